This design comes from an exercise in tuning for small area, a short achievable clock period and few clock cycles on the open sky130 flow, not from production work. Only simulation tests tie the RTL to the original design; equivalence was not proved. The runs stand in the order in which they began. Some may have run side by side, so a run need not build on the results above it, and the first need not be the original design. The series may have gaps, and a smaller design here may also do less where the tests do not look. No activity file was given, so power comes from the tool's default toggle rates.

**constraint.sdc**
```tcl
create_clock -name core_clock -period 5.0 [get_ports {clk}]
set_input_delay 1.0000 -clock core_clock [delete_from_list [all_inputs] [get_ports {clk}]]
set_output_delay 1.0000 -clock core_clock [all_outputs]
set_load 0.01 [all_outputs]
```
**config.mk**
```make
export PLATFORM = sky130hd
export DESIGN_NAME = lru_key_cache_tracker
export DESIGN_NICKNAME = lru_key_cache_tracker
export VERILOG_FILES = /design/flow/design.v
export SDC_FILE = /design/flow/constraint.sdc
export NUM_CORES = 4
export LEC_CHECK = 0
export CAP_MARGIN = 20
export CORE_MARGIN = 2
export CORE_UTILIZATION = 40
export SLEW_MARGIN = 20
```
**run.sh**
```bash
#!/bin/bash
# synth_recipe.tcl (not shown) runs the flow's synth.tcl, then flattens the netlist and writes it again
# the make line also repeats each setting of config.mk as NAME=value (left out here)
make -C /OpenROAD-flow-scripts/flow DESIGN_CONFIG=/design/flow/config.mk WORK_HOME=/design/flow/orfs CLKGATE_MAP_FILE= SYNTH_SCRIPT=/design/flow/synth_recipe.tcl finish
```
**design.v**
```verilog
package lkc_pkg;
  localparam int DEF_ENTRIES  = 16;
  localparam int DEF_KEY_BITS = 32;
  localparam int KEY_W  = 32;
  localparam int SLOT_W = 4;
  localparam int CAP_W  = 5;
  localparam logic [CAP_W-1:0] CAP_RESET = 5'd16;
  typedef struct packed {
    logic [KEY_W-1:0] key_value;
    logic             side;
  } req_t;
  typedef struct packed {
    logic              hit;
    logic [SLOT_W-1:0] slot;
    logic              evicted;
    logic [KEY_W-1:0]  evicted_key;
    logic              evicted_side;
  } rsp_t;
endpackage
module lkc_cell #(
  parameter int TAG_W = 33,
  parameter int AGE_W = 4
) (
  input  logic             clk,
  input  logic             rst,
  input  logic [TAG_W-1:0] cmp_tag,    
  output logic             match,      
  input  logic             upd,        
  input  logic             acc,        
  input  logic             fill,       
  input  logic             inv,        
  input  logic             older,      
  input  logic             miss,       
  input  logic [TAG_W-1:0] new_tag,
  output logic             valid,
  output logic [AGE_W-1:0] age,
  output logic [TAG_W-1:0] tag
);
  assign match = valid && (tag == cmp_tag);
  always_ff @(posedge clk) begin
    if (rst) begin
      valid <= 1'b0;
    end else if (upd) begin
      if (acc) begin
        valid <= 1'b1;
      end else if (inv) begin
        valid <= 1'b0;
      end
    end
  end
  always_ff @(posedge clk) begin
    if (upd) begin
      if (acc) begin
        age <= '0;
      end else if (valid && (miss || older)) begin
        age <= age + 1'b1;
      end
    end
  end
  always_ff @(posedge clk) begin
    if (fill) begin
      tag <= new_tag;
    end
  end
endmodule
module lru_key_cache_tracker #(
  parameter int ENTRIES  = lkc_pkg::DEF_ENTRIES,
  parameter int KEY_BITS = lkc_pkg::DEF_KEY_BITS
) (
  input  logic                      clk,
  input  logic                      rst,
  input  logic                      start,
  output logic                      busy,
  input  lkc_pkg::req_t             req,
  output logic                      done,
  output lkc_pkg::rsp_t             rsp,
  input  logic                      cfg_wr_en,
  input  logic [lkc_pkg::CAP_W-1:0] cfg_wr_data
);
  localparam int N     = 16;
  localparam int AGE_W = 4;
  localparam int TAG_W = 33;
  localparam int CNT_W = 5;
  logic             v1, v2;
  logic [TAG_W-1:0] t1, t2;
  logic [N-1:0]     mr;         
  logic             eqp;        
  logic [N-1:0]     fill_r;     
  logic [N-1:0]     inv_r;      
  logic [CNT_W-1:0] count;
  logic [CNT_W-1:0] cm1, cm2;   
  logic [CNT_W-1:0] capacity;
  logic [CNT_W-1:0] eff;
  logic [N-1:0]     valid;
  logic [N-1:0]     match;
  logic [AGE_W-1:0] age [N];
  logic [TAG_W-1:0] tag [N];
  logic [N-1:0]     m, is_old, is_sec, free_low, miss_slot, acc, fill, inv, victim, older;
  logic             hit, miss, hit_old, gt, ge, upd, ev;
  logic [AGE_W-1:0] h;
  logic [3:0]       slot;
  logic [TAG_W-1:0] ev_tag;
  assign busy = 1'b0;
  always_ff @(posedge clk) begin
    if (rst) begin
      v1 <= 1'b0;
    end else begin
      v1 <= start;
    end
    t1 <= {req.side, req.key_value};
  end
  always_ff @(posedge clk) begin
    if (rst) begin
      v2 <= 1'b0;
    end else begin
      v2 <= v1;
    end
    t2  <= t1;
    mr  <= match;
    eqp <= (t1 == t2);
  end
  for (genvar i = 0; i < N; i++) begin : g_cell
    lkc_cell #(
      .TAG_W (TAG_W),
      .AGE_W (AGE_W)
    ) u_cell (
      .clk     (clk),
      .rst     (rst),
      .cmp_tag (t1),
      .match   (match[i]),
      .upd     (upd),
      .acc     (acc[i]),
      .fill    (fill[i]),
      .inv     (inv[i]),
      .older   (older[i]),
      .miss    (miss),
      .new_tag (t2),
      .valid   (valid[i]),
      .age     (age[i]),
      .tag     (tag[i])
    );
  end
  always_ff @(posedge clk) begin
    if (rst) begin
      capacity <= lkc_pkg::CAP_RESET;
    end else if (cfg_wr_en) begin
      capacity <= cfg_wr_data;
    end
  end
  always_comb begin
    if (capacity == '0) begin
      eff = CNT_W'(1);
    end else if (capacity > CNT_W'(N)) begin
      eff = CNT_W'(N);
    end else begin
      eff = capacity;
    end
  end
  assign gt = (count > eff);
  assign ge = (count >= eff);
  always_comb begin
    for (int i = 0; i < N; i++) begin
      m[i]      = fill_r[i] ? eqp : (mr[i] && !inv_r[i]);
      is_old[i] = valid[i] && (CNT_W'(age[i]) == cm1);
      is_sec[i] = valid[i] && (CNT_W'(age[i]) == cm2);
    end
    free_low = ~valid & (valid + 1'b1);
    hit      = |m;
    miss     = !hit;
    upd      = v2;
    hit_old  = |(m & is_old);
    h        = '0;
    for (int i = 0; i < N; i++) begin
      h = h | (m[i] ? age[i] : '0);
    end
    for (int i = 0; i < N; i++) begin
      older[i] = (age[i] < h);
    end
    miss_slot = ge ? is_old : free_low;
    if (hit) begin
      acc    = m;
      fill   = '0;
      inv    = gt ? (hit_old ? is_sec : is_old) : '0;
      victim = inv;
      ev     = gt;
    end else begin
      acc    = miss_slot;
      fill   = v2 ? miss_slot : '0;
      inv    = '0;
      victim = ge ? is_old : '0;
      ev     = ge;
    end
    slot = '0;
    for (int i = 0; i < N; i++) begin
      slot = slot | (acc[i] ? 4'(i) : 4'd0);
    end
    ev_tag = '0;
    for (int i = 0; i < N; i++) begin
      ev_tag = ev_tag | (victim[i] ? tag[i] : '0);
    end
  end
  always_ff @(posedge clk) begin
    if (rst) begin
      count  <= '0;
      cm1    <= '1;
      cm2    <= '1 - 1'b1;
      fill_r <= '0;
      inv_r  <= '0;
      done   <= 1'b0;
    end else begin
      done   <= v2;
      fill_r <= fill;
      inv_r  <= v2 ? inv : '0;
      if (v2) begin
        if (miss && !ge) begin
          count <= count + 1'b1;
          cm1   <= cm1 + 1'b1;
          cm2   <= cm2 + 1'b1;
        end else if (hit && gt) begin
          count <= count - 1'b1;
          cm1   <= cm1 - 1'b1;
          cm2   <= cm2 - 1'b1;
        end
      end
    end
  end
  always_ff @(posedge clk) begin
    if (v2) begin
      rsp.hit          <= hit;
      rsp.slot         <= slot;
      rsp.evicted      <= ev;
      rsp.evicted_key  <= ev_tag[31:0];
      rsp.evicted_side <= ev_tag[32];
    end
  end
endmodule
```
==> impl_metrics.tcl, run 1 <==
set metrics [dict create \
    drive_above_1_share 0.1252 \
    crit_top_cell "buf_4" \
    min_period_ns 4.816 \
    die_x_um 325.2 \
    yosysWarnings 4 \
    cts.path.max_buffers 3 \
    power_frac_seq 0.473 \
    met1_usage 0.5128 \
    cts.clk_slew.worst_paths_ns 0.06 \
    cts_root_buffer "clkbuf_16" \
    nets 3715 \
    p_int_w 0.01150 \
    io_pins 83 \
    gp_congestion 1.091 \
    pwr-share-clk 0.454 \
    cp.arrival_ns 5.23 \
    initial_core_util 0.4043 \
    cp_cell_sequence "buf_4, xnor2_1, o2111ai_1, nor3_1, a22oi_1, nand4_2, buf_4, or4_1, nand2_2, buf_4, a22o_1, a2111oi_0, nand3_1" \
    nFillCells 9295 \
    post_drt_wl_per_cell_um 44.52 \
    cts_setup_buffers 0 \
    yosysSeqAreaShare 0.5340 \
    switchingPower_w 0.003830 \
    async_reset_ff_frac 0 \
    h-tree-depth 3 \
    avgSynthCellArea_um2 11.92 \
    cts_tree "done" \
    maxSlewViolCount 0 \
    grt_pass1_vias 32640 \
    use_met3 0.1274 \
    synth_xor_area_frac 0.1488 \
    fmax_mhz 207.7 \
    critPathLaunchType "flip-flop" \
    synthesis.nets 3583 \
    numCtsBuffers 88 \
    ys_ff_latch 785 \
    power_frac_comb 0.073 \
    hold_viol_final 0 \
    syn_to_final_growth_pct 16.69 \
    yosysMostFrequentCell "edfxtp_1" \
    fin_skew_ns 0.04797 \
    drt_iter0_markers 7124 \
    fin_util 0.4718 \
    synth_compound_area_frac 0.1517 \
    synth_edf_count 631 \
    cts_hold_buf 0 \
    antenna_found_initial 20 \
    rsz0062_at_grt "no" \
    yosys-top-cells-area "edfxtp_1, xnor2_1, dfxtp_1" \
    worst_skew_pair.late_latency_ns 0.70 \
    min-delay-path-class "flip-flop to flip-flop" \
    clock_sinks 785 \
    synth_fa_ha_area_frac 0.02511 \
    antenna_left 0 \
    netlist_top_cells_count "edfxtp_1, xnor2_1, xor2_1, clkbuf_1, nand4_1" \
    maxSlewHeadroom 0.1079 \
    synth_comb_area_leader "compound AO/OA/AOI/OAI gates" \
    met2_usage 0.6066 \
    busiest_layer "met2" \
    synth-simple-area-share 0.1079 \
    design.core.area_um2 102000 \
    muxShareOfSynthArea 0.001698 \
    die_area_um2 105700 \
    p_sw_frac 0.2498 \
    status "timing/DRC/antenna clean" \
    grt_max_degree 36 \
    grtUsageTotal 0.4149 \
    synthCells 3460 \
    power.density_nw_per_um2 318.5 \
    cp.required_ns 5.41 \
    port_buffers 81 \
    setup_violations 0 \
    critical_path_peak_fanout 15 \
    syn_area_um2 41260 \
    drc 0 \
    synth_top_flop_cell "edfxtp_1" \
    tightestPinTransition_ns 1.304 \
    fp.dieH_um 325.2 \
    cap_viol_max_count 0 \
    drtPass1Iterations 9 \
    rows 117 \
    ir_worst_vdd_uv 257.5 \
    cts_resized 0 \
    yosysTopAreaCellShare 0.4593 \
    finalCritPeriodShare 0.9631 \
    finalSetupTns_ns 0 \
    wl_mm 224.4 \
    hpwl_mm 159.4 \
    vias 35080 \
    reg2reg_slack_ns 0.18 \
    synth_cell_types 80 \
    grt_first_pass_wirelength_mm 298.8 \
    slowest_stage "dfxtp_1" \
    synth_top_area_cell "edfxtp_1" \
    gr-total-overflow 0 \
    criticalPathCategory "flip-flop to flip-flop" \
    critical-path-max-stage-delay_ns 0.90 \
    p_leak_nw 15.83 \
    endpoint_kind "flip-flop" \
    viasPerCell 6.961 \
]
[stage by stage]
step	cells	instance area [um^2]	total power (W)	setup slack (ns)	hold WS, ns
finish	5040	48140	0.01533	0.1844	0.4333
floorplan	3460	41260	0.007899	0.7758	0.3290
global route	5035	48130	0.01562	0.06249	0.4576
global placement	4870	45000	0.008438	0.3921	0.4200
detailed placement	4870	45010	0.008437	0.3630	0.4231
CTS	5035	48100	0.01531	0.3558	0.4378
[area by class of cell]
type / count / area, um^2 / share of cell area
sequential: 785 / 22030 / 0.4577
multi-input combinational: 2381 / 18200 / 0.3780
timing repair buffer: 292 / 2933 / 0.06092
clock buffer: 111 / 2519 / 0.05232
tap: 1368 / 1712 / 0.03555
clock inverter: 54 / 569.3 / 0.01183
inverter: 44 / 165.2 / 0.003431
antenna: 5 / 12.51 / 0.0002599
[per-layer routing]
layer	vias to the layer above	share of wire	wire (um)
met5	-	0.00053	118
met4	20	0.10	22360
met3	972	0.13	28660
met2	3238	0.41	92880
met1	17230	0.36	80370
li1	13620	-	-
[power groups by stage]
stage	sequential (W)	combinational, W	clock, W
floorplan	0.00732	0.000584	0
global placement	0.00739	0.00105	0
detailed placement	0.00739	0.00105	0
CTS	0.00725	0.00106	0.00701
global route	0.00726	0.00113	0.00723
finish	0.00725	0.00111	0.00696
[path summary, 6_finish.rpt]
kind | from | endpoint | depth (start not counted)
max | cm1[1] | rsp[1] | 13
min reg2reg | v1 | v2 | 1
max reg2reg | cm1[1] | rsp[1] | 13
min | v1 | v2 | 1
[sequential cells by signal (all words and copies together), names as in the netlist]
name,flops
capacity,5
cm1,5
cm2,5
count,5
done,1
eqp,1
fill_r,16
g_cell.u_cell.age,64
g_cell.u_cell.tag,528
g_cell.u_cell.valid,16
inv_r,16
mr,16
rsp,39
t1,33
t2,33
v1,1
v2,1
[cells in the final DEF, fill, tap and decap left out, types with 37 or more instances in the layout]
cell,count
buf_12,43
nand4_1,173
nand2b_1,37
nand2_1,150
a221oi_1,105
nand3_1,59
a22o_1,164
a222oi_1,46
clkbuf_16,96
xor2_1,211
dfxtp_1,153
inv_1,38
edfxtp_1,631
nor2_1,116
nor4_1,75
o21ai_0,64
buf_4,168
a21oi_1,47
ha_1,78
a22oi_1,170
clkdlybuf4s50_1,81
xnor2_1,486
a21boi_0,43
[logic make-up after synthesis]
group | Yosys count
and+or+nand+nor | 807
xor gates and xnor gates | 701
other | 1
adders and majority gates | 81
buffers and inverters | 294
muxes | 7
DFF | 785
AOI/OAI and AO/OA | 784
[critical path: cells and delay by family (launching register included)]
kind                      cells  cell delay (ns)
xor gates and xnor gates      1             0.12
DFF                           1             0.90
and+or+nand+nor               5             1.60
buffers and inverters         3             0.83
AOI/OAI and AO/OA             4             1.05
Testbench counts, summed over its fixed seeds: cycles 3,960.
==> run 2: changes to the inputs <==
==> design.v (replaced) <==
package lkc_pkg;
  localparam int DEF_ENTRIES  = 16;
  localparam int DEF_KEY_BITS = 32;
  localparam int KEY_W  = 32;
  localparam int SLOT_W = 4;
  localparam int CAP_W  = 5;
  localparam logic [CAP_W-1:0] CAP_RESET = 5'd16;
  typedef struct packed {
    logic [KEY_W-1:0] key_value;
    logic             side;
  } req_t;
  typedef struct packed {
    logic              hit;
    logic [SLOT_W-1:0] slot;
    logic              evicted;
    logic [KEY_W-1:0]  evicted_key;
    logic              evicted_side;
  } rsp_t;
endpackage
module lkc_cell #(
  parameter int TAG_W = 33,
  parameter int AGE_W = 4
) (
  input  logic             clk,
  input  logic             rst,
  input  logic [TAG_W-1:0] cmp_tag,    
  output logic             match,      
  input  logic             set_valid,  
  input  logic             clr_valid,  
  input  logic             age_en,     
  input  logic             age_zero,   
  input  logic             fill,       
  input  logic [TAG_W-1:0] new_tag,
  output logic             valid,
  output logic [AGE_W-1:0] age,
  output logic [TAG_W-1:0] tag
);
  assign match = valid && (tag == cmp_tag);
  always_ff @(posedge clk) begin
    if (rst) begin
      valid <= 1'b0;
    end else if (set_valid) begin
      valid <= 1'b1;
    end else if (clr_valid) begin
      valid <= 1'b0;
    end
  end
  always_ff @(posedge clk) begin
    if (age_en) begin
      age <= age_zero ? '0 : age + 1'b1;
    end
  end
  always_ff @(posedge clk) begin
    if (fill) begin
      tag <= new_tag;
    end
  end
endmodule
module lru_key_cache_tracker #(
  parameter int ENTRIES  = lkc_pkg::DEF_ENTRIES,
  parameter int KEY_BITS = lkc_pkg::DEF_KEY_BITS
) (
  input  logic                      clk,
  input  logic                      rst,
  input  logic                      start,
  output logic                      busy,
  input  lkc_pkg::req_t             req,
  output logic                      done,
  output lkc_pkg::rsp_t             rsp,
  input  logic                      cfg_wr_en,
  input  logic [lkc_pkg::CAP_W-1:0] cfg_wr_data
);
  localparam int N     = 16;
  localparam int AGE_W = 4;
  localparam int TAG_W = 33;
  localparam int CNT_W = 5;
  logic [N-1:0]     valid;
  logic [N-1:0]     match;
  logic [AGE_W-1:0] age [N];
  logic [TAG_W-1:0] tag [N];
  logic [CNT_W-1:0] count;
  logic [CNT_W-1:0] cm1, cm2;      
  logic [CNT_W-1:0] eff;           
  logic             ge, gt;        
  logic             v1, v2;
  logic [TAG_W-1:0] t1, t2;
  logic [N-1:0]     mr;            
  logic             hraw;          
  logic [AGE_W-1:0] hage;          
  logic [3:0]       sraw;          
  logic             m_old;         
  logic             m_sec;         
  logic             eqp;           
  logic [N-1:0]     acc_r;         
  logic [N-1:0]     inv_r;         
  logic             miss_r;        
  logic             kill_old_r;    
  logic             kill_sec_r;    
  logic [AGE_W-1:0] age_prev [N];  
  logic [N-1:0]     is_old, is_sec, free_low, miss_slot, m, acc, fill, inv, older;
  logic [N-1:0]     age_en, age_zero;
  logic             hit, kill, hit_old, sel_sec, ev, cnt_inc, cnt_dec;
  logic [3:0]       slot, miss_idx;
  logic [TAG_W-1:0] tag_old, tag_sec, ev_tag;
  logic             s2_hit, s2_old, s2_sec;
  logic [AGE_W-1:0] s2_age;
  logic [3:0]       s2_idx;
  assign busy = 1'b0;
  always_ff @(posedge clk) begin
    if (rst) begin
      v1 <= 1'b0;
    end else begin
      v1 <= start;
    end
    t1 <= {req.side, req.key_value};
  end
  for (genvar i = 0; i < N; i++) begin : g_cell
    lkc_cell #(
      .TAG_W (TAG_W),
      .AGE_W (AGE_W)
    ) u_cell (
      .clk       (clk),
      .rst       (rst),
      .cmp_tag   (t1),
      .match     (match[i]),
      .set_valid (acc[i]),
      .clr_valid (inv[i]),
      .age_en    (age_en[i]),
      .age_zero  (age_zero[i]),
      .fill      (fill[i]),
      .new_tag   (t2),
      .valid     (valid[i]),
      .age       (age[i]),
      .tag       (tag[i])
    );
  end
  always_comb begin
    for (int i = 0; i < N; i++) begin
      is_old[i] = valid[i] && (CNT_W'(age[i]) == cm1);
      is_sec[i] = valid[i] && (CNT_W'(age[i]) == cm2);
    end
    free_low = ~valid & (valid + 1'b1);
  end
  always_comb begin
    s2_hit = |match;
    s2_old = |(match & is_old);
    s2_sec = |(match & is_sec);
    s2_age = '0;
    s2_idx = '0;
    for (int i = 0; i < N; i++) begin
      s2_age = s2_age | (match[i] ? age[i] : '0);
      s2_idx = s2_idx | (match[i] ? 4'(i) : 4'd0);
    end
  end
  always_ff @(posedge clk) begin
    if (rst) begin
      v2  <= 1'b0;
      eqp <= 1'b0;
    end else begin
      v2  <= v1;
      eqp <= v2 && (t1 == t2);
    end
    t2    <= t1;
    mr    <= match;
    hraw  <= s2_hit;
    hage  <= s2_age;
    sraw  <= s2_idx;
    m_old <= s2_old;
    m_sec <= s2_sec;
  end
  always_ff @(posedge clk) begin
    if (rst) begin
      eff <= lkc_pkg::CAP_RESET;
    end else if (cfg_wr_en) begin
      if (cfg_wr_data == '0) begin
        eff <= CNT_W'(1);
      end else if (cfg_wr_data > CNT_W'(N)) begin
        eff <= CNT_W'(N);
      end else begin
        eff <= cfg_wr_data;
      end
    end
  end
  always_ff @(posedge clk) begin
    if (rst) begin
      ge <= 1'b0;
      gt <= 1'b0;
    end else if (cnt_inc) begin
      ge <= (count + 1'b1 >= eff);
      gt <= (count + 1'b1 > eff);
    end else if (cnt_dec) begin
      ge <= (count - 1'b1 >= eff);
      gt <= (count - 1'b1 > eff);
    end else begin
      ge <= (count >= eff);
      gt <= (count > eff);
    end
  end
  always_comb begin
    m       = (mr & ~(acc_r & {N{miss_r}}) & ~inv_r) | (acc_r & {N{miss_r && eqp}});
    kill    = (kill_old_r && m_old) || (kill_sec_r && m_sec);
    hit     = (hraw && !kill) || (eqp && miss_r);
    hit_old = |(m & is_old);
    sel_sec = hit && hit_old;
    for (int i = 0; i < N; i++) begin
      older[i] = !eqp && (acc_r[i] || (age_prev[i] < hage));
    end
    miss_slot = ge ? is_old : free_low;
    if (hit) begin
      acc  = m;
      fill = '0;
      inv  = gt ? (hit_old ? is_sec : is_old) : '0;
      ev   = gt;
    end else begin
      acc  = miss_slot;
      fill = miss_slot;
      inv  = '0;
      ev   = ge;
    end
    if (!v2) begin
      acc  = '0;
      fill = '0;
      inv  = '0;
    end
    for (int i = 0; i < N; i++) begin
      age_zero[i] = acc[i];
      age_en[i]   = acc[i] || (v2 && valid[i] && (!hit || older[i]));
    end
    miss_idx = '0;
    for (int i = 0; i < N; i++) begin
      miss_idx = miss_idx | (miss_slot[i] ? 4'(i) : 4'd0);
    end
    if (hit) begin
      slot = eqp ? rsp.slot : sraw;
    end else begin
      slot = miss_idx;
    end
    tag_old = '0;
    tag_sec = '0;
    for (int i = 0; i < N; i++) begin
      tag_old = tag_old | (is_old[i] ? tag[i] : '0);
      tag_sec = tag_sec | (is_sec[i] ? tag[i] : '0);
    end
    ev_tag = ev ? (sel_sec ? tag_sec : tag_old) : '0;
    cnt_inc = v2 && !hit && !ge;
    cnt_dec = v2 && hit && gt;
  end
  always_ff @(posedge clk) begin
    if (rst) begin
      count      <= '0;
      cm1        <= '1;
      cm2        <= '1 - 1'b1;
      acc_r      <= '0;
      inv_r      <= '0;
      miss_r     <= 1'b0;
      kill_old_r <= 1'b0;
      kill_sec_r <= 1'b0;
      done       <= 1'b0;
    end else begin
      done       <= v2;
      acc_r      <= acc;
      inv_r      <= inv;
      miss_r     <= v2 && !hit;
      kill_old_r <= v2 && (hit ? (gt && !hit_old) : ge);
      kill_sec_r <= v2 && hit && gt && hit_old;
      if (cnt_inc) begin
        count <= count + 1'b1;
        cm1   <= cm1 + 1'b1;
        cm2   <= cm2 + 1'b1;
      end else if (cnt_dec) begin
        count <= count - 1'b1;
        cm1   <= cm1 - 1'b1;
        cm2   <= cm2 - 1'b1;
      end
    end
  end
  always_ff @(posedge clk) begin
    for (int i = 0; i < N; i++) begin
      age_prev[i] <= age[i];
    end
  end
  always_ff @(posedge clk) begin
    begin
      rsp.hit          <= hit;
      rsp.slot         <= slot;
      rsp.evicted      <= ev;
      rsp.evicted_key  <= ev_tag[31:0];
      rsp.evicted_side <= ev_tag[32];
    end
  end
endmodule
--- a/config.mk
+++ b/config.mk
@@ -8,4 +8,6 @@
 export CAP_MARGIN = 20
 export CORE_MARGIN = 2
 export CORE_UTILIZATION = 40
+export CTS_BUF_LIST = sky130_fd_sc_hd__clkbuf_4 sky130_fd_sc_hd__clkbuf_8
+export SETUP_SLACK_MARGIN = 2.5
 export SLEW_MARGIN = 20
==> run 2 against run 1 <==
Net effect:
- critical path depth down 5
- first-iteration DRC count is 25% higher
- maximum frequency rose by 63%
- hold slack got worse by 0.055 ns
- die area grew 6.3%
- via count is 22% higher
- critical endpoint is now m_sec
- largest power group unchanged
==> impl_metrics.tcl, run 2 <==
set metrics [dict create \
    status "timing/DRC/antenna clean" \
    avgSynthCellArea_um2 11.80 \
    synth_top_area_cell "edfxtp_1" \
    drtPass1Iterations 14 \
    cts_hold_buf 0 \
    finalCritPeriodShare 0.5891 \
    use_met3 0.2482 \
    cts.path.max_buffers 3 \
    drive_above_1_share 0.3129 \
    tightestPinTransition_ns 1.109 \
    ys_ff_latch 865 \
    cts_tree "done" \
    slowest_stage "edfxtp_1" \
    maxSlewViolCount 0 \
    viasPerCell 7.337 \
    gp_congestion 1.058 \
    cap_viol_max_count 0 \
    hpwl_mm 171.7 \
    die_area_um2 112400 \
    cp_cell_sequence "xor2_1, nor4_4, nand4_1, nor4_2, buf_4, a22o_1, a221oi_1, nand4_1" \
    cp.required_ns 5.80 \
    whs_path_depth 0 \
    drc 0 \
    cts_root_buffer "clkbuf_8" \
    synth_top_flop_cell "edfxtp_1" \
    crit_top_cell "nand4_1" \
    nFillCells 9071 \
    p_leak_nw 21.33 \
    antenna_left 0 \
    yosysWarnings 6 \
    gr-total-overflow 0 \
    io_pins 83 \
    fin_ws_ns 2.054 \
    critical_path_peak_fanout 8 \
    critical-path-max-stage-delay_ns 0.58 \
    fmax_mhz 339.5 \
    vias 42870 \
    endpoint_kind "flip-flop" \
    p_int_w 0.01202 \
    netlist_top_cells_count "edfxtp_1, xor2_1, a22oi_1, dfxtp_1, nand3_1" \
    power_frac_comb 0.074 \
    largest_register "g_cell.u_cell.tag" \
    pwr-share-clk 0.442 \
    grtUsageTotal 0.4836 \
    criticalPathCategory "flip-flop to flip-flop" \
    syn_to_final_growth_pct 34.87 \
    design.core.area_um2 108900 \
    yosys-top-cells-area "edfxtp_1, dfxtp_1, xor2_1" \
    fin_skew_ns 0.05945 \
    nets 4409 \
    worst_skew_pair.late_latency_ns 0.91 \
    place_ws_ns 1.133 \
    min-delay-path-class "flip-flop to flip-flop" \
    met2_usage 0.6712 \
    grt_max_degree 52 \
    yosysMostFrequentCell "edfxtp_1" \
    synth_edf_count 596 \
    met1_usage 0.5426 \
    area.sequential_um2 23470 \
    largest_reg_flops 528 \
    async_reset_ff_frac 0 \
    grt_first_pass_wirelength_mm 361.8 \
    power_frac_seq 0.484 \
    critPathLaunchType "flip-flop" \
    antenna_found_initial 38 \
    drt_iter0_markers 8872 \
    multiInputGateArea_um2 22370 \
    power.density_nw_per_um2 272.4 \
    final_cell_mix "edfxtp_1, xor2_1, buf_4" \
    maxSlewHeadroom 0.2536 \
    cts.clk_slew.worst_paths_ns 0.05 \
    synthesis.nets 3850 \
    cp.arrival_ns 3.75 \
    busiest_layer "met2" \
    yosysSeqAreaShare 0.5303 \
    fp.dieH_um 335.3 \
    r2r_cells 8 \
    ir_worst_vdd_uv 225.7 \
    h-tree-depth 4 \
    initial_core_util 0.4033 \
    yosysTopAreaCellShare 0.4076 \
    setup_violations 0 \
    rsz0062_at_grt "yes" \
    final_common_cell "edfxtp_1" \
    synth_cell_types 77 \
    hold_viol_final 0 \
    finalSetupTns_ns 0 \
    finalPower_w 0.01613 \
    wl_mm 285.0 \
    switchingPower_w 0.004107 \
    grt_pass1_vias 38740 \
    syn_area_um2 43900 \
    reg.largest.list "g_cell.u_cell.tag x528, age_prev x64, g_cell.u_cell.age x64" \
    min_period_ns 2.946 \
    rows 121 \
    clock_sinks 865 \
    post_drt_wl_per_cell_um 48.78 \
    port_buffers 81 \
    numCtsBuffers 152 \
    p_sw_frac 0.2546 \
    die_x_um 335.3 \
    synthCells 3720 \
]
==> run 2: logic make-up (layout without fill, tap and decap cells) <==
kind of cell | count (synthesis) | after routing | share of synthesized area
flip-flops | 865 | 865 | 0.5303
AO/OA/AOI/OAI | 820 | 820 | 0.1538
adder cells (fa/ha/maj) | 88 | 88 | 0.02542
buffers and inverters | 333 | 1009 | 0.03386
multiplexers | 32 | 32 | 0.007467
AND/OR/NAND/NOR | 912 | 914 | 0.1154
XOR/XNOR | 669 | 669 | 0.1336
other | 1 | 32 | 0.00008541
==> run 2: layout make-up <==
cell class / instances / share of cell area
multi-input cells: 2524 / 0.3777
repair buffers: 678 / 0.1360
flip-flops and latches: 865 / 0.3963
inverters: 58 / 0.004142
clock inverters: 36 / 0.005874
well taps: 1414 / 0.02988
diodes: 31 / 0.001310
clock buffers: 237 / 0.04875
==> run 2: worst paths after layout <==
| check | from | endpoint | slack [ns] |
|---|---|---|---|
| max | g_cell[0].u_cell.tag[22] | m_sec | 2.05 |
| min | t1[6] | t2[6] | 0.38 |
| max reg2reg | g_cell[0].u_cell.tag[22] | m_sec | 2.05 |
| min reg2reg | t1[6] | t2[6] | 0.38 |
==> run 2: power groups by stage <==
stage | registers [W] | logic [W] | clock network (W)
after floorplan | 0.00790 | 0.000461 | 0
after global placement | 0.00797 | 0.000879 | 0
after detailed placement | 0.00797 | 0.000879 | 0
after CTS | 0.00781 | 0.00102 | 0.00710
after global routing | 0.00781 | 0.00117 | 0.00744
final | 0.00781 | 0.00119 | 0.00713
==> run 2: repair_timing <==
| action | 4_1_cts | 5_1_grt |
|---|---|---|
| setup buffers | 254 | 107 |
| setup endpoints to repair | 829 | 660 |
| gates resized for setup | 683 | 213 |
| pin swaps | 132 | 103 |
| cloned | 38 | 23 |
==> run 2: per-stage QoR <==
step           hold slack (ns)  cell area (um^2)  utilization  instances
2_1_floorplan           0.3258             44360            -       3720
3_3_place_gp            0.3409             47300       0.4345       5114
3_5_place_dp            0.3415             47350       0.4350       5116
4_1_cts                 0.3576             56450       0.5186       5681
5_1_grt                 0.3977             59140       0.5433       5815
6_report                0.3780             59210       0.5440       5843
==> run 2: routing by layer <==
metal,up-vias,share of wire
met1,20750,0.33
li1,15530,-
met4,44,0.12
met2,4668,0.39
met3,1875,0.16
met5,-,0.0023
==> run 2: critical path, delay by kind of cell, from the launching register on <==
kind	cells	cell delay [ns]
AO/OA/AOI/OAI	2	0.21
XOR/XNOR	1	0.34
buffers and inverters	1	0.29
flip-flops	1	0.58
AND/OR/NAND/NOR	4	1.43
Testbench counts for the RTL of run 2, summed over its fixed seeds: cycles 3,960.
==> run 3: changes to the inputs <==
--- a/design.v
+++ b/design.v
@@ -79,7 +79,7 @@
   logic [AGE_W-1:0] age [N];
   logic [TAG_W-1:0] tag [N];
   logic [CNT_W-1:0] count;
-  logic [CNT_W-1:0] cm1, cm2;      
+  logic [CNT_W-1:0] cm1, cm2, cm3;  
   logic [CNT_W-1:0] eff;           
   logic             ge, gt;        
   logic             v1, v2;
@@ -90,19 +90,21 @@
   logic [3:0]       sraw;          
   logic             m_old;         
   logic             m_sec;         
+  logic             m_thr;         
   logic             eqp;           
   logic [N-1:0]     acc_r;         
   logic [N-1:0]     inv_r;         
   logic             miss_r;        
   logic             kill_old_r;    
   logic             kill_sec_r;    
+  logic             r_sec, r_thr;  
   logic [AGE_W-1:0] age_prev [N];  
-  logic [N-1:0]     is_old, is_sec, free_low, miss_slot, m, acc, fill, inv, older;
+  logic [N-1:0]     is_old, is_sec, is_thr, vsel, free_low, miss_slot, m, acc, fill, inv, older;
   logic [N-1:0]     age_en, age_zero;
-  logic             hit, kill, hit_old, sel_sec, ev, cnt_inc, cnt_dec;
+  logic             hit, kill, hit_old, hit_sec, ev, cnt_inc, cnt_dec;
   logic [3:0]       slot, miss_idx;
-  logic [TAG_W-1:0] tag_old, tag_sec, ev_tag;
-  logic             s2_hit, s2_old, s2_sec;
+  logic [TAG_W-1:0] ev_tag;
+  logic             s2_hit, s2_old, s2_sec, s2_thr;
   logic [AGE_W-1:0] s2_age;
   logic [3:0]       s2_idx;
   assign busy = 1'b0;
@@ -138,6 +140,7 @@
     for (int i = 0; i < N; i++) begin
       is_old[i] = valid[i] && (CNT_W'(age[i]) == cm1);
       is_sec[i] = valid[i] && (CNT_W'(age[i]) == cm2);
+      is_thr[i] = valid[i] && (CNT_W'(age[i]) == cm3);
     end
     free_low = ~valid & (valid + 1'b1);
   end
@@ -145,6 +148,7 @@
     s2_hit = |match;
     s2_old = |(match & is_old);
     s2_sec = |(match & is_sec);
+    s2_thr = |(match & is_thr);
     s2_age = '0;
     s2_idx = '0;
     for (int i = 0; i < N; i++) begin
@@ -167,6 +171,7 @@
     sraw  <= s2_idx;
     m_old <= s2_old;
     m_sec <= s2_sec;
+    m_thr <= s2_thr;
   end
   always_ff @(posedge clk) begin
     if (rst) begin
@@ -200,16 +205,21 @@
     m       = (mr & ~(acc_r & {N{miss_r}}) & ~inv_r) | (acc_r & {N{miss_r && eqp}});
     kill    = (kill_old_r && m_old) || (kill_sec_r && m_sec);
     hit     = (hraw && !kill) || (eqp && miss_r);
-    hit_old = |(m & is_old);
-    sel_sec = hit && hit_old;
+    if (eqp) begin
+      hit_old = (cm1 == '0);
+    end else begin
+      hit_old = (m_old && !r_sec && !r_thr) || (m_sec && r_sec) || (m_thr && r_thr);
+    end
+    hit_sec = |(m & is_sec);
     for (int i = 0; i < N; i++) begin
       older[i] = !eqp && (acc_r[i] || (age_prev[i] < hage));
     end
     miss_slot = ge ? is_old : free_low;
+    vsel      = hit_old ? is_sec : is_old;
     if (hit) begin
       acc  = m;
       fill = '0;
-      inv  = gt ? (hit_old ? is_sec : is_old) : '0;
+      inv  = gt ? vsel : '0;
       ev   = gt;
     end else begin
       acc  = miss_slot;
@@ -235,13 +245,13 @@
     end else begin
       slot = miss_idx;
     end
-    tag_old = '0;
-    tag_sec = '0;
-    for (int i = 0; i < N; i++) begin
-      tag_old = tag_old | (is_old[i] ? tag[i] : '0);
-      tag_sec = tag_sec | (is_sec[i] ? tag[i] : '0);
-    end
-    ev_tag = ev ? (sel_sec ? tag_sec : tag_old) : '0;
+    ev_tag = '0;
+    for (int i = 0; i < N; i++) begin
+      ev_tag = ev_tag | (vsel[i] ? tag[i] : '0);
+    end
+    if (!ev) begin
+      ev_tag = '0;
+    end
     cnt_inc = v2 && !hit && !ge;
     cnt_dec = v2 && hit && gt;
   end
@@ -250,6 +260,9 @@
       count      <= '0;
       cm1        <= '1;
       cm2        <= '1 - 1'b1;
+      cm3        <= '1 - 2'd2;
+      r_sec      <= 1'b0;
+      r_thr      <= 1'b0;
       acc_r      <= '0;
       inv_r      <= '0;
       miss_r     <= 1'b0;
@@ -263,14 +276,18 @@
       miss_r     <= v2 && !hit;
       kill_old_r <= v2 && (hit ? (gt && !hit_old) : ge);
       kill_sec_r <= v2 && hit && gt && hit_old;
+      r_sec      <= v2 && (hit ? (gt ? (!hit_old && !hit_sec) : hit_old) : ge);
+      r_thr      <= v2 && hit && gt && (hit_old || hit_sec);
       if (cnt_inc) begin
         count <= count + 1'b1;
         cm1   <= cm1 + 1'b1;
         cm2   <= cm2 + 1'b1;
+        cm3   <= cm3 + 1'b1;
       end else if (cnt_dec) begin
         count <= count - 1'b1;
         cm1   <= cm1 - 1'b1;
         cm2   <= cm2 - 1'b1;
+        cm3   <= cm3 - 1'b1;
       end
     end
   end
--- a/config.mk
+++ b/config.mk
@@ -8,6 +8,8 @@
 export CAP_MARGIN = 20
 export CORE_MARGIN = 2
 export CORE_UTILIZATION = 40
-export CTS_BUF_LIST = sky130_fd_sc_hd__clkbuf_4 sky130_fd_sc_hd__clkbuf_8
-export SETUP_SLACK_MARGIN = 2.5
+export CTS_BUF_LIST = sky130_fd_sc_hd__clkbuf_16
+export CTS_CLUSTER_DIAMETER = 60
+export CTS_CLUSTER_SIZE = 24
+export SETUP_SLACK_MARGIN = 2.2
 export SLEW_MARGIN = 20
==> run 3 against run 2 <==
Net effect:
- global-route usage down 15 points
- non-clock buffer count down 335
- die area down 5.5%
- hold slack better by 0.059 ns
- sequential power up 0.8%
- core utilization down 5.9 points
- largest cell class unchanged
- largest power group unchanged
- highest routed layer unchanged
==> impl_metrics.tcl, run 3 <==
set metrics [dict create \
    nets 3707 \
    gp_congestion 1.094 \
    drc 0 \
    yosysMostFrequentCell "edfxtp_1" \
    crit_top_cell "nand4_1" \
    criticalPathCategory "flip-flop to flip-flop" \
    drtPass1Iterations 7 \
    hold_viol_final 0 \
    critPathLaunchType "flip-flop" \
    synth_cell_types 73 \
    cp.arrival_ns 3.51 \
    fin_ws_ns 2.026 \
    tightestPinTransition_ns 1.209 \
    drt_iter0_markers 6039 \
    worst_skew_pair.late_latency_ns 0.72 \
    numCtsBuffers 78 \
    syn_area_um2 41440 \
    holdWs_ns 0.4371 \
    final_cell_mix "edfxtp_1, xor2_1, xnor2_1" \
    port_buffers 81 \
    cts_tree "done" \
    power.density_nw_per_um2 308.9 \
    finalPower_w 0.01547 \
    ir_worst_vdd_uv 309.9 \
    synth_top_flop_cell "edfxtp_1" \
    fmax_mhz 336.2 \
    cap_viol_max_count 0 \
    design.core.area_um2 103200 \
    netlist_top_cells_count "edfxtp_1, xor2_1, xnor2_1, dfxtp_1, clkbuf_1" \
    slowest_stage "xor2_1" \
    fin_skew_ns 0.06282 \
    min-delay-start "v1" \
    cp_cell_sequence "buf_4, xor2_1, nor4_1, nand4_1, nor3_2, inv_1, o22ai_1, a221oi_1, nand4_1" \
    async_reset_ff_frac 0 \
    antenna_left 0 \
    post-route-cell-area_um2 50080 \
    finalCritPeriodShare 0.5948 \
    die_area_um2 106200 \
    critical-path-max-stage-delay_ns 0.97 \
    cts.path.max_buffers 3 \
    status "timing/DRC/antenna clean" \
    vias 32740 \
    post_drt_wl_per_cell_um 36.81 \
    p_leak_nw 17.01 \
    cp.required_ns 5.54 \
    syn_to_final_growth_pct 20.84 \
    r2r_cells 9 \
    largest_reg_flops 528 \
    endpoint_kind "flip-flop" \
    fp.dieH_um 325.9 \
    reg.largest.list "g_cell.u_cell.tag x528, age_prev x64, g_cell.u_cell.age x64" \
    initial_core_util 0.4016 \
    viasPerCell 6.510 \
    cts.clk_slew.worst_paths_ns 0.08 \
    synthesis.nets 3506 \
    gr-total-overflow 0 \
    startpoint "t1[20]" \
    wl_mm 185.1 \
    antenna_found_initial 14 \
    grtUsageTotal 0.3295 \
    cts_root_buffer "clkbuf_16" \
    whs_path_depth 1 \
    regToRegStartpoint "t1[20]" \
    min_period_ns 2.974 \
    finalSetupTns_ns 0 \
    setup_violations 0 \
    largest_register "g_cell.u_cell.tag" \
    grt_pass1_vias 29550 \
    avgSynthCellArea_um2 12.29 \
    rows 118 \
    grt_max_degree 62 \
    synth_edf_count 596 \
    io_pins 83 \
    ys_ff_latch 873 \
    h-tree-depth 3 \
    die_x_um 325.9 \
    drive_above_1_share 0.1805 \
    critical_path_peak_fanout 19 \
    nFillCells 9072 \
    yosysWarnings 6 \
    yosysTopAreaCellShare 0.4318 \
    maxSlewViolCount 0 \
    hpwl_mm 120.8 \
    rsz0062_at_grt "yes" \
    synth_top_area_cell "edfxtp_1" \
    synthCells 3372 \
    yosysSeqAreaShare 0.5656 \
    place_ws_ns 1.125 \
    maxSlewHeadroom 0.1910 \
    min-delay-path-class "flip-flop to flip-flop" \
    final_common_cell "edfxtp_1" \
    clock_sinks 873 \
    dpl-instance-area_um2 44110 \
    grt_first_pass_wirelength_mm 244.0 \
    yosys-top-cells-area "edfxtp_1, dfxtp_1, xor2_1" \
]
## run 3: worst paths after layout
check | endpoint | slack [ns]
worst max-delay path | m_sec | 2.03
worst min-delay path | v2 | 0.44
worst max register to register | m_sec | 2.03
worst min register to register | v2 | 0.44
## run 3: logic make-up after synthesis
| group | share of synthesized area |
|---|---|
| compound gates | 0.1210 |
| xor+xnor | 0.1551 |
| fa+ha+maj | 0.02832 |
| buf+inv | 0.03466 |
| flops | 0.5656 |
| mux | 0.005615 |
| other cells | 0.00009048 |
| simple gates | 0.08960 |
## run 3: stage by stage
step                        util  cells
final                     0.4853   5029
after detailed placement  0.4275   4719
after floorplan                -   3372
after global routing      0.4850   5019
after CTS                 0.4677   4912
after global placement    0.4275   4719
## run 3: critical path: cells and delay by family, from the launching register on
kind	cells	cell delay, ns
xor gates and xnor gates	1	0.97
buffers and inverters	2	0.55
and+or+nand+nor	4	0.55
AOI/OAI and AO/OA	2	0.40
DFF	1	0.31
## run 3: timing repair
| item | 4_1_cts | 5_1_grt |
|---|---|---|
| hold endpoints to repair | 0 | 0 |
| cloned | 4 | 11 |
| setup buffers | 43 | 96 |
| hold buffers | 0 | 0 |
| endpoints found under the setup margin | 694 | 450 |
| pin swaps | 9 | 46 |
| resized for setup | 169 | 160 |
## run 3: final cells by class
type                            count  area, um^2  share of cell area
Sequential cell                   873       23520              0.4697
Multi-Input combinational cell   2170       18070              0.3607
Timing Repair Buffer              343        3481             0.06950
Clock buffer                       79        1977             0.03947
Tap cell                         1380        1727             0.03448
Clock inverter                     67       849.6             0.01696
Inverter                          105       415.4            0.008294
Antenna cell                       10       25.02           0.0004997
Timing Repair inverter              2       17.52           0.0003498
## run 3: layer usage
layer	vias to the layer above	global-route usage	routed length [um]
li1	13030	-	-
met1	16060	0.4131	66200
met4	16	0.2285	16460
met5	-	0	115
met3	773	0.1028	25510
met2	2854	0.4847	76820
## run 3: power breakdown
group	internal (W)	switching, W	total (W)
registers	0.00774	0.000131	0.00787
logic	0.000327	0.000657	0.000984
clock network	0.00326	0.00335	0.00661
Testbench counts for the RTL of run 3, summed over its fixed seeds: cycles 3,960.
==> run 4: changes to the inputs <==
--- a/design.v
+++ b/design.v
@@ -98,10 +98,11 @@
   logic             kill_old_r;    
   logic             kill_sec_r;    
   logic             r_sec, r_thr;  
-  logic [AGE_W-1:0] age_prev [N];  
+  logic [AGE_W-1:0] ha_prev;       
   logic [N-1:0]     is_old, is_sec, is_thr, vsel, free_low, miss_slot, m, acc, fill, inv, older;
   logic [N-1:0]     age_en, age_zero;
-  logic             hit, kill, hit_old, hit_sec, ev, cnt_inc, cnt_dec;
+  logic             hit, kill, hit_old, hit_sec, ev, cnt_inc, cnt_dec, h_inc;
+  logic [AGE_W-1:0] ha;
   logic [3:0]       slot, miss_idx;
   logic [TAG_W-1:0] ev_tag;
   logic             s2_hit, s2_old, s2_sec, s2_thr;
@@ -211,8 +212,10 @@
       hit_old = (m_old && !r_sec && !r_thr) || (m_sec && r_sec) || (m_thr && r_thr);
     end
     hit_sec = |(m & is_sec);
+    h_inc = miss_r || (done && (hage < ha_prev));
+    ha    = eqp ? '0 : hage + AGE_W'(h_inc);
     for (int i = 0; i < N; i++) begin
-      older[i] = !eqp && (acc_r[i] || (age_prev[i] < hage));
+      older[i] = !eqp && (h_inc ? (age[i] <= hage) : (age[i] < hage));
     end
     miss_slot = ge ? is_old : free_low;
     vsel      = hit_old ? is_sec : is_old;
@@ -292,9 +295,7 @@
     end
   end
   always_ff @(posedge clk) begin
-    for (int i = 0; i < N; i++) begin
-      age_prev[i] <= age[i];
-    end
+    ha_prev <= ha;
   end
   always_ff @(posedge clk) begin
     begin
==> run 4 against run 3 <==
Net effect:
- via count increased by 2.5%
- first-iteration DRC count decreased by 8.0%
- final area increased by 3.0%
- critical endpoint is now rsp[29]
- cell count increased by 2.2%
- area after synthesis decreased by 1.5%
- still clean on timing, DRC and antenna
- synthesized cell count increased by 1.3%
==> impl_metrics.tcl, run 4 <==
set metrics [dict create \
    synthesis.nets 3571 \
    critical_path_peak_fanout 6 \
    muxShareOfSynthArea 0.004412 \
    cts.clk_slew.worst_paths_ns 0.08 \
    die_x_um 323.5 \
    cts_root_buffer "clkbuf_16" \
    finalCritPeriodShare 0.5926 \
    power.density_nw_per_um2 292.5 \
    cap_viol_max_count 0 \
    min_period_ns 2.963 \
    power_frac_comb 0.066 \
    nets 3848 \
    rows 117 \
    design.core.area_um2 101400 \
    ys_ff_latch 813 \
    synth_fa_ha_area_frac 0.03517 \
    synth-simple-area-share 0.09559 \
    viasPerCell 6.529 \
    die_area_um2 104700 \
    synth_top_area_cell "edfxtp_1" \
    antenna_found_initial 17 \
    largest_register "g_cell.u_cell.tag" \
    fp.dieH_um 323.5 \
    worst_skew_pair.late_latency_ns 0.72 \
    cp.arrival_ns 3.54 \
    hold_viol_final 0 \
    antenna_left 0 \
    drc 0 \
    cp.required_ns 5.58 \
    yosysSeqAreaShare 0.5446 \
    maxSlewViolCount 0 \
    largest_reg_flops 528 \
    p_int_w 0.01092 \
    setup_violations 0 \
    p_leak_nw 17.65 \
    dp_cells 4775 \
    cts_tree "done" \
    io_pins 83 \
    yosysWarnings 4 \
    grt_pass1_vias 31130 \
    clock_sinks 813 \
    synth_edf_count 596 \
    drt_iter0_markers 5553 \
    gp_congestion 1.043 \
    grt_max_degree 62 \
    p_sw_frac 0.2769 \
    netlist_top_cells_count "edfxtp_1, xor2_1, xnor2_1, dfxtp_1, inv_1" \
    status "timing/DRC/antenna clean" \
    reg.largest.list "g_cell.u_cell.tag x528, g_cell.u_cell.age x64, rsp x39" \
    synthCells 3416 \
    endpoint_kind "flip-flop" \
    maxSlewHeadroom 0.1607 \
    fmax_mhz 337.5 \
    final_cell_mix "edfxtp_1, xor2_1, xnor2_1" \
    syn_area_um2 40840 \
    syn_to_final_growth_pct 26.35 \
    synth_xor_area_frac 0.1609 \
    async_reset_ff_frac 0 \
    drive_above_1_share 0.2249 \
    yosysTopAreaCellShare 0.4383 \
    tightestPinTransition_ns 1.255 \
    yosys-top-cells-area "edfxtp_1, dfxtp_1, xor2_1" \
    yosysMostFrequentCell "edfxtp_1" \
    grtUsageTotal 0.3818 \
    rsz0062_at_grt "yes" \
    power_frac_seq 0.491 \
    synth_compound_area_frac 0.1199 \
    min-delay-path-class "flip-flop to flip-flop" \
    vias 33550 \
    cts.path.max_buffers 3 \
    stdcell_count 5138 \
    port_buffers 81 \
    grt_first_pass_wirelength_mm 269.2 \
    switchingPower_w 0.004179 \
    pwr-share-clk 0.444 \
    h-tree-depth 3 \
    post_drt_wl_per_cell_um 39.36 \
    critPathLaunchType "flip-flop" \
    ir_worst_vdd_uv 315.3 \
    synth_top_flop_cell "edfxtp_1" \
    gr-total-overflow 0 \
    fin_skew_ns 0.07180 \
    synth_cell_types 76 \
    numCtsBuffers 80 \
    avgSynthCellArea_um2 11.95 \
    finalSetupTns_ns 0 \
    initial_core_util 0.4025 \
    wl_mm 202.2 \
    synth_comb_area_leader "XOR/XNOR gates" \
    criticalPathCategory "flip-flop to flip-flop" \
    drtPass1Iterations 8 \
    hpwl_mm 126.7 \
    final_common_cell "edfxtp_1" \
]
-- run 4: changes by cell type in the layout (fill, tap and decap cells not counted), sizes merged, moves of 19 or more --
cell and delta:
a21o -35, xnor2 -74, a22o -34, o21a +30, nor2b +31, a21oi -19, xor2 +90, nand2 +26
dfxtp -60, inv +30, ha +21, o21ai +42, buf +58
-- run 4: power by group through the flow --
stage	Sequential, W	Clock [W]	Combinational [W]
floorplan	0.00747	0	0.000481
global placement	0.00756	0	0.000825
detailed placement	0.00756	0	0.000822
CTS	0.00741	0.00673	0.000876
global route	0.00742	0.00697	0.000994
finish	0.00741	0.00670	0.000989
-- run 4: cell families (layout without fill, tap and decap cells) --
| kind of cell | after synthesis | in the layout |
|---|---|---|
| DFF | 813 | 813 |
| muxes | 11 | 30 |
| xor gates and xnor gates | 750 | 750 |
| other | 1 | 10 |
| buffers and inverters | 372 | 697 |
| adders and majority gates | 113 | 113 |
| and+or+nand+nor | 723 | 724 |
| AOI/OAI and AO/OA | 633 | 633 |
-- run 4: what timing repair did --
action / 4_1_cts / 5_1_grt
hold buffers: 0 / 0
gates cloned: 27 / 5
pin swaps: 74 / 86
gates resized for setup: 314 / 200
setup endpoints to repair: 713 / 568
setup buffers: 131 / 41
-- run 4: area by class of cell --
type | count | area (um^2)
well taps | 1368 | 1712
inverters | 139 | 571.8
diodes | 9 | 22.52
flip-flops and latches | 813 | 22330
repair buffers | 408 | 4557
clock buffers | 83 | 2077
fillers | 8766 | 49850
clock inverters | 67 | 859.6
multi-input cells | 2251 | 19470
-- run 4: critical path, stage by stage, from the launching register on --
cell and delay, ns:
dfxtp_2 0.32, or4_4 0.58, o21ai_4 0.21, buf_12 0.14, nand2_8 0.07, buf_6 0.14
buf_8 0.14, mux2_4 0.47, buf_4 0.21, a22oi_1 0.28, and3_1 0.21, a31oi_1 0.08
-- run 4: per-layer routing --
metal / vias to the layer above / global-route usage / share of wire
met5: - / 0.01898 / 0.0023
met4: 26 / 0.2898 / 0.097
met3: 902 / 0.1495 / 0.14
met2: 2895 / 0.5541 / 0.42
met1: 16450 / 0.4537 / 0.34
li1: 13280 / - / -
-- run 4: final timing paths --
check	startpoint	endpoint	slack, ns	depth (start not counted)
max	cm1[2]	rsp[29]	2.04	11
min	t1[10]	t2[10]	0.41	0
max reg2reg	cm1[2]	rsp[29]	2.04	11
min reg2reg	t1[10]	t2[10]	0.41	0
-- run 4: through the flow --
step           cell area [um^2]    util  total power (W)  worst slack [ns]  hold WS, ns
3_3_place_gp              43590  0.4297         0.008385             1.186       0.3981
5_1_grt                   51580  0.5084          0.01538             1.962       0.4342
6_report                  51600  0.5086          0.01509             2.037       0.4149
2_1_floorplan             40890       -         0.007952             1.718       0.3258
4_1_cts                   49970  0.4926          0.01501             2.065       0.4227
3_5_place_dp              43650  0.4302         0.008383             1.216       0.4104
Testbench counts for the RTL of run 4, summed over its fixed seeds: cycles 3,960.
==> run 5: changes to the inputs <==
--- a/design.v
+++ b/design.v
@@ -87,12 +87,11 @@
   logic [N-1:0]     mr;            
   logic             hraw;          
   logic [AGE_W-1:0] hage;          
-  logic [3:0]       sraw;          
   logic             m_old;         
   logic             m_sec;         
   logic             m_thr;         
   logic             eqp;           
-  logic [N-1:0]     acc_r;         
+  logic [N-1:0]     fill_r;        
   logic [N-1:0]     inv_r;         
   logic             miss_r;        
   logic             kill_old_r;    
@@ -107,7 +106,7 @@
   logic [TAG_W-1:0] ev_tag;
   logic             s2_hit, s2_old, s2_sec, s2_thr;
   logic [AGE_W-1:0] s2_age;
-  logic [3:0]       s2_idx;
+  logic [3:0]       sraw;
   assign busy = 1'b0;
   always_ff @(posedge clk) begin
     if (rst) begin
@@ -151,10 +150,8 @@
     s2_sec = |(match & is_sec);
     s2_thr = |(match & is_thr);
     s2_age = '0;
-    s2_idx = '0;
     for (int i = 0; i < N; i++) begin
       s2_age = s2_age | (match[i] ? age[i] : '0);
-      s2_idx = s2_idx | (match[i] ? 4'(i) : 4'd0);
     end
   end
   always_ff @(posedge clk) begin
@@ -169,7 +166,6 @@
     mr    <= match;
     hraw  <= s2_hit;
     hage  <= s2_age;
-    sraw  <= s2_idx;
     m_old <= s2_old;
     m_sec <= s2_sec;
     m_thr <= s2_thr;
@@ -203,7 +199,10 @@
     end
   end
   always_comb begin
-    m       = (mr & ~(acc_r & {N{miss_r}}) & ~inv_r) | (acc_r & {N{miss_r && eqp}});
+    for (int i = 0; i < N; i++) begin
+      fill_r[i] = miss_r && (rsp.slot == 4'(i));
+    end
+    m       = (mr & ~fill_r & ~inv_r) | (fill_r & {N{eqp}});
     kill    = (kill_old_r && m_old) || (kill_sec_r && m_sec);
     hit     = (hraw && !kill) || (eqp && miss_r);
     if (eqp) begin
@@ -243,6 +242,10 @@
     for (int i = 0; i < N; i++) begin
       miss_idx = miss_idx | (miss_slot[i] ? 4'(i) : 4'd0);
     end
+    sraw = '0;
+    for (int i = 0; i < N; i++) begin
+      sraw = sraw | (mr[i] ? 4'(i) : 4'd0);
+    end
     if (hit) begin
       slot = eqp ? rsp.slot : sraw;
     end else begin
@@ -266,7 +269,6 @@
       cm3        <= '1 - 2'd2;
       r_sec      <= 1'b0;
       r_thr      <= 1'b0;
-      acc_r      <= '0;
       inv_r      <= '0;
       miss_r     <= 1'b0;
       kill_old_r <= 1'b0;
@@ -274,7 +276,6 @@
       done       <= 1'b0;
     end else begin
       done       <= v2;
-      acc_r      <= acc;
       inv_r      <= inv;
       miss_r     <= v2 && !hit;
       kill_old_r <= v2 && (hit ? (gt && !hit_old) : ge);
==> run 5 against run 4 <==
Net effect:
- register-to-register slack got worse by 0.20 ns
- largest power group unchanged
- core utilization fell by 0.88 points
- highest routed layer unchanged
- count of clock-buffer cells in the layout fell by 6
- still clean on timing, DRC and antenna
- total power fell by 2.0%
- first-iteration DRC count rose by 9.0%
- clock power fell by 2%
==> impl_metrics.tcl, run 5 <==
set metrics [dict create \
    status "timing/DRC/antenna clean" \
    rsz0062_at_grt "yes" \
    synthesis.nets 3483 \
    min_period_ns 3.161 \
    fmax_mhz 316.3 \
    clock_sinks 793 \
    maxSlewViolCount 0 \
    tightestPinTransition_ns 1.352 \
    antenna_found_initial 24 \
    vias 33490 \
    cp_cell_sequence "buf_6, xnor2_1, nand4_1, nor4_2, buf_4, a22o_1, a221oi_2, nand4_1" \
    place_ws_ns 1.002 \
    maxSlewHeadroom 0.09242 \
    drt_iter0_markers 6051 \
    reg.largest.list "g_cell.u_cell.tag x528, g_cell.u_cell.age x64, rsp x39" \
    drive_above_1_share 0.2144 \
    ys_ff_latch 793 \
    synth_edf_count 596 \
    gp_congestion 1.104 \
    dpl-instance-area_um2 42960 \
    grtUsageTotal 0.3701 \
    grt_first_pass_wirelength_mm 261.3 \
    criticalPathCategory "flip-flop to flip-flop" \
    critical_path_peak_fanout 16 \
    yosysWarnings 4 \
    hpwl_mm 126.1 \
    synth_top_flop_cell "edfxtp_1" \
    netlist_top_cells_count "edfxtp_1, xnor2_1, xor2_1, dfxtp_1, nor2_1" \
    die_x_um 321.6 \
    finalPower_w 0.01479 \
    cp.arrival_ns 3.77 \
    cts_root_buffer "clkbuf_16" \
    crit_top_cell "nand4_1" \
    post_drt_wl_per_cell_um 39.44 \
    slowest_stage "xnor2_1" \
    post-route-cell-area_um2 49980 \
    yosysTopAreaCellShare 0.4437 \
    viasPerCell 6.742 \
    cts_tree "done" \
    yosys-top-cells-area "edfxtp_1, dfxtp_1, xnor2_1" \
    final_common_cell "edfxtp_1" \
    endpoint_kind "flip-flop" \
    setup_violations 0 \
    syn_to_final_growth_pct 23.92 \
    hold_viol_final 0 \
    fp.dieH_um 321.6 \
    finalCritPeriodShare 0.6323 \
    min-delay-path-class "flip-flop to flip-flop" \
    async_reset_ff_frac 0 \
    synth_top_area_cell "edfxtp_1" \
    fin_ws_ns 1.839 \
    yosysMostFrequentCell "edfxtp_1" \
    synth_cell_types 76 \
    h-tree-depth 3 \
    power.density_nw_per_um2 295.9 \
    antenna_left 0 \
    cts_hold_buf 0 \
    gr-total-overflow 0 \
    numCtsBuffers 76 \
    initial_core_util 0.4034 \
    grt_pass1_vias 30680 \
    grt_max_degree 46 \
    port_buffers 81 \
    ir_worst_vdd_uv 350.3 \
    drc 0 \
    largest_register "g_cell.u_cell.tag" \
    finalSetupTns_ns 0 \
    nets 3753 \
    synthCells 3328 \
    rows 116 \
    worst_skew_pair.late_latency_ns 0.71 \
    design.core.area_um2 100000 \
    nFillCells 8681 \
    cts.clk_slew.worst_paths_ns 0.09 \
    cp.required_ns 5.61 \
    fin_skew_ns 0.04905 \
    critPathLaunchType "flip-flop" \
    avgSynthCellArea_um2 12.12 \
    p_leak_nw 17.10 \
    syn_area_um2 40340 \
    cts.path.max_buffers 3 \
    critical-path-max-stage-delay_ns 1.05 \
    cap_viol_max_count 0 \
    wl_mm 195.9 \
    io_pins 83 \
    largest_reg_flops 528 \
    drtPass1Iterations 10 \
    final_cell_mix "edfxtp_1, xor2_1, xnor2_1" \
    die_area_um2 103400 \
    yosysSeqAreaShare 0.5415 \
]
run 5: final cells by class:
cell class | count | area, um^2 | area share
sequential | 793 | 21950 | 0.4391
multi-input combinational | 2193 | 18820 | 0.3765
timing repair buffer | 410 | 4209 | 0.08421
clock buffer | 77 | 1927 | 0.03855
tap | 1298 | 1624 | 0.03249
clock inverter | 64 | 933.4 | 0.01867
inverter | 124 | 499.2 | 0.009988
antenna | 9 | 22.52 | 0.0004506
run 5: cells by family after synthesis:
| logic type | count (synthesis) | synth area share |
|---|---|---|
| other | 1 | 0.00009297 |
| multiplexers | 25 | 0.007941 |
| AO/OA/AOI/OAI | 646 | 0.1285 |
| flip-flops | 793 | 0.5415 |
| XOR/XNOR | 720 | 0.1563 |
| AND/OR/NAND/NOR | 674 | 0.09259 |
| adder cells (fa/ha/maj) | 113 | 0.03561 |
| buffers and inverters | 356 | 0.03750 |
run 5: worst paths after layout:
check,slack (ns),depth (start not counted),startpoint,endpoint
hold / removal,0.40,0,t1[14],t2[14]
setup / recovery,1.84,8,t1[18],hage[3]
hold reg to reg,0.40,0,t1[14],t2[14]
setup reg to reg,1.84,8,t1[18],hage[3]
run 5: what timing repair did:
item / CTS / global route
setup endpoints to repair: 743 / 304
gates cloned: 17 / 5
resized for setup: 226 / 155
setup buffers: 108 / 88
endpoints found under the hold margin: 0 / 0
pin swaps: 43 / 60
run 5: per-stage QoR:
step,hold WS (ns),cells,util
CTS,0.4428,4866,0.4833
floorplan,0.3258,3328,-
global route,0.4147,4959,0.4996
global placement,0.4168,4600,0.4294
finish,0.4049,4968,0.4998
detailed placement,0.4277,4600,0.4296
run 5: power by group:
group          internal, W  total (W)  switching (W)  leakage (nW)
sequential         0.00710    0.00726       0.000158          6.99
combinational     0.000334   0.000996       0.000662          8.72
clock              0.00320    0.00654        0.00334          1.38
run 5: worst max-delay path, delay by kind of cell, from the launching register on:
| family | cells | cell delay (ns) |
|---|---|---|
| buf+inv | 2 | 0.53 |
| flops | 1 | 0.41 |
| xor+xnor | 1 | 1.05 |
| simple gates | 3 | 0.82 |
| compound gates | 2 | 0.24 |
run 5: routing by layer:
| metal | global-route usage | vias to the layer above | part of all wire |
|---|---|---|---|
| li1 | - | 13110 | - |
| met1 | 0.4520 | 16270 | 0.34 |
| met2 | 0.5240 | 3141 | 0.40 |
| met3 | 0.1460 | 947 | 0.15 |
| met4 | 0.2791 | 28 | 0.10 |
| met5 | 0 | - | 0.0011 |
Testbench counts for the RTL of run 5, summed over its fixed seeds: cycles 3,960.
==> run 6: changes to the inputs <==
--- a/config.mk
+++ b/config.mk
@@ -11,5 +11,5 @@
 export CTS_BUF_LIST = sky130_fd_sc_hd__clkbuf_16
 export CTS_CLUSTER_DIAMETER = 60
 export CTS_CLUSTER_SIZE = 24
-export SETUP_SLACK_MARGIN = 2.2
+export SETUP_SLACK_MARGIN = 2.4
 export SLEW_MARGIN = 20
==> run 6 against run 5 <==
Net effect:
- global-route usage decreased by 0.50 points
- maximum frequency fell by 1.2%
- non-clock buffer count is 56 higher
- final area increased by 2.7%
- critical endpoint unchanged
- largest power group unchanged
- highest routed layer unchanged
==> impl_metrics.tcl, run 6 <==
set metrics [dict create \
    holdWs_ns 0.4033 \
    grt_max_degree 46 \
    h-tree-depth 3 \
    yosysSeqAreaShare 0.5415 \
    synthCells 3328 \
    min_period_ns 3.199 \
    p_int_w 0.01071 \
    reg2reg_to "hage[3]" \
    finalSetupTns_ns 0 \
    die_area_um2 103400 \
    power_frac_seq 0.488 \
    maxSlewHeadroom 0.1937 \
    yosysWarnings 4 \
    r2r_cells 9 \
    hold_viol_final 0 \
    wl_mm 197.6 \
    critical-path-max-stage-delay_ns 0.97 \
    fin_skew_ns 0.06210 \
    tightestPinTransition_ns 1.201 \
    post-route-cell-area_um2 51320 \
    numCtsBuffers 75 \
    cp-endpoint "hage[3]" \
    power_frac_comb 0.069 \
    dpl-instance-area_um2 43050 \
    synth_top_flop_cell "edfxtp_1" \
    fin_ws_ns 1.801 \
    grt_first_pass_wirelength_mm 259.3 \
    critical_path_peak_fanout 9 \
    cp.required_ns 5.61 \
    cp.depth 9 \
    yosys-top-cells-area "edfxtp_1, dfxtp_1, xnor2_1" \
    regToRegStartpoint "g_cell[13].u_cell.tag[9]" \
    largest_register "g_cell.u_cell.tag" \
    reg2reg_slack_ns 1.80 \
    crit_top_cell "nand4_1" \
    nFillCells 8471 \
    whs_path_depth 0 \
    viasPerCell 6.758 \
    cp_cell_sequence "xnor2_1, nand4_1, nor4_1, nand4_1, a2111oi_4, buf_6, a22o_1, a221oi_1, nand4_1" \
    gp_congestion 1.087 \
    fmax_mhz 312.6 \
    worst_skew_pair.late_latency_ns 0.72 \
    antenna_found_initial 16 \
    rows 116 \
    design.core.area_um2 100000 \
    drtPass1Iterations 8 \
    grtUsageTotal 0.3652 \
    cts_tree "done" \
    synth_edf_count 596 \
    syn_area_um2 40340 \
    setup_violations 0 \
    slowest_stage "xnor2_1" \
    async_reset_ff_frac 0 \
    largest_reg_flops 528 \
    yosysMostFrequentCell "edfxtp_1" \
    endpoint_kind "flip-flop" \
    finalCritPeriodShare 0.6398 \
    synthesis.nets 3483 \
    p_sw_frac 0.2786 \
    fp.dieH_um 321.6 \
    drive_above_1_share 0.2479 \
    cp.arrival_ns 3.81 \
    status "timing/DRC/antenna clean" \
    clock_sinks 793 \
    cap_viol_max_count 0 \
    power.density_nw_per_um2 289.2 \
    pwr-share-clk 0.443 \
    die_x_um 321.6 \
    cts.clk_slew.worst_paths_ns 0.08 \
    criticalPathCategory "flip-flop to flip-flop" \
    vias 33950 \
    post_drt_wl_per_cell_um 39.33 \
    netlist_top_cells_count "edfxtp_1, xnor2_1, xor2_1, dfxtp_1, nor2_1" \
    initial_core_util 0.4034 \
    cts_root_buffer "clkbuf_16" \
    synth_cell_types 76 \
    grt_pass1_vias 30660 \
    cts.path.max_buffers 3 \
    drc 0 \
    place_ws_ns 1.215 \
    cts_hold_buf 0 \
    p_leak_nw 17.77 \
    hpwl_mm 125.9 \
    min-delay-path-class "flip-flop to flip-flop" \
    antenna_left 0 \
    switchingPower_w 0.004135 \
    cpLargestDelayFamily "XOR/XNOR gates" \
    ys_ff_latch 793 \
    io_pins 83 \
    port_buffers 81 \
    yosysTopAreaCellShare 0.4437 \
    maxSlewViolCount 0 \
    ir_worst_vdd_uv 251.0 \
    rsz0062_at_grt "yes" \
    cp_num_buf_inv 1 \
    gr-total-overflow 0 \
    syn_to_final_growth_pct 27.23 \
    final_common_cell "edfxtp_1" \
    drt_iter0_markers 6117 \
    synth_top_area_cell "edfxtp_1" \
    startpoint "g_cell[13].u_cell.tag[9]" \
    avgSynthCellArea_um2 12.12 \
    nets 3811 \
    critPathLaunchType "flip-flop" \
    reg.largest.list "g_cell.u_cell.tag x528, g_cell.u_cell.age x64, rsp x39" \
    final_cell_mix "edfxtp_1, xor2_1, xnor2_1" \
]
run 6: cell counts after synthesis:
No cell type changed its count.
run 6: power by group through the flow:
stage	Combinational (W)	Sequential (W)	Clock, W
final	0.00103	0.00724	0.00657
after global routing	0.00103	0.00725	0.00683
after CTS	0.000916	0.00724	0.00657
after detailed placement	0.000838	0.00741	0
after global placement	0.000842	0.00740	0
after floorplan	0.000504	0.00731	0
run 6: kinds of logic after synthesis:
family | count (synthesis) | synth area share
AO/OA/AOI/OAI | 646 | 0.1285
other | 1 | 0.00009297
flip-flops | 793 | 0.5415
multiplexers | 25 | 0.007941
adder cells (fa/ha/maj) | 113 | 0.03561
XOR/XNOR | 720 | 0.1563
buffers and inverters | 356 | 0.03750
AND/OR/NAND/NOR | 674 | 0.09259
run 6: routing by layer:
layer  global-route usage  part of all wire  vias up
met5                    0           0.00064        -
met4               0.2841              0.10       14
met3               0.1204              0.14      939
met2               0.5256              0.41     3091
met1               0.4505              0.35    16670
li1                     -                 -    13230
run 6: layout make-up:
cell class | count | area, um^2 | area share
clock inverter | 65 | 949.7 | 0.01850
tap | 1298 | 1624 | 0.03165
timing repair buffer | 466 | 4922 | 0.09591
multi-input combinational | 2194 | 19410 | 0.3781
clock buffer | 75 | 1877 | 0.03657
sequential | 793 | 22000 | 0.4287
timing repair inverter | 2 | 12.51 | 0.0002438
antenna | 6 | 15.01 | 0.0002926
inverter | 124 | 515.5 | 0.01004
run 6: worst min path at each step:
stage                       from      to
final                     t1[22]  t2[22]
after global routing      t1[20]  t2[20]
after CTS                 t1[22]  t2[22]
after detailed placement  t1[22]  t2[22]
after global placement    t1[22]  t2[22]
after floorplan            t1[0]   t2[0]
run 6: what timing repair did:
item                                    in CTS  in global routing
gates resized for setup                    348                200
gates cloned                                18                 10
hold endpoints to repair                     0                  0
pin swaps                                   68                 82
setup buffers                              129                107
endpoints found under the setup margin     798                416
run 6: through the flow:
| step | total power, W | util | cells |
|---|---|---|---|
| detailed placement | 0.008243 | 0.4305 | 4613 |
| CTS | 0.01473 | 0.4905 | 4900 |
| floorplan | 0.007814 | - | 3328 |
| finish | 0.01484 | 0.5132 | 5023 |
| global placement | 0.008245 | 0.4305 | 4613 |
| global route | 0.01511 | 0.5131 | 5018 |
==> run 7: changes to the inputs <==
==> design.v: back to that of run 3 <==
==> run 7 against run 6 <==
Net effect:
- still clean
- clock power up 3%
- count of clock-buffer cells in the layout up 4
- sequential power up 9.1%
- die area up 2.7%
- global-route usage up 0.63 points
- worst setup slack better by 0.11 ns
- total power up 5.9%
- area after synthesis up 2.7%
- non-clock buffer count up 63
- critical path depth up 1
- critical path type unchanged
- critical endpoint is now m_sec
- largest cell class unchanged
==> impl_metrics.tcl, run 7 <==
set metrics [dict create \
    worst_skew_pair.late_latency_ns 0.72 \
    synth_fa_ha_area_frac 0.02832 \
    synth_top_area_cell "edfxtp_1" \
    drive_above_1_share 0.2592 \
    h-tree-depth 3 \
    numCtsBuffers 78 \
    fp.dieH_um 325.9 \
    rows 118 \
    rsz0062_at_grt "yes" \
    critPathLaunchType "flip-flop" \
    cts_tree "done" \
    hold_viol_final 0 \
    synthCells 3372 \
    die_area_um2 106200 \
    gr-total-overflow 0 \
    r2r_cells 10 \
    largest_register "g_cell.u_cell.tag" \
    status "timing/DRC/antenna clean" \
    slowest_stage "nand4_1" \
    fmax_mhz 323.8 \
    yosysWarnings 6 \
    synth_edf_count 596 \
    drc 0 \
    min-delay-path-class "flip-flop to flip-flop" \
    syn_area_um2 41440 \
    cp.arrival_ns 3.71 \
    synthesis.nets 3506 \
    post_drt_wl_per_cell_um 39.86 \
    ys_ff_latch 873 \
    yosysMostFrequentCell "edfxtp_1" \
    crit_top_cell "nand4_1" \
    async_reset_ff_frac 0 \
    cpLargestDelayFamily "simple AND/OR/NAND/NOR gates" \
    cap_viol_max_count 0 \
    final_common_cell "edfxtp_1" \
    cts_root_buffer "clkbuf_16" \
    avgSynthCellArea_um2 12.29 \
    muxShareOfSynthArea 0.005615 \
    synth_xor_area_frac 0.1551 \
    yosysTopAreaCellShare 0.4318 \
    grt_pass1_vias 31380 \
    finalCritPeriodShare 0.6177 \
    grt_first_pass_wirelength_mm 270.4 \
    min_period_ns 3.089 \
    synth-simple-area-share 0.08960 \
    drtPass1Iterations 9 \
    synth_top_flop_cell "edfxtp_1" \
    finalSetupTns_ns 0 \
    gp_congestion 1.066 \
    whs_path_depth 0 \
    vias 34960 \
    fin_skew_ns 0.04788 \
    port_buffers 81 \
    synth_cell_types 73 \
    criticalPathCategory "flip-flop to flip-flop" \
    final_cell_mix "edfxtp_1, xor2_1, xnor2_1" \
    wl_mm 208.6 \
    critical_path_peak_fanout 5 \
    io_pins 83 \
    power.density_nw_per_um2 292.8 \
    initial_core_util 0.4016 \
    hpwl_mm 126.5 \
    antenna_found_initial 20 \
    ir_worst_vdd_uv 240.6 \
    viasPerCell 6.682 \
    cts.path.max_buffers 3 \
    cp_cell_sequence "xnor2_2, nand4_1, nor4_2, nand4_1, nor4_4, buf_6, buf_8, a22o_1, a221oi_2, nand4_1" \
    maxSlewViolCount 0 \
    yosys-top-cells-area "edfxtp_1, dfxtp_1, xor2_1" \
    cp.depth 10 \
    yosysSeqAreaShare 0.5656 \
    clock_sinks 873 \
    cp_num_buf_inv 2 \
    synth_comb_area_leader "XOR/XNOR gates" \
    tightestPinTransition_ns 1.174 \
    drt_iter0_markers 6272 \
    antenna_left 0 \
    die_x_um 325.9 \
    netlist_top_cells_count "edfxtp_1, xor2_1, xnor2_1, dfxtp_1, clkbuf_1" \
    nets 3903 \
    setup_violations 0 \
    design.core.area_um2 103200 \
    fin_util 0.5199 \
    largest_reg_flops 528 \
    endpoint_kind "flip-flop" \
    grtUsageTotal 0.3714 \
    p_leak_nw 18.79 \
    cp.required_ns 5.62 \
    critical-path-max-stage-delay_ns 0.55 \
    grt_max_degree 62 \
    synth_compound_area_frac 0.1210 \
    cts.clk_slew.worst_paths_ns 0.07 \
    maxSlewHeadroom 0.2146 \
    reg.largest.list "g_cell.u_cell.tag x528, age_prev x64, g_cell.u_cell.age x64" \
    syn_to_final_growth_pct 29.45 \
]
[run 7: changes by cell type in the layout (fill, tap and decap cells not counted), moves of 16 or more]
| cell | before | now |
|---|---|---|
| o221ai_1 | 23 | 2 |
| buf_4 | 261 | 286 |
| nand2_1 | 42 | 66 |
| buf_6 | 38 | 60 |
| xor2_1 | 341 | 375 |
| dfxtp_1 | 133 | 228 |
| a221oi_2 | 60 | 76 |
| a21o_1 | 11 | 43 |
| xnor2_1 | 328 | 299 |
| nand4_1 | 115 | 91 |
| o21a_1 | 32 | 1 |
| ha_1 | 110 | 89 |
[run 7: cells by family (layout without fill, tap and decap cells)]
kind of cell	count (synthesis)	in the layout
buf+inv	339	782
simple gates	682	682
compound gates	635	636
flops	873	873
xor+xnor	734	734
other cells	1	18
fa+ha+maj	92	92
mux	16	35
[run 7: power breakdown]
part / switching, W / internal [W]
sequential: 0.000159 / 0.00774
combinational: 0.000691 / 0.000356
clock: 0.00339 / 0.00337
total: 0.00425 / 0.0115
[run 7: cell type report]
class                   instances  area (um^2)
fillers                      8749        49550
flip-flops and latches        873        23580
multi-input cells            2180        19220
repair buffers                529         5773
clock buffers                  79         1977
well taps                    1380         1727
clock inverters                67        899.6
inverters                     105        417.9
diodes                         17        42.54
repair inverters                2        12.51
[run 7: through the flow]
| stage | power [W] | cell area [um^2] | hold slack (ns) | instances | setup WS (ns) |
|---|---|---|---|---|---|
| 2_1_floorplan | 0.008461 | 41650 | 0.3258 | 3372 | 2.190 |
| 5_1_grt | 0.01598 | 53620 | 0.4027 | 5219 | 1.937 |
| 3_5_place_dp | 0.008892 | 44240 | 0.3425 | 4733 | 1.316 |
| 6_report | 0.01571 | 53650 | 0.3989 | 5232 | 1.911 |
| 3_3_place_gp | 0.008895 | 44240 | 0.3343 | 4733 | 1.251 |
| 4_1_cts | 0.01561 | 51310 | 0.4022 | 5085 | 2.003 |
[run 7: what timing repair did]
action                                  CTS  global route
hold buffers                              0             0
setup buffers                           176           112
resized for setup                       433           169
pin swaps                                91            91
endpoints found under the setup margin  808           426
cloned                                   30            17
[run 7: final timing paths]
path	start	endpoint	slack (ns)
worst max-delay path	g_cell[4].u_cell.tag[25]	m_sec	1.91
worst min-delay path	t1[11]	t2[11]	0.40
worst max register to register	g_cell[4].u_cell.tag[25]	m_sec	1.91
worst min register to register	t1[11]	t2[11]	0.40
[run 7: worst register-to-register path, delay by kind of cell (launching register included)]
family	cells	cell delay (ns)
and+or+nand+nor	5	1.69
DFF	1	0.48
buffers and inverters	2	0.30
xor gates and xnor gates	1	0.28
AOI/OAI and AO/OA	2	0.26
[run 7: routing by layer]
metal	GRT usage	share of wire	vias to the layer above
li1	-	-	13450
met1	0.4409	0.33	16980
met2	0.5310	0.40	3422
met3	0.1600	0.16	1094
met4	0.2803	0.11	22
met5	0.007542	0.0033	-
Testbench counts for the RTL of run 7, summed over its fixed seeds: cycles 3,960.

-- what the ideal ports hide --
Ports are ideal in the flow. The routed layouts listed here were re-timed in OpenROAD.
Step 1: set_driving_cell puts a clkbuf_16 on clk and a buf_2 on each other input, an assumption about the parent block.
Step 2, shift: input delay + t, output delay - t, t = (earliest + latest rising clock arrival at the registers) / 2. This alone moves slack from input paths to output paths.
Slacks: no drivers / after step 1 / after step 2; pairs: no drivers / after step 1.
| run | t (ns) | setup WS [ns] | clock arrival spread, ns | pins driven straight from the clock port |
|---|---|---|---|---|
| run 1 | 0.752 | 0.184 / 0.184 / 0.184 | 0.049 / 0.049 | 1 |
| run 2 | 0.959 | 2.054 / 2.054 / 2.054 | 0.059 / 0.060 | 1 |
| run 3 | 0.762 | 2.026 / 2.026 / 2.007 | 0.063 / 0.063 | 1 |
| run 4 | 0.760 | 2.037 / 2.037 / 1.938 | 0.071 / 0.072 | 1 |
| run 5 | 0.754 | 1.839 / 1.839 / 1.839 | 0.050 / 0.049 | 1 |
| run 6 | 0.764 | 1.801 / 1.801 / 1.801 | 0.062 / 0.062 | 1 |
| run 7 | 0.776 | 1.911 / 1.911 / 1.911 | 0.048 / 0.048 | 1 |
After both steps every run listed still meets setup and hold. The setup slack of run 4, which loses most, moves by 0.000 ns with the drivers and by -0.099 ns with both steps.
